Background: an optimization exercise with open tools, aiming at small area. Do not read the settings as production practice.
Function was checked by simulation only, so behaviour that the tests miss may differ from the original.
Runs are listed by start time; runs that overlapped did not see each other's results, and the first one shown may already differ from the original design.
The series may have gaps, and a smaller design here may also do less where the tests do not look.
Power figures rest on the tool's default switching activity, not on a simulated workload.

## constraint.sdc

```tcl
create_clock -name core_clock -period 10.0 [get_ports {CLK}]
set_input_delay 2.0000 -clock core_clock [delete_from_list [all_inputs] [get_ports {CLK}]]
set_output_delay 2.0000 -clock core_clock [all_outputs]
set_load 0.01 [all_outputs]
```

## config.mk

```make
export PLATFORM = sky130hd
export DESIGN_NAME = data_mem_256x8
export DESIGN_NICKNAME = data_mem_256x8
export VERILOG_FILES = /design/flow/design.v
export SDC_FILE = /design/flow/constraint.sdc
export NUM_CORES = 4
export LEC_CHECK = 0
export CAP_MARGIN = 20
export CORE_MARGIN = 2
export CORE_UTILIZATION = 40
export SLEW_MARGIN = 20
```

## design.v

```verilog
module data_mem_256x8 #(
    parameter int AW = 8,
    parameter int DW = 8
) (
    input  logic          CLK,
    input  logic          reset_i,
    input  logic [AW-1:0] DataAddress,
    input  logic          ReadMem,
    input  logic          WriteMem,
    input  logic [DW-1:0] DataIn,
    output logic [DW-1:0] DataOut
);
    logic [DW-1:0] my_memory [0:2**AW-1];
    logic wr_en;
    always_comb begin
        wr_en = WriteMem && !reset_i;
    end
    always_ff @(posedge CLK) begin
        if (wr_en) begin
            my_memory[DataAddress] <= DataIn;
        end
    end
    always_comb begin
        DataOut = '0;
        if (ReadMem) begin
            DataOut = my_memory[DataAddress];
        end
    end
endmodule
```

## run.sh

```bash
#!/bin/bash
# synth_recipe.tcl (not shown) runs the flow's synth.tcl, then flattens the netlist and writes it again
# the make line also repeats each setting of config.mk as NAME=value (left out here)
make -C /OpenROAD-flow-scripts/flow DESIGN_CONFIG=/design/flow/config.mk WORK_HOME=/design/flow/orfs CLKGATE_MAP_FILE= SYNTH_SCRIPT=/design/flow/synth_recipe.tcl finish
```

==> results of run 1 <==
[where the power goes]
group,switching [uW],internal (uW)
registers,2.11,9460
clock network,3260,4290
logic,577,282
total,3840,14000
[area by class of cell]
type                            instances  area, um2  area share
Antenna cell                            3       7.51   0.0000836
Clock buffer                          258       5310      0.0591
Clock inverter                        114       1250      0.0139
Inverter                                1       6.26   0.0000697
Multi-Input combinational cell       1660      17300       0.192
Sequential cell                      2048      61500       0.685
Tap cell                             2656       3320      0.0370
Timing Repair Buffer                  111       1110      0.0123
[how the worst max path moves through the flow]
| stage | from | end |
|---|---|---|
| 2_1_floorplan | DataAddress[0] | DataOut[6] |
| 3_3_place_gp | DataAddress[0] | DataOut[2] |
| 3_5_place_dp | DataAddress[3] | DataOut[2] |
| 4_1_cts | DataAddress[3] | DataOut[2] |
| 5_1_grt | DataAddress[3] | DataOut[2] |
| 6_report | DataAddress[1] | DataOut[3] |
[worst max-delay path, cell delays in order]
cell and delay, ps:
buf_8 590, buf_4 400, mux4_2 240, nor2b_1 170, a211oi_1 100, a2111oi_0 920, nor4_1 360, a221oi_1 910
clkdlybuf4s50_1 690
[metal layers]
layer / track usage / up-vias
met1: 0.271 / 20800
met4: 0.0615 / 10
met3: 0.0322 / 338
met5: 0 / -
met2: 0.308 / 1507
li1: - / 16500
[Yosys cell counts (45+ instances only)]
| cell | number | area [um2] |
|---|---|---|
| a22oi_1 | 49 | 368 |
| buf_2 | 58 | 290 |
| nor2_1 | 306 | 1150 |
| mux4_2 | 395 | 8900 |
| edfxtp_1 | 2048 | 61500 |
| clkbuf_1 | 82 | 308 |
| nand3_1 | 45 | 225 |
| nand2_1 | 141 | 529 |
| mux2i_1 | 255 | 2550 |
| mux2_2 | 57 | 642 |
| o22ai_1 | 51 | 319 |
[placed cells by master (no fill, tap or decap), types with 6 or more instances in the layout]
| master | instances |
|---|---|
| edfxtp_1 | 2048 |
| mux4_2 | 395 |
| nor2_1 | 304 |
| mux2i_1 | 255 |
| clkbuf_16 | 204 |
| nand2_1 | 127 |
| buf_4 | 71 |
| mux2_2 | 57 |
| clkbuf_1 | 54 |
| o22ai_1 | 51 |
| a22oi_1 | 49 |
| nand3_1 | 45 |
| a211oi_1 | 41 |
| clkinv_1 | 36 |
| clkinv_2 | 34 |
| nor2b_1 | 33 |
| o21ai_0 | 31 |
| nand4_1 | 30 |
| a221oi_1 | 28 |
| a21oi_1 | 27 |
| o221ai_1 | 24 |
| bufinv_16 | 20 |
| a31oi_1 | 16 |
| or3_1 | 15 |
| nand2_2 | 14 |
| o211ai_1 | 14 |
| nor3_1 | 13 |
| clkdlybuf4s50_1 | 13 |
| buf_12 | 13 |
| nand2b_1 | 11 |
| nor4_1 | 11 |
| buf_8 | 10 |
| a32oi_1 | 8 |
| nand4b_1 | 7 |
| o41ai_1 | 7 |
| a2111oi_0 | 6 |
| inv_16 | 6 |
| clkinvlp_4 | 6 |
[stage by stage]
stage | hold WS (ps) | instances
after floorplan | 2100 | 3950
after global placement | 2460 | 6476
after detailed placement | 2480 | 6476
after CTS | 1560 | 6848
after global routing | 1590 | 6849
final | 1600 | 6851
[cells by family (layout without fill, tap and decap cells)]
| family | after synthesis | count (layout) |
|---|---|---|
| muxes | 707 | 707 |
| and+or+nand+nor | 635 | 635 |
| DFF | 2048 | 2048 |
| other | 0 | 3 |
| AOI/OAI and AO/OA | 318 | 318 |
| buffers and inverters | 242 | 484 |
==> key figures, run 1 <==
Detailed routing
  – Met1 wire length: 83200 um
  – Final antenna-violating net count: 0
  – DRT iter0 DRCs: 4363
  – Via-per-instance ratio: 5.71
  – DR top layer: met5
  – TritonRoute pass-1 iters: 8
  – Via count: 39100
  – DRC: 0
  – DR WL met3: 13900 um
  – WL met2: 95900 um
  – WL final: 199000 um
  – Post-detailed-route wirelength per cell: 29.0 um

Logic synthesis
  – Number of flops mapped to enable cells by yosys: 2048
  – Ys async rst share: 0
  – Ys Warns: 1
  – Ys flop type: edfxtp_1
  – Post-synthesis cell area: 0.0802 mm2
  – Register area share after synthesis: 0.767
  – Post-synthesis mux area share: 0.151
  – Compound-Gate Fraction of Synth Area: 0.0284
  – Net Count, Synth: 3970
  – Adder-Cell Fraction of Synth Area: 0
  – Simple-gate share of the synthesized area: 0.0349
  – Synth Area per Inst: 20.3 um2
  – Synth cell types: 57
  – Cell count after synthesis: 3950
  – XOR/XNOR share of the synthesized area: 0
  – Synth Register Bits: 2048
  – Largest family of logic cells by synthesized area: multiplexers

CTS
  – # Post-CTS Setup Buffers: 0
  – Clock sink count: 2048
  – Longest Clk Path Bufs: 3
  – CTS tree: done
  – H-tree Lvls: 4
  – CTS root buf: clkbuf_16
  – Cts hold-fix bufs: 0
  – Clk slew on worst S/H paths: 60 ps
  – Cts bufs inserted: 204
  – Cts repair resizes: 0

Global route
  – Grt total ovfl: 0
  – GRT Util Overall: 0.193
  – First-pass GRT wire length: 286000 um
  – Pin count of the biggest net entering global routing: 139
  – Vias in the first global route: 39400
  – Initial antenna violation count: 11

Floorplan
  – Die Width: 452 um
  – Rows: 164
  – Full die area: 0.204 mm2
  – Io pins: 28
  – Initial Util: 0.402
  – Core area: 0.199 mm2
  – Die height: 452 um

Timing
  – Final worst-path cycle share: 0.851
  – RSZ-0062 raised after global routing: false
  – Count of final max-slew check failures: 0
  – Post-Route Setup TNS: 0 ps
  – Slew @ Worst Pin: 1210 ps
  – Fmax: 118 MHz
  – Min Tclk post-route: 8510 ps
  – Final worst setup slack: 1490 ps
  – Final Setup Violations: 0
  – Max_slew headroom: 0.188
  – Hold Fails Final Rpt: 0

Worst setup path
  – CP endpoint kind: output port
  – Max FO, Critical Path: 84
  – Crit Path Class: input pin to output port
  – Crit start category: input pin
  – CP arrival: 6510 ps
  – CP required: 8000 ps

Min path
  – Worst min path class: input pin to flip-flop
  – Min-delay src: DataIn[5]
  – Hold depth: 1
  – Worst hold path endpoint: my_memory[51][5]

Cells and area
  – Synth-to-Final Area Change: 11.9%
  – Util after Layout: 0.450
  – Share of cells above drive strength 1: 0.206
  – Design Area, Final: 0.0898 mm2
  – Fillers: 16800
  – Max FFs per register: 2048
  – Nets: 4046

Power and ir drop
  – Worst VDD drop: 0.000193 V
  – Pleak: 0.0277 uW
  – Pwr/cell area: 199 mW/mm2
  – Total power: 17900 uW

Place
  – Post-DP HPWL: 117000 um
  – Cell area after placement: 0.0832 mm2
  – Port bufs: 27
  – Placement Setup Slack: 1510 ps
  – RD Place Congestion: 0.863

Outcome
  – Status: no timing/DRC/antenna violations

Flow run
  – Max-Cap Viols: 0
==> run 2: too many edits to list; what changed since run 1 <==
design.v: 29 -> 2265 lines; modules unchanged: 0
  dm_nor2: new, 3 lines
  dm_nand2: new, 3 lines
  dm_nand3: new, 3 lines
  dm_nand4: new, 3 lines
  dm_oa31: new, 3 lines
  dm_aoi222: new, 4 lines
  data_mem_256x8: edited, 29 -> 2246 lines, shown in part
==> module dm_nor2 as of run 2 <==
module dm_nor2 (input logic a, input logic b, output logic y);
    assign y = ~(a | b);
endmodule
==> module dm_nand2 as of run 2 <==
module dm_nand2 (input logic a, input logic b, output logic y);
    assign y = ~(a & b);
endmodule
==> module dm_nand3 as of run 2 <==
module dm_nand3 (input logic a, input logic b, input logic c, output logic y);
    assign y = ~(a & b & c);
endmodule
==> module dm_nand4 as of run 2 <==
module dm_nand4 (input logic a, input logic b, input logic c, input logic d, output logic y);
    assign y = ~(a & b & c & d);
endmodule
==> module dm_oa31 as of run 2 <==
module dm_oa31 (input logic a, input logic b, input logic c, input logic e, output logic y);
    assign y = (a | b | c) & e;
endmodule
==> module dm_aoi222 as of run 2 <==
module dm_aoi222 (input logic a1, input logic a2, input logic b1, input logic b2,
                  input logic c1, input logic c2, output logic y);
    assign y = ~((a1 & a2) | (b1 & b2) | (c1 & c2));
endmodule
==> module data_mem_256x8, changes in run 2, first 45 of 2247 lines <==
@@ -10,20 +10,2237 @@
     input  logic [DW-1:0] DataIn,
     output logic [DW-1:0] DataOut
 );
-    logic [DW-1:0] my_memory [0:2**AW-1];
-    logic wr_en;
+    logic [7:0] my_memory [0:255];
+    logic        wr_en;
+    logic [15:0] lo_n;            
+    logic [15:0] hi_n;            
+    logic [255:0] sel;
+    assign wr_en = WriteMem & ~reset_i;
     always_comb begin
-        wr_en = WriteMem && !reset_i;
+        for (int j = 0; j < 16; j++) begin
+            lo_n[j] = ~(DataAddress[3:0] == j[3:0]);
+            hi_n[j] = ~(DataAddress[7:4] == j[3:0]);
+        end
     end
     always_ff @(posedge CLK) begin
         if (wr_en) begin
             my_memory[DataAddress] <= DataIn;
         end
     end
-    always_comb begin
-        DataOut = '0;
-        if (ReadMem) begin
-            DataOut = my_memory[DataAddress];
-        end
-    end
+    dm_nor2  u_sl0 (.a(lo_n[0]), .b(hi_n[0]), .y(sel[0]));
+    dm_nor2  u_sl1 (.a(lo_n[1]), .b(hi_n[0]), .y(sel[1]));
+    dm_nor2  u_sl2 (.a(lo_n[2]), .b(hi_n[0]), .y(sel[2]));
+    dm_nor2  u_sl3 (.a(lo_n[3]), .b(hi_n[0]), .y(sel[3]));
+    dm_nor2  u_sl4 (.a(lo_n[4]), .b(hi_n[0]), .y(sel[4]));
+    dm_nor2  u_sl5 (.a(lo_n[5]), .b(hi_n[0]), .y(sel[5]));
+    dm_nor2  u_sl6 (.a(lo_n[6]), .b(hi_n[0]), .y(sel[6]));
+    dm_nor2  u_sl7 (.a(lo_n[7]), .b(hi_n[0]), .y(sel[7]));
+    dm_nor2  u_sl8 (.a(lo_n[8]), .b(hi_n[0]), .y(sel[8]));
+    dm_nor2  u_sl9 (.a(lo_n[9]), .b(hi_n[0]), .y(sel[9]));
+    dm_nor2  u_sl10 (.a(lo_n[10]), .b(hi_n[0]), .y(sel[10]));
+    dm_nor2  u_sl11 (.a(lo_n[11]), .b(hi_n[0]), .y(sel[11]));
+    dm_nor2  u_sl12 (.a(lo_n[12]), .b(hi_n[0]), .y(sel[12]));
+    dm_nor2  u_sl13 (.a(lo_n[13]), .b(hi_n[0]), .y(sel[13]));
+    dm_nor2  u_sl14 (.a(lo_n[14]), .b(hi_n[0]), .y(sel[14]));
--- a/config.mk
+++ b/config.mk
@@ -7,5 +7,10 @@
 export LEC_CHECK = 0
 export CAP_MARGIN = 20
 export CORE_MARGIN = 2
-export CORE_UTILIZATION = 40
+export CORE_UTILIZATION = 60
+export CTS_BUF_LIST = sky130_fd_sc_hd__clkbuf_8
+export CTS_CLUSTER_DIAMETER = 60
+export CTS_CLUSTER_SIZE = 16
 export SLEW_MARGIN = 20
+export SYNTH_HIERARCHICAL = 1
+export SYNTH_MINIMUM_KEEP_SIZE = 0
==> key figures, run 2 <==
Power and ir drop
  – Pleak: 0.0227 uW (was 0.0277 uW)
  – Pwr/cell area: 175 mW/mm2 (was 199 mW/mm2)
  – Total power: 13900 uW (was 17900 uW)
  – Worst VDD drop: 0.000169 V (was 0.000193 V)

Worst setup path
  – CP endpoint kind: output port (unchanged)
  – Crit Path Class: input pin to output port (unchanged)
  – CP arrival: 7090 ps (was 6510 ps)
  – Crit-path slowest cell: clkdlybuf4s50_1 (was a2111oi_0)
  – Crit start category: input pin (unchanged)
  – Max FO, Critical Path: 22 (was 84)
  – Crit path cell chain: clkdlybuf4s50_1 > or4b_2 > buf_4 > nor2_1 > a222oi_1 > nand4_1 > nor2_1 > nand3_1 > o31a_1 > clkdlybuf4s50_1 (was buf_8 > buf_4 > mux4_2 > nor2b_1 > a211oi_1 > a2111oi_0 > nor4_1 > a221oi_1 > clkdlybuf4s50_1)
  – CP required: 8000 ps (about the same)
  – Critical path's largest stage delay: 1070 ps (was 920 ps)

CTS
  – Cts hold-fix bufs: 0 (unchanged)
  – Clock sink count: 2048 (unchanged)
  – H-tree Lvls: 4 (unchanged)
  – Clk slew on worst S/H paths: 90 ps (was 60 ps)
  – Cts bufs inserted: 151 (was 204)
  – CTS tree: done (unchanged)
  – CTS root buf: clkbuf_8 (was clkbuf_16)
  – Cts repair resizes: 0 (unchanged)
  – Longest Clk Path Bufs: 3 (unchanged)
  – # Post-CTS Setup Buffers: 0 (unchanged)

Logic synthesis
  – Synth cell types: 24 (was 57)
  – Synth Area per Inst: 20.0 um2 (was 20.3 um2)
  – Ys flop type: edfxtp_1 (unchanged)
  – Synth Register Bits: 2048 (unchanged)
  – Net Count, Synth: 3694 (was 3970)
  – Commonest cells in the netlist: edfxtp_1 (2048), a222oi_1 (680), nor2_1 (344) (was edfxtp_1 (2048), mux4_2 (395), nor2_1 (306))
  – Area leader, netlist: edfxtp_1 (unchanged)
  – Number of flops mapped to enable cells by yosys: 2048 (unchanged)
  – Synth top area share: 0.839 (was 0.767)
  – Post-synthesis cell area: 0.0733 mm2 (was 0.0802 mm2)
  – Synth top area cells: edfxtp_1 (84%), a222oi_1 (9.3%), nor2_1 (1.8%), nand4_1 (1.6%), nor3_1 (1.4%) (was edfxtp_1 (77%), mux4_2 (11%), mux2i_1 (3.2%), nor2_1 (1.4%), mux2_2 (0.80%))
  – Register area share after synthesis: 0.839 (was 0.767)
  – Ys Warns: 7 (was 1)
  – Ys async rst share: 0 (unchanged)
  – Count leader, synth: edfxtp_1 (unchanged)
  – Cell count after synthesis: 3674 (was 3950)

Outcome
  – Status: no timing/DRC/antenna violations (unchanged)

Place
  – Placement Setup Slack: 1060 ps (was 1510 ps)
  – Cell area after placement: 0.0761 mm2 (was 0.0832 mm2)
  – Port bufs: 27 (unchanged)
  – Post-DP HPWL: 120000 um (was 117000 um)
  – RD Place Congestion: 0.926 (was 0.863)

Timing
  – Final worst-path cycle share: 0.909 (was 0.851)
  – Slew @ Worst Pin: 1200 ps (was 1210 ps)
  – Count of final max-slew check failures: 0 (unchanged)
  – Max_slew headroom: 0.198 (was 0.188)
  – Final Setup Violations: 0 (unchanged)
  – Fmax: 110 MHz (was 118 MHz)
  – Post-Route Setup TNS: 0 ps (unchanged)
  – Final worst setup slack: 912 ps (was 1490 ps)
  – Min Tclk post-route: 9090 ps (was 8510 ps)
  – RSZ-0062 raised after global routing: false (unchanged)
  – Hold Fails Final Rpt: 0 (unchanged)
  – Final hold slack: 1650 ps (was 1600 ps)

Cells and area
  – Share of cells above drive strength 1: 0.131 (was 0.206)
  – Max FFs per register: 2048 (unchanged)
  – Nets: 3872 (was 4046)
  – Commonest non-fill, non-tap cell in the layout: edfxtp_1 (unchanged)
  – Synth-to-Final Area Change: 8.22% (was 11.9%)
  – Fillers: 8097 (was 16800)
  – Design Area, Final: 0.0793 mm2 (was 0.0898 mm2)
  – Most frequent cells in the layout: edfxtp_1 (2048), a222oi_1 (680), nor2_1 (344), nor3_2 (222), nand4_1 (185) (was edfxtp_1 (2048), mux4_2 (395), nor2_1 (304), mux2i_1 (255), clkbuf_16 (204))

Detailed routing
  – Final antenna-violating net count: 0 (unchanged)
  – WL met2: 92400 um (was 95900 um)
  – Met1 wire length: 75700 um (was 83200 um)
  – DRC: 0 (unchanged)
  – TritonRoute pass-1 iters: 10 (was 8)
  – Via count: 41600 (was 39100)
  – DR WL met3: 22300 um (was 13900 um)
  – Post-detailed-route wirelength per cell: 35.8 um (was 29.0 um)
  – DRT iter0 DRCs: 9399 (was 4363)
  – WL final: 197000 um (was 199000 um)
  – Via-per-instance ratio: 7.53 (was 5.71)
  – DR top layer: met5 (unchanged)

Global route
  – Vias in the first global route: 39400 (about the same)
  – Initial antenna violation count: 8 (was 11)
  – Pin count of the biggest net entering global routing: 164 (was 139)
  – Grt total ovfl: 0 (unchanged)
  – First-pass GRT wire length: 281000 um (was 286000 um)
  – GRT Util Overall: 0.313 (was 0.193)

Floorplan
  – Initial Util: 0.603 (was 0.402)
  – Die height: 354 um (was 452 um)
  – Full die area: 0.125 mm2 (was 0.204 mm2)
  – Rows: 128 (was 164)
  – Core area: 0.122 mm2 (was 0.199 mm2)
  – Die Width: 354 um (was 452 um)
  – Io pins: 28 (unchanged)

Min path
  – Min-delay src: DataIn[4] (was DataIn[5])
  – Worst min path class: input pin to flip-flop (unchanged)
  – Hold depth: 1 (unchanged)
  – Worst hold path endpoint: my_memory[197][4] (was my_memory[51][5])

Flow run
  – Max-Cap Viols: 0 (unchanged)
## run 2: power by group
group          internal (uW)  leakage, uW  switching, uW
sequential              9440       0.0184           2.81
clock                   1500      0.00126           2510
combinational           64.3      0.00306            354
total                  11000       0.0227           2870
## run 2: per-module statistics from Yosys (local to each module, per instance)
module,area (um2),cells inside,flops+latches
dm_nand3,5.00,1,0
dm_nor2,3.75,1,0
dm_nand4,6.26,1,0
dm_aoi222,10.0,1,0
data_mem_256x8,63900,2434,2048
dm_oa31,8.76,1,0
dm_nand2,3.75,1,0
## run 2: metrics by stage
step / util / cells
after floorplan: - / 3674
after global placement: 0.625 / 5315
after detailed placement: 0.626 / 5318
after CTS: 0.646 / 5508
after global routing: 0.653 / 5515
final: 0.653 / 5517
## run 2: metal layers
layer,global-route usage,vias up
li1,-,16900
met1,0.458,21400
met2,0.480,2876
met3,0.0596,362
met4,0.107,8
met5,0,-
## run 2: worst max-delay path by stage
stage                      end  slack, ps           start  cells after the start
finish              DataOut[1]        910  DataAddress[1]                     10
global route        DataOut[4]        800  DataAddress[1]                     10
CTS                 DataOut[4]       1040  DataAddress[1]                     10
detailed placement  DataOut[4]       1060  DataAddress[1]                     10
global placement    DataOut[4]       1110  DataAddress[1]                     10
floorplan           DataOut[0]       3730  DataAddress[7]                      9
## run 2: cells by family (layout without fill, tap and decap cells)
kind of cell | after synthesis | after routing | share of synthesized area
flip-flops | 2048 | 2048 | 0.839
AND/OR/NAND/NOR | 847 | 847 | 0.0609
buffers and inverters | 91 | 306 | 0.00638
other | 0 | 3 | 0
AO/OA/AOI/OAI | 688 | 688 | 0.0938
## run 2: cell type report
class / instances / area (um2) / share of cell area
Antenna cell: 3 / 7.51 / 0.0000946
Clock inverter: 31 / 224 / 0.00282
Multi-Input combinational cell: 1535 / 12300 / 0.155
Clock buffer: 159 / 2190 / 0.0276
Tap cell: 1625 / 2030 / 0.0256
Sequential cell: 2048 / 61500 / 0.775
Timing Repair Buffer: 116 / 1050 / 0.0132
## run 2: worst max-delay path: cells and delay by family
kind | cells | cell delay [ps]
compound gates | 2 | 900
buf+inv | 3 | 2180
simple gates | 5 | 1950
==> run 3: changes to the inputs <==
--- a/config.mk
+++ b/config.mk
@@ -8,9 +8,9 @@
 export CAP_MARGIN = 20
 export CORE_MARGIN = 2
 export CORE_UTILIZATION = 60
-export CTS_BUF_LIST = sky130_fd_sc_hd__clkbuf_8
-export CTS_CLUSTER_DIAMETER = 60
-export CTS_CLUSTER_SIZE = 16
+export CTS_BUF_LIST = sky130_fd_sc_hd__clkbuf_16
+export CTS_CLUSTER_DIAMETER = 80
+export CTS_CLUSTER_SIZE = 24
 export SLEW_MARGIN = 20
 export SYNTH_HIERARCHICAL = 1
 export SYNTH_MINIMUM_KEEP_SIZE = 0
==> key figures, run 3 <==
Detailed routing
  – TritonRoute pass-1 iters: 10 (unchanged)
  – Final antenna-violating net count: 0 (unchanged)
  – Post-detailed-route wirelength per cell: 36.2 um (was 35.8 um)
  – DRC: 0 (unchanged)
  – Via-per-instance ratio: 7.60 (was 7.53)
  – DRT iter0 DRCs: 9218 (was 9399)
  – WL final: 197000 um (about the same)
  – Via count: 41300 (was 41600)

Power and ir drop
  – Psw: 2830 uW (was 2870 uW)
  – Pwr/cell area: 178 mW/mm2 (was 175 mW/mm2)
  – Worst VDD drop: 0.000159 V (was 0.000169 V)
  – Sequential share of power: 0.667 (was 0.681)
  – Pleak: 0.0227 uW (about the same)
  – Sw frac: 0.200 (was 0.207)
  – Clock power frac: 0.303 (was 0.289)
  – Combinational fraction of design power: 0.030 (about the same)
  – Int Power: 11300 uW (was 11000 uW)

CTS
  – Longest Clk Path Bufs: 3 (unchanged)
  – Cts hold-fix bufs: 0 (unchanged)
  – # Post-CTS Setup Buffers: 0 (unchanged)
  – H-tree Lvls: 3 (was 4)
  – CTS tree: done (unchanged)
  – Clock sink count: 2048 (unchanged)
  – Clk slew on worst S/H paths: 90 ps (about the same)
  – Cts repair resizes: 0 (unchanged)
  – Cts bufs inserted: 97 (was 151)
  – CTS root buf: clkbuf_16 (was clkbuf_8)

Logic synthesis
  – Count leader, synth: edfxtp_1 (unchanged)
  – Synth Area per Inst: 20.0 um2 (unchanged)
  – Synth cell types: 24 (unchanged)
  – Cell count after synthesis: 3674 (unchanged)
  – Synth Register Bits: 2048 (unchanged)
  – Commonest cells in the netlist: edfxtp_1 (2048), a222oi_1 (680), nor2_1 (344) (unchanged)
  – Synth top area cells: edfxtp_1 (84%), a222oi_1 (9.3%), nor2_1 (1.8%), nand4_1 (1.6%), nor3_1 (1.4%) (unchanged)
  – Post-synthesis cell area: 0.0733 mm2 (unchanged)
  – Ys async rst share: 0 (unchanged)
  – Ys Warns: 7 (unchanged)
  – Register area share after synthesis: 0.839 (unchanged)
  – Number of flops mapped to enable cells by yosys: 2048 (unchanged)
  – Area leader, netlist: edfxtp_1 (unchanged)
  – Ys flop type: edfxtp_1 (unchanged)
  – Net Count, Synth: 3694 (unchanged)
  – Synth top area share: 0.839 (unchanged)

Min path
  – Worst min path class: input pin to flip-flop (unchanged)
  – Hold depth: 1 (unchanged)

Place
  – RD Place Congestion: 0.926 (unchanged)
  – Port bufs: 27 (unchanged)
  – Post-DP HPWL: 120000 um (unchanged)

Global route
  – Pin count of the biggest net entering global routing: 164 (unchanged)
  – First-pass GRT wire length: 280000 um (was 281000 um)
  – Initial antenna violation count: 3 (was 8)
  – Vias in the first global route: 39100 (was 39400)
  – Grt total ovfl: 0 (unchanged)
  – GRT Util Overall: 0.310 (was 0.313)

Timing
  – Final worst-path cycle share: 0.909 (about the same)
  – Max_slew headroom: 0.189 (was 0.198)
  – Final Setup Violations: 0 (unchanged)
  – Post-Route Setup TNS: 0 ps (unchanged)
  – Fmax: 110 MHz (about the same)
  – Min Tclk post-route: 9090 ps (about the same)
  – Slew @ Worst Pin: 1220 ps (was 1200 ps)
  – Final hold slack: 1830 ps (was 1650 ps)
  – Count of final max-slew check failures: 0 (unchanged)
  – RSZ-0062 raised after global routing: false (unchanged)
  – Hold Fails Final Rpt: 0 (unchanged)

Cells and area
  – Max FFs per register: 2048 (unchanged)
  – Util after Layout: 0.654 (was 0.653)
  – Nets: 3815 (was 3872)
  – Synth-to-Final Area Change: 8.48% (was 8.22%)
  – Most frequent cells in the layout: edfxtp_1 (2048), a222oi_1 (680), nor2_1 (344), nor3_2 (224), nand4_1 (185) (was edfxtp_1 (2048), a222oi_1 (680), nor2_1 (344), nor3_2 (222), nand4_1 (185))
  – Share of cells above drive strength 1: 0.118 (was 0.131)
  – Commonest non-fill, non-tap cell in the layout: edfxtp_1 (unchanged)

Worst setup path
  – Crit start category: input pin (unchanged)
  – Crit Path Class: input pin to output port (unchanged)
  – CP endpoint kind: output port (unchanged)
  – Max FO, Critical Path: 22 (unchanged)
  – CP arrival: 7090 ps (about the same)
  – CP required: 8000 ps (about the same)

Floorplan
  – Rows: 128 (unchanged)
  – Io pins: 28 (unchanged)
  – Core area: 0.122 mm2 (unchanged)
  – Initial Util: 0.603 (unchanged)
  – Die Width: 354 um (unchanged)
  – Die height: 354 um (unchanged)
  – Full die area: 0.125 mm2 (unchanged)

Outcome
  – Status: no timing/DRC/antenna violations (unchanged)

Flow run
  – Max-Cap Viols: 0 (unchanged)
## run 3: cell counts after synthesis
Identical to the previous run, type by type.
## run 3: path summary, 6_finish.rpt
check                            to            from  slack, ps
setup / recovery         DataOut[1]  DataAddress[1]        910
hold / removal    my_memory[197][4]       DataIn[4]       1830
## run 3: cells by family (layout without fill, tap and decap cells)
group / Yosys count / after routing / share of synthesized area
AO/OA/AOI/OAI: 688 / 688 / 0.0938
AND/OR/NAND/NOR: 847 / 847 / 0.0609
flip-flops: 2048 / 2048 / 0.839
buffers and inverters: 91 / 227 / 0.00638
other: 0 / 1 / 0
## run 3: through the flow
stage / worst slack, ps / instance area, um2 / cells / total power, uW
after floorplan: 3730 / 73300 / 3674 / 9740
after global routing: 805 / 79500 / 5435 / 14500
final: 912 / 79500 / 5436 / 14200
after detailed placement: 1060 / 76100 / 5318 / 10000
after CTS: 1050 / 78700 / 5432 / 14200
after global placement: 1110 / 76000 / 5315 / 10000
## run 3: power by group through the flow
| stage | clock [uW] | sequential (uW) | combinational [uW] |
|---|---|---|---|
| 4_1_cts | 4350 | 9440 | 405 |
| 3_3_place_gp | 0 | 9640 | 392 |
| 6_report | 4290 | 9440 | 418 |
| 3_5_place_dp | 0 | 9640 | 406 |
| 2_1_floorplan | 0 | 9640 | 98.8 |
| 5_1_grt | 4620 | 9440 | 433 |
## run 3: layer usage
layer	part of all wire	global-route usage	up-vias
met5	0.00023	0	-
li1	-	-	16800
met3	0.11	0.0532	339
met2	0.47	0.480	2848
met1	0.39	0.458	21300
met4	0.034	0.0997	6
## run 3: cell type report
type	count	area [um2]
multi-input combinational	1535	12300
timing repair buffer	113	1030
sequential	2048	61500
tap	1625	2030
clock buffer	99	2480
clock inverter	15	138
fill	8049	42000
antenna	1	2.50
## run 3: modules after synthesis (local to each module, per instance)
module	cells	flops+latches	cell area (um2)	copies in the design
dm_oa31	1	0	8.76	8
data_mem_256x8	2434	2048	63900	1
dm_aoi222	1	0	10.0	680
dm_nand4	1	0	6.26	184
dm_nand3	1	0	5.00	8
dm_nor2	1	0	3.75	344
dm_nand2	1	0	3.75	16
## run 3: critical path: stages
cell and delay, ps:
clkdlybuf4s50_1 1050, or4b_2 660, buf_4 570, nor2_1 290, a222oi_1 370, nand4_1 270, nor2_1 340, nand3_1 410
o31a_1 520, clkdlybuf4s50_1 540
==> run 4: changes to the inputs <==
==> config.mk (replaced) <==
export PLATFORM = sky130hd
export DESIGN_NAME = data_mem_256x8
export DESIGN_NICKNAME = data_mem_256x8
export VERILOG_FILES = /design/flow/design.v
export SDC_FILE = /design/flow/constraint.sdc
export NUM_CORES = 4
export LEC_CHECK = 0
export CAP_MARGIN = 10
export CORE_MARGIN = 2
export CORE_UTILIZATION = 80
export CTS_BUF_LIST = sky130_fd_sc_hd__clkbuf_8
export CTS_CLUSTER_DIAMETER = 60
export CTS_CLUSTER_SIZE = 16
export SLEW_MARGIN = 10
export SYNTH_HIERARCHICAL = 1
export SYNTH_MINIMUM_KEEP_SIZE = 0
==> key figures, run 4 <==
CTS
  – CTS tree: done (unchanged)
  – Longest Clk Path Bufs: 3 (unchanged)
  – Clk slew on worst S/H paths: 90 ps (about the same)
  – H-tree Lvls: 4 (was 3)
  – Cts hold-fix bufs: 0 (unchanged)
  – Cts repair resizes: 0 (unchanged)
  – Clock sink count: 2048 (unchanged)
  – Cts bufs inserted: 146 (was 97)
  – # Post-CTS Setup Buffers: 0 (unchanged)
  – CTS root buf: clkbuf_8 (was clkbuf_16)

Worst setup path
  – Crit Path Class: input pin to output port (unchanged)
  – Max FO, Critical Path: 21 (was 22)
  – Crit start category: input pin (unchanged)
  – Crit path depth: 10 (unchanged)
  – Crit-path leading delay family: buffers and inverters (unchanged)
  – CP arrival: 7310 ps (was 7090 ps)
  – CP endpoint kind: output port (unchanged)
  – Crit-path slowest cell: clkdlybuf4s50_1 (unchanged)
  – WP buf/inv: 3 (unchanged)
  – Critical path's largest stage delay: 1190 ps (was 1050 ps)
  – CP required: 8000 ps (about the same)
  – Crit path cell chain: clkdlybuf4s50_1 > or4b_1 > buf_4 > nor2_1 > a222oi_1 > nand4_1 > nor2_1 > nand4_1 > o31a_1 > clkdlybuf4s50_1 (was clkdlybuf4s50_1 > or4b_2 > buf_4 > nor2_1 > a222oi_1 > nand4_1 > nor2_1 > nand3_1 > o31a_1 > clkdlybuf4s50_1)

Detailed routing
  – DRT iter0 DRCs: 11800 (was 9218)
  – Post-detailed-route wirelength per cell: 37.1 um (was 36.2 um)
  – DRC: 0 (unchanged)
  – WL final: 187000 um (was 197000 um)
  – Final antenna-violating net count: 0 (unchanged)
  – Via count: 42700 (was 41300)
  – TritonRoute pass-1 iters: 14 (was 10)
  – Via-per-instance ratio: 8.46 (was 7.60)

Timing
  – Final hold slack: 1710 ps (was 1830 ps)
  – Hold Fails Final Rpt: 0 (unchanged)
  – Count of final max-slew check failures: 0 (unchanged)
  – Fmax: 107 MHz (was 110 MHz)
  – Final Setup Violations: 0 (unchanged)
  – Post-Route Setup TNS: 0 ps (unchanged)
  – Min Tclk post-route: 9310 ps (was 9090 ps)
  – RSZ-0062 raised after global routing: false (unchanged)
  – Final worst-path cycle share: 0.931 (was 0.909)
  – Max_slew headroom: 0.132 (was 0.189)
  – Slew @ Worst Pin: 1290 ps (was 1220 ps)

Cells and area
  – Util after Layout: 0.851 (was 0.654)
  – Synth-to-Final Area Change: 5.98% (was 8.48%)
  – Commonest non-fill, non-tap cell in the layout: edfxtp_1 (unchanged)
  – Max FFs per register: 2048 (unchanged)
  – Share of cells above drive strength 1: 0.0906 (was 0.118)
  – Most frequent cells in the layout: edfxtp_1 (2048), a222oi_1 (680), nor2_1 (344), nand4_1 (185), nor3_1 (174) (was edfxtp_1 (2048), a222oi_1 (680), nor2_1 (344), nor3_2 (224), nand4_1 (185))
  – Fin cells: 5046 (was 5436)
  – Design Area, Final: 0.0777 mm2 (was 0.0795 mm2)
  – Nets: 3859 (was 3815)
  – Fillers: 3829 (was 8049)

Global route
  – Grt total ovfl: 0 (unchanged)
  – First-pass GRT wire length: 269000 um (was 280000 um)
  – Initial antenna violation count: 9 (was 3)
  – Pin count of the biggest net entering global routing: 125 (was 164)
  – GRT Util Overall: 0.401 (was 0.310)
  – Vias in the first global route: 40200 (was 39100)

Logic synthesis
  – Synth top area cells: edfxtp_1 (84%), a222oi_1 (9.3%), nor2_1 (1.8%), nand4_1 (1.6%), nor3_1 (1.4%) (unchanged)
  – Synth top area share: 0.839 (unchanged)
  – Ys async rst share: 0 (unchanged)
  – Synth cell types: 24 (unchanged)
  – Area leader, netlist: edfxtp_1 (unchanged)
  – Number of flops mapped to enable cells by yosys: 2048 (unchanged)
  – Register area share after synthesis: 0.839 (unchanged)
  – Ys Warns: 7 (unchanged)
  – Synth Area per Inst: 20.0 um2 (unchanged)
  – Synth Register Bits: 2048 (unchanged)
  – Count leader, synth: edfxtp_1 (unchanged)
  – Commonest cells in the netlist: edfxtp_1 (2048), a222oi_1 (680), nor2_1 (344) (unchanged)
  – Post-synthesis cell area: 0.0733 mm2 (unchanged)
  – Cell count after synthesis: 3674 (unchanged)
  – Net Count, Synth: 3694 (unchanged)
  – Ys flop type: edfxtp_1 (unchanged)

Power and ir drop
  – Pleak: 0.0225 uW (was 0.0227 uW)
  – Pwr/cell area: 176 mW/mm2 (was 178 mW/mm2)
  – Worst VDD drop: 0.000187 V (was 0.000159 V)

Min path
  – Min-delay src: DataIn[4] (unchanged)
  – Hold depth: 1 (unchanged)
  – Worst hold path endpoint: my_memory[248][4] (was my_memory[197][4])
  – Worst min path class: input pin to flip-flop (unchanged)

Place
  – RD Place Congestion: 0.928 (was 0.926)
  – Port bufs: 27 (unchanged)
  – Cell area after placement: 0.0753 mm2 (was 0.0761 mm2)
  – Cells after DPL: 4865 (was 5318)
  – Post-DP HPWL: 114000 um (was 120000 um)

Floorplan
  – Initial Util: 0.803 (was 0.603)
  – Die Width: 307 um (was 354 um)
  – Full die area: 0.0941 mm2 (was 0.125 mm2)
  – Core area: 0.0912 mm2 (was 0.122 mm2)
  – Die height: 307 um (was 354 um)
  – Rows: 111 (was 128)
  – Io pins: 28 (unchanged)

Flow run
  – Max-Cap Viols: 0 (unchanged)

Outcome
  – Status: no timing/DRC/antenna violations (unchanged)
run 4: cell counts after synthesis:
Identical to the previous run, type by type.
run 4: stage by stage:
step / total power [uW] / worst slack, ps
after floorplan: 9740 / 3730
after detailed placement: 10000 / 944
final: 13600 / 693
after global placement: 10000 / 1080
after CTS: 13600 / 952
after global routing: 13900 / 724
run 4: how the worst max path moves through the flow:
| stage | slack [ps] | start | end |
|---|---|---|---|
| after floorplan | 3730 | DataAddress[7] | DataOut[0] |
| after global placement | 1080 | DataAddress[2] | DataOut[2] |
| after detailed placement | 940 | DataAddress[4] | DataOut[3] |
| after CTS | 950 | DataAddress[4] | DataOut[3] |
| after global routing | 720 | DataAddress[1] | DataOut[2] |
| final | 690 | DataAddress[4] | DataOut[6] |
run 4: per-layer routing:
layer	vias to the layer above	global-route usage	wire length [um]
met2	4297	0.600	86000
met5	-	0	52
met3	551	0.112	31500
li1	16900	-	-
met4	8	0.165	8520
met1	20900	0.576	61200
run 4: logic make-up after synthesis:
kind of cell	count (synthesis)	share of synthesized area
DFF	2048	0.839
buffers and inverters	91	0.00638
AOI/OAI and AO/OA	688	0.0938
and+or+nand+nor	847	0.0609
run 4: area by class of cell:
cell class,instances,area [um2],area share
clock inverter,10,82.6,0.00106
antenna,6,15.0,0.000193
tap,1186,1480,0.0191
timing repair buffer,108,903,0.0116
clock buffer,153,2110,0.0271
sequential,2048,61500,0.792
multi-input combinational,1535,11600,0.149
run 4: where the power goes:
part	internal [uW]	switching (uW)	total, uW
registers	9440	2.90	9440
clock network	1400	2400	3800
logic	59.0	335	394
run 4: per-module statistics from Yosys (local to each module, per instance):
module | cells | area, um2
dm_nand3 | 1 | 5.00
dm_oa31 | 1 | 8.76
dm_aoi222 | 1 | 10.0
dm_nor2 | 1 | 3.75
data_mem_256x8 | 2434 | 63900
dm_nand2 | 1 | 3.75
dm_nand4 | 1 | 6.26
==> run 5: changes to the inputs <==
==> flow/run.sh (new file) <==
#!/bin/bash
# The standard layout (standard.sh: the ORFS flow, unchanged synthesis), with one change:
# clock tree synthesis without dummy loads, on small clock buffers and small sink clusters.
# All of ORFS's output goes to standard_flow.log here; each step's own log is under orfs/logs.
set -euo pipefail
bash standard.sh \
  "CTS_ARGS=-sink_clustering_enable -repair_clock_nets -dont_use_dummy_load -buf_list sky130_fd_sc_hd__clkbuf_4 -sink_clustering_size 10 -sink_clustering_max_diameter 40" \
  finish > standard_flow.log 2>&1
==> standard.sh (new file) <==
#!/bin/bash
# synth_recipe.tcl (not shown) runs the flow's synth.tcl, then flattens the netlist and writes it again
# the make line also repeats each setting of config.mk as NAME=value (left out here)
make -C /OpenROAD-flow-scripts/flow DESIGN_CONFIG=/design/flow/config.mk WORK_HOME=/design/flow/orfs CLKGATE_MAP_FILE= SYNTH_SCRIPT=/design/flow/synth_recipe.tcl "${@:-finish}"
--- a/config.mk
+++ b/config.mk
@@ -8,9 +8,9 @@
 export CAP_MARGIN = 10
 export CORE_MARGIN = 2
 export CORE_UTILIZATION = 80
-export CTS_BUF_LIST = sky130_fd_sc_hd__clkbuf_8
-export CTS_CLUSTER_DIAMETER = 60
-export CTS_CLUSTER_SIZE = 16
+export CTS_BUF_LIST = sky130_fd_sc_hd__clkbuf_4
+export CTS_CLUSTER_DIAMETER = 40
+export CTS_CLUSTER_SIZE = 10
 export SLEW_MARGIN = 10
 export SYNTH_HIERARCHICAL = 1
 export SYNTH_MINIMUM_KEEP_SIZE = 0
removed: run.sh
==> key figures, run 5 <==
Floorplan
  – Core area: 0.0912 mm2 (unchanged)
  – Die height: 307 um (unchanged)
  – Rows: 111 (unchanged)
  – Io pins: 28 (unchanged)
  – Full die area: 0.0941 mm2 (unchanged)
  – Initial Util: 0.803 (unchanged)
  – Die Width: 307 um (unchanged)

Timing
  – Hold Fails Final Rpt: 0 (unchanged)
  – RSZ-0062 raised after global routing: false (unchanged)
  – Slew @ Worst Pin: 1330 ps (was 1290 ps)
  – Post-Route Setup TNS: 0 ps (unchanged)
  – Max_slew headroom: 0.105 (was 0.132)
  – Final worst-path cycle share: 0.931 (about the same)
  – Final Setup Violations: 0 (unchanged)
  – Count of final max-slew check failures: 0 (unchanged)
  – Min Tclk post-route: 9310 ps (about the same)
  – Fmax: 107 MHz (about the same)

Flow run
  – Max-Cap Viols: 0 (unchanged)

Place
  – RD Place Congestion: 0.928 (unchanged)
  – Cell area after placement: 0.0753 mm2 (unchanged)
  – Port bufs: 27 (unchanged)
  – Post-DP HPWL: 114000 um (unchanged)

Worst setup path
  – Max FO, Critical Path: 21 (unchanged)
  – CP endpoint kind: output port (unchanged)
  – CP arrival: 7310 ps (about the same)
  – CP required: 8000 ps (about the same)
  – Crit start category: input pin (unchanged)
  – Crit Path Class: input pin to output port (unchanged)

Detailed routing
  – Post-detailed-route wirelength per cell: 36.5 um (was 37.1 um)
  – WL met2: 86400 um (was 86000 um)
  – DRT iter0 DRCs: 11200 (was 11800)
  – Final antenna-violating net count: 0 (unchanged)
  – WL final: 187000 um (about the same)
  – Met1 wire length: 61500 um (was 61200 um)
  – DRC: 0 (unchanged)
  – Via count: 43100 (was 42700)
  – DR WL met3: 31000 um (was 31500 um)
  – Via-per-instance ratio: 8.42 (was 8.46)
  – TritonRoute pass-1 iters: 15 (was 14)
  – DR top layer: met5 (unchanged)

Min path
  – Worst min path class: input pin to flip-flop (unchanged)

Logic synthesis
  – Ys async rst share: 0 (unchanged)
  – Post-synthesis cell area: 0.0733 mm2 (unchanged)
  – Synth top area share: 0.839 (unchanged)
  – Ys Warns: 7 (unchanged)
  – Commonest cells in the netlist: edfxtp_1 (2048), a222oi_1 (680), nor2_1 (344) (unchanged)
  – Synth top area cells: edfxtp_1 (84%), a222oi_1 (9.3%), nor2_1 (1.8%), nand4_1 (1.6%), nor3_1 (1.4%) (unchanged)
  – Count leader, synth: edfxtp_1 (unchanged)
  – Area leader, netlist: edfxtp_1 (unchanged)
  – Net Count, Synth: 3694 (unchanged)
  – Register area share after synthesis: 0.839 (unchanged)
  – Synth cell types: 24 (unchanged)
  – Synth Register Bits: 2048 (unchanged)
  – Synth Area per Inst: 20.0 um2 (unchanged)
  – Number of flops mapped to enable cells by yosys: 2048 (unchanged)
  – Cell count after synthesis: 3674 (unchanged)
  – Ys flop type: edfxtp_1 (unchanged)

Cells and area
  – Fillers: 3943 (was 3829)
  – Most frequent cells in the layout: edfxtp_1 (2048), a222oi_1 (680), nor2_1 (344), clkbuf_4 (228), nand4_1 (185) (was edfxtp_1 (2048), a222oi_1 (680), nor2_1 (344), nand4_1 (185), nor3_1 (174))
  – Multi-input gate area: 0.0116 mm2 (about the same)
  – Share of cells above drive strength 1: 0.106 (was 0.0906)
  – Synth-to-Final Area Change: 5.35% (was 5.98%)
  – Design Area, Final: 0.0772 mm2 (was 0.0777 mm2)
  – Max FFs per register: 2048 (unchanged)
  – Nets: 3946 (was 3859)
  – Commonest non-fill, non-tap cell in the layout: edfxtp_1 (unchanged)
  – Register Area: 0.0615 mm2 (unchanged)

Global route
  – First-pass GRT wire length: 270000 um (was 269000 um)
  – GRT Util Overall: 0.401 (about the same)
  – Pin count of the biggest net entering global routing: 125 (unchanged)
  – Initial antenna violation count: 8 (was 9)
  – Grt total ovfl: 0 (unchanged)
  – Vias in the first global route: 40600 (was 40200)

CTS
  – # Post-CTS Setup Buffers: 0 (unchanged)
  – Clock sink count: 2048 (unchanged)
  – Cts repair resizes: 0 (unchanged)
  – H-tree Lvls: 4 (unchanged)
  – CTS root buf: clkbuf_4 (was clkbuf_8)
  – CTS tree: done (unchanged)
  – Longest Clk Path Bufs: 3 (unchanged)
  – Cts hold-fix bufs: 0 (unchanged)
  – Cts bufs inserted: 227 (was 146)
  – Clk slew on worst S/H paths: 100 ps (was 90 ps)

Power and ir drop
  – Pleak: 0.0224 uW (was 0.0225 uW)
  – Pwr/cell area: 172 mW/mm2 (was 176 mW/mm2)
  – Worst VDD drop: 0.000164 V (was 0.000187 V)

Outcome
  – Status: no timing/DRC/antenna violations (unchanged)
==> run 5: cell counts after synthesis <==
No cell type changed its count.
==> run 5: per-module statistics from Yosys, one instance, submodules excluded <==
module          cell area (um2)  flops+latches  cells inside  times used
data_mem_256x8            63900           2048          2434           1
dm_aoi222                  10.0              0             1         680
dm_oa31                    8.76              0             1           8
dm_nand4                   6.26              0             1         184
dm_nand3                   5.00              0             1           8
dm_nand2                   3.75              0             1          16
dm_nor2                    3.75              0             1         344
==> run 5: worst paths after layout <==
path	cells past startpoint	slack [ps]	endpoint	from
worst max-delay path	9	690	DataOut[2]	DataAddress[1]
worst min-delay path	1	1420	my_memory[243][4]	DataIn[4]
==> run 5: report_power, final <==
group | internal, uW | switching, uW
logic | 59.0 | 334
clock network | 1040 | 2400
registers | 9440 | 2.87
total | 10500 | 2730
==> run 5: stage by stage <==
step	hold WS, ps	utilization	total power, uW	cells	worst slack [ps]
after floorplan	2100	-	9740	3674	3730
after global placement	2610	0.825	10000	4865	1080
after detailed placement	2640	0.825	10000	4865	944
after CTS	1360	0.844	13200	5092	929
after global routing	1350	0.846	13600	5115	784
final	1420	0.846	13300	5120	686
==> run 5: cells by family after synthesis <==
group,after synthesis,synth area share
AO/OA/AOI/OAI,688,0.0938
buffers and inverters,91,0.00638
flip-flops,2048,0.839
AND/OR/NAND/NOR,847,0.0609
==> run 5: final cells by class <==
type                       count  share of cell area
timing repair buffer         114              0.0121
antenna                       10            0.000324
tap                         1186              0.0192
clock buffer                 227              0.0221
multi-input combinational   1535               0.150
sequential                  2048               0.796
==> run 5: routing by layer <==
metal | track usage | vias to the layer above
met1 | 0.580 | 21100
met5 | 0 | -
met3 | 0.108 | 570
li1 | - | 17200
met2 | 0.599 | 4287
met4 | 0.165 | 8
==> run 5: worst max-delay path: stages <==
cell             delay (ps)
clkdlybuf4s50_1        1030
or4b_2                 1060
nor2_1                  370
a222oi_1                800
nand4_1                 260
nor2_1                  350
nand4_1                 360
o31a_1                  520
clkdlybuf4s50_1         530
==> run 6: changes to the inputs <==
--- a/design.v
+++ b/design.v
@@ -1,6 +1,9 @@
 module dm_nor2 (input logic a, input logic b, output logic y);
     assign y = ~(a | b);
 endmodule
+module dm_and2 (input logic a, input logic b, output logic y);
+    assign y = a & b;
+endmodule
 module dm_nand2 (input logic a, input logic b, output logic y);
     assign y = ~(a & b);
 endmodule
@@ -41,9 +44,15 @@
             hi_n[j] = ~(DataAddress[7:4] == j[3:0]);
         end
     end
+    logic [15:0] whi;
+    for (genvar j = 0; j < 16; j++) begin : g_whi
+        dm_and2 u_whi (.a(wr_en), .b(~hi_n[j]), .y(whi[j]));
+    end
     always_ff @(posedge CLK) begin
-        if (wr_en) begin
-            my_memory[DataAddress] <= DataIn;
+        for (int j = 0; j < 16; j++) begin
+            if (whi[j]) begin
+                my_memory[{j[3:0], DataAddress[3:0]}] <= DataIn;
+            end
         end
     end
     dm_nor2  u_sl0 (.a(lo_n[0]), .b(hi_n[0]), .y(sel[0]));
==> key figures, run 6 <==
Timing
  – Post-Route Setup TNS: 0 ps (unchanged)
  – RSZ-0062 raised after global routing: false (unchanged)
  – Final worst-path cycle share: 0.930 (was 0.931)
  – Hold Fails Final Rpt: 0 (unchanged)
  – Min Tclk post-route: 9300 ps (was 9310 ps)
  – Final hold slack: 1350 ps (was 1420 ps)
  – Slew @ Worst Pin: 1260 ps (was 1330 ps)
  – Count of final max-slew check failures: 0 (unchanged)
  – Final worst setup slack: 699 ps (was 686 ps)
  – Max_slew headroom: 0.156 (was 0.105)
  – Fmax: 108 MHz (was 107 MHz)
  – Final Setup Violations: 0 (unchanged)

Flow run
  – Max-Cap Viols: 0 (unchanged)

Cells and area
  – Synth-to-Final Area Change: 4.99% (was 5.35%)
  – Commonest non-fill, non-tap cell in the layout: edfxtp_1 (unchanged)
  – Multi-input gate area: 0.0114 mm2 (was 0.0116 mm2)
  – Max FFs per register: 2048 (unchanged)
  – Util after Layout: 0.850 (was 0.846)
  – Nets: 4028 (was 3946)
  – Most frequent cells in the layout: edfxtp_1 (2048), a222oi_1 (680), nor2_1 (576), clkbuf_4 (226), nand4_1 (186) (was edfxtp_1 (2048), a222oi_1 (680), nor2_1 (344), clkbuf_4 (228), nand4_1 (185))
  – Design Area, Final: 0.0769 mm2 (was 0.0772 mm2)
  – Share of cells above drive strength 1: 0.0884 (was 0.106)
  – Register Area: 0.0615 mm2 (unchanged)
  – Fillers: 3819 (was 3943)

Worst setup path
  – Crit path depth: 11 (was 9)
  – CP Launch Point: DataAddress[1] (unchanged)
  – Crit Path Class: input pin to output port (unchanged)
  – CP most frequent cell: nor2_1
  – CP arrival: 7300 ps (was 7310 ps)
  – Crit path cell chain: clkdlybuf4s50_1 > nor2_1 > nand2_1 > buf_4 > nor2_1 > a222oi_1 > nand4_1 > nor2_1 > nand4_1 > o31a_1 > clkdlybuf4s50_1 (was clkdlybuf4s50_1 > or4b_2 > nor2_1 > a222oi_1 > nand4_1 > nor2_1 > nand4_1 > o31a_1 > clkdlybuf4s50_1)
  – Crit-path leading delay family: simple AND/OR/NAND/NOR gates (unchanged)
  – Crit path capture: DataOut[1] (was DataOut[2])
  – CP required: 8000 ps (about the same)
  – WP buf/inv: 3 (was 2)
  – Max FO, Critical Path: 11 (was 21)
  – CP endpoint kind: output port (unchanged)
  – Crit-path slowest cell: clkdlybuf4s50_1 (was or4b_2)
  – Crit start category: input pin (unchanged)
  – Critical path's largest stage delay: 820 ps (was 1060 ps)

Logic synthesis
  – Cell count after synthesis: 3744 (was 3674)
  – Ys Warns: 7 (unchanged)
  – Count leader, synth: edfxtp_1 (unchanged)
  – Commonest cells in the netlist: edfxtp_1 (2048), a222oi_1 (680), nor2_1 (576) (was edfxtp_1 (2048), a222oi_1 (680), nor2_1 (344))
  – Synth Area per Inst: 19.6 um2 (was 20.0 um2)
  – Synth cell types: 22 (was 24)
  – Ys async rst share: 0 (unchanged)
  – Synth top area cells: edfxtp_1 (84%), a222oi_1 (9.3%), nor2_1 (3.0%), nand4_1 (1.6%), nand3b_1 (0.33%) (was edfxtp_1 (84%), a222oi_1 (9.3%), nor2_1 (1.8%), nand4_1 (1.6%), nor3_1 (1.4%))
  – Synth Register Bits: 2048 (unchanged)
  – Synth top area share: 0.840 (was 0.839)
  – Net Count, Synth: 3764 (was 3694)
  – Ys flop type: edfxtp_1 (unchanged)
  – Register area share after synthesis: 0.840 (was 0.839)
  – Number of flops mapped to enable cells by yosys: 2048 (unchanged)
  – Post-synthesis cell area: 0.0732 mm2 (was 0.0733 mm2)
  – Area leader, netlist: edfxtp_1 (unchanged)

Detailed routing
  – WL final: 192000 um (was 187000 um)
  – Final antenna-violating net count: 0 (unchanged)
  – DRC: 0 (unchanged)
  – DRT iter0 DRCs: 11300 (was 11200)
  – Via count: 43900 (was 43100)
  – Post-detailed-route wirelength per cell: 37.0 um (was 36.5 um)
  – TritonRoute pass-1 iters: 12 (was 15)
  – Via-per-instance ratio: 8.45 (was 8.42)

Power and ir drop
  – Worst VDD drop: 0.000176 V (was 0.000164 V)
  – Pleak: 0.0227 uW (was 0.0224 uW)
  – Pwr/cell area: 173 mW/mm2 (was 172 mW/mm2)

Min path
  – Worst min path class: input pin to flip-flop (unchanged)
  – Min-delay src: DataIn[5] (was DataIn[4])

CTS
  – CTS root buf: clkbuf_4 (unchanged)
  – Clk slew on worst S/H paths: 110 ps (was 100 ps)
  – Cts repair resizes: 0 (unchanged)
  – Cts hold-fix bufs: 0 (unchanged)
  – Clock sink count: 2048 (unchanged)
  – H-tree Lvls: 4 (unchanged)
  – CTS tree: done (unchanged)
  – # Post-CTS Setup Buffers: 0 (unchanged)
  – Cts bufs inserted: 226 (was 227)
  – Longest Clk Path Bufs: 3 (unchanged)

Floorplan
  – Rows: 110 (was 111)
  – Initial Util: 0.810 (was 0.803)
  – Die Width: 307 um (about the same)
  – Die height: 307 um (about the same)
  – Full die area: 0.0940 mm2 (was 0.0941 mm2)
  – Io pins: 28 (unchanged)
  – Core area: 0.0904 mm2 (was 0.0912 mm2)

Outcome
  – Status: no timing/DRC/antenna violations (unchanged)

Place
  – Cell area after placement: 0.0751 mm2 (was 0.0753 mm2)
  – Post-DP HPWL: 118000 um (was 114000 um)
  – Port bufs: 27 (unchanged)
  – Placement Setup Slack: 983 ps (was 944 ps)
  – RD Place Congestion: 0.932 (was 0.928)

Global route
  – GRT Util Overall: 0.413 (was 0.401)
  – Vias in the first global route: 41700 (was 40600)
  – First-pass GRT wire length: 275000 um (was 270000 um)
  – Initial antenna violation count: 5 (was 8)
  – Grt total ovfl: 0 (unchanged)
  – Pin count of the biggest net entering global routing: 124 (was 125)
## run 6: cell count changes in the layout (fill, tap and decap cells not counted), sizes merged, moves of 16 or more
cell | before | now
or3b | 0 | 16
nor3 | 256 | 6
nand3b | 0 | 32
nand3 | 8 | 36
and2 | 0 | 16
buf | 83 | 60
nor2 | 344 | 612
nand2 | 17 | 36
## run 6: metal layers
metal,vias to the layer above,share of wire,global-route usage
li1,17200,-,-
met1,21300,0.32,0.584
met2,4675,0.45,0.615
met3,776,0.17,0.108
met4,4,0.062,0.209
met5,-,0.00011,0
## run 6: cells by family (layout without fill, tap and decap cells)
group	count (synthesis)	after routing	synth area share
AOI/OAI and AO/OA	688	688	0.0939
buffers and inverters	51	313	0.00455
DFF	2048	2048	0.840
other	0	13	0
and+or+nand+nor	957	957	0.0616
## run 6: worst min path at each step
| stage | endpoint | slack (ps) | depth (start not counted) |
|---|---|---|---|
| floorplan | my_memory[0][0] | 2100 | 0 |
| global placement | my_memory[211][5] | 2580 | 1 |
| detailed placement | my_memory[211][5] | 2630 | 1 |
| CTS | my_memory[202][5] | 1330 | 1 |
| global route | my_memory[202][5] | 1350 | 1 |
| finish | my_memory[202][5] | 1350 | 1 |
## run 6: per-stage QoR
step           power [uW]  instances
3_3_place_gp        10000       4955
5_1_grt             13600       5189
4_1_cts             13300       5182
3_5_place_dp        10000       4956
6_report            13300       5195
2_1_floorplan        9730       3744
## run 6: final cells by class
class	instances	area share
diodes	13	0.000423
well taps	1176	0.0191
inverters	2	0.0000977
repair buffers	85	0.00967
clock buffers	226	0.0221
multi-input cells	1645	0.149
flip-flops and latches	2048	0.800
## run 6: modules after synthesis, one instance, submodules excluded
module | area, um2 | flops+latches | cells | copies in the design
dm_oa31 | 8.76 | 0 | 1 | 8
dm_nand4 | 6.26 | 0 | 1 | 184
dm_nand3 | 5.00 | 0 | 1 | 8
data_mem_256x8 | 63700 | 2048 | 2488 | 1
dm_and2 | 6.26 | 0 | 1 | 16
dm_nand2 | 3.75 | 0 | 1 | 16
dm_nor2 | 3.75 | 0 | 1 | 344
dm_aoi222 | 10.0 | 0 | 1 | 680
## run 6: where the power goes
group / total [uW] / switching [uW] / internal, uW
Combinational: 400 / 344 / 55.7
Sequential: 9440 / 2.97 / 9440
Clock: 3440 / 2410 / 1030
==> run 7: changes to the inputs <==
==> flow/run.sh (replaced) <==
#!/bin/bash
# The standard layout (standard.sh: the ORFS flow, unchanged synthesis), with two changes:
# clock tree synthesis without dummy loads, on small clock buffers and small sink clusters;
# and the port buffers (one per input and output port, as in the standard flow) are buf_1.
# All of ORFS's output goes to standard_flow.log here; each step's own log is under orfs/logs.
set -euo pipefail
bash standard.sh \
  "CTS_ARGS=-sink_clustering_enable -repair_clock_nets -dont_use_dummy_load -buf_list sky130_fd_sc_hd__clkbuf_4 -sink_clustering_size 10 -sink_clustering_max_diameter 40" \
  "BUFFER_PORTS_ARGS=-buffer_cell sky130_fd_sc_hd__buf_1" \
  finish > standard_flow.log 2>&1
==> key figures, run 7 <==
Logic synthesis
  – Commonest cells in the netlist: edfxtp_1 (2048), a222oi_1 (680), nor2_1 (576) (unchanged)
  – Post-synthesis cell area: 0.0732 mm2 (unchanged)
  – Cell count after synthesis: 3744 (unchanged)
  – Net Count, Synth: 3764 (unchanged)
  – Number of flops mapped to enable cells by yosys: 2048 (unchanged)
  – Count leader, synth: edfxtp_1 (unchanged)
  – Synth cell types: 22 (unchanged)
  – Ys flop type: edfxtp_1 (unchanged)
  – Synth top area cells: edfxtp_1 (84%), a222oi_1 (9.3%), nor2_1 (3.0%), nand4_1 (1.6%), nand3b_1 (0.33%) (unchanged)
  – Register area share after synthesis: 0.840 (unchanged)
  – Synth Area per Inst: 19.6 um2 (unchanged)
  – Area leader, netlist: edfxtp_1 (unchanged)
  – Synth Register Bits: 2048 (unchanged)
  – Ys Warns: 7 (unchanged)
  – Synth top area share: 0.840 (unchanged)
  – Ys async rst share: 0 (unchanged)

Detailed routing
  – Post-detailed-route wirelength per cell: 36.4 um (was 37.0 um)
  – DRT iter0 DRCs: 11600 (was 11300)
  – DRC: 0 (unchanged)
  – Final antenna-violating net count: 0 (unchanged)
  – TritonRoute pass-1 iters: 14 (was 12)
  – Via count: 43400 (was 43900)
  – Via-per-instance ratio: 8.35 (was 8.45)
  – WL final: 189000 um (was 192000 um)

Power and ir drop
  – Sw frac: 0.206 (was 0.207)
  – Worst VDD drop: 0.000160 V (was 0.000176 V)
  – Pwr/cell area: 173 mW/mm2 (about the same)
  – Sequential share of power: 0.712 (was 0.711)
  – Int Power: 10500 uW (about the same)
  – Clock power frac: 0.259 (about the same)
  – Combinational fraction of design power: 0.029 (was 0.030)
  – Psw: 2730 uW (was 2750 uW)
  – Pleak: 0.0226 uW (was 0.0227 uW)

CTS
  – Longest Clk Path Bufs: 3 (unchanged)
  – Cts bufs inserted: 229 (was 226)
  – CTS tree: done (unchanged)
  – CTS root buf: clkbuf_4 (unchanged)
  – # Post-CTS Setup Buffers: 0 (unchanged)
  – Cts hold-fix bufs: 0 (unchanged)
  – Clock sink count: 2048 (unchanged)
  – Clk slew on worst S/H paths: 100 ps (was 110 ps)
  – Cts repair resizes: 0 (unchanged)
  – H-tree Lvls: 4 (unchanged)

Worst setup path
  – CP endpoint kind: output port (unchanged)
  – Crit Path Class: input pin to output port (unchanged)
  – CP arrival: 6700 ps (was 7300 ps)
  – WP buf/inv: 2 (was 3)
  – Critical path's largest stage delay: 880 ps (was 820 ps)
  – Crit-path leading delay family: simple AND/OR/NAND/NOR gates (unchanged)
  – Crit path cell chain: buf_2 > nor2b_1 > nand3_1 > nor2_1 > a222oi_1 > nand4_1 > nor2_1 > nand4_1 > o31a_1 > buf_1 (was clkdlybuf4s50_1 > nor2_1 > nand2_1 > buf_4 > nor2_1 > a222oi_1 > nand4_1 > nor2_1 > nand4_1 > o31a_1 > clkdlybuf4s50_1)
  – Crit start category: input pin (unchanged)
  – Max FO, Critical Path: 30 (was 11)
  – Crit-path slowest cell: nand3_1 (was clkdlybuf4s50_1)
  – CP required: 8000 ps (about the same)

Timing
  – RSZ-0062 raised after global routing: false (unchanged)
  – Hold Fails Final Rpt: 0 (unchanged)
  – Fmax: 115 MHz (was 108 MHz)
  – Max_slew headroom: 0.181 (was 0.156)
  – Count of final max-slew check failures: 0 (unchanged)
  – Min Tclk post-route: 8700 ps (was 9300 ps)
  – Final Setup Violations: 0 (unchanged)
  – Final worst-path cycle share: 0.870 (was 0.930)
  – Slew @ Worst Pin: 1230 ps (was 1260 ps)
  – Post-Route Setup TNS: 0 ps (unchanged)

Floorplan
  – Core area: 0.0904 mm2 (unchanged)
  – Rows: 110 (unchanged)
  – Full die area: 0.0940 mm2 (unchanged)
  – Die height: 307 um (unchanged)
  – Io pins: 28 (unchanged)
  – Initial Util: 0.810 (unchanged)
  – Die Width: 307 um (unchanged)

Flow run
  – Max-Cap Viols: 0 (unchanged)

Place
  – Cells after DPL: 4954 (was 4956)
  – Port bufs: 27 (unchanged)
  – RD Place Congestion: 0.973 (was 0.932)
  – Post-DP HPWL: 117000 um (was 118000 um)

Cells and area
  – Max FFs per register: 2048 (unchanged)
  – Most frequent cells in the layout: edfxtp_1 (2048), a222oi_1 (680), nor2_1 (576), clkbuf_4 (238), nand4_1 (186) (was edfxtp_1 (2048), a222oi_1 (680), nor2_1 (576), clkbuf_4 (226), nand4_1 (186))
  – Commonest non-fill, non-tap cell in the layout: edfxtp_1 (unchanged)
  – Synth-to-Final Area Change: 4.75% (was 4.99%)
  – Nets: 4029 (was 4028)
  – Fillers: 3962 (was 3819)
  – Share of cells above drive strength 1: 0.0881 (was 0.0884)
  – Fin cells: 5193 (was 5195)

Min path
  – Min-delay src: DataIn[6] (was DataIn[5])
  – Worst min path class: input pin to flip-flop (unchanged)
  – Hold depth: 1 (unchanged)
  – Worst hold path endpoint: my_memory[226][6] (was my_memory[202][5])

Global route
  – First-pass GRT wire length: 273000 um (was 275000 um)
  – Initial antenna violation count: 16 (was 5)
  – Vias in the first global route: 41700 (unchanged)
  – Pin count of the biggest net entering global routing: 101 (was 124)
  – Grt total ovfl: 0 (unchanged)
  – GRT Util Overall: 0.407 (was 0.413)

Outcome
  – Status: no timing/DRC/antenna violations (unchanged)
[run 7: cell counts after synthesis]
No cell type changed its count.
[run 7: power groups by stage]
stage / clock network, uW / logic (uW) / registers, uW
final: 3430 / 382 / 9440
after global routing: 3720 / 383 / 9450
after CTS: 3430 / 359 / 9440
after detailed placement: 0 / 360 / 9640
after global placement: 0 / 346 / 9640
after floorplan: 0 / 96.2 / 9640
[run 7: through the flow]
| stage | utilization | total power (uW) | hold slack, ps | instance area, um2 | setup slack [ps] |
|---|---|---|---|---|---|
| 5_1_grt | 0.848 | 13600 | 1020 | 76700 | 1550 |
| 3_3_place_gp | 0.829 | 9980 | 2270 | 75000 | 1950 |
| 6_report | 0.848 | 13300 | 1100 | 76700 | 1300 |
| 4_1_cts | 0.848 | 13200 | 971 | 76700 | 1800 |
| 2_1_floorplan | - | 9730 | 2100 | 73200 | 4050 |
| 3_5_place_dp | 0.829 | 10000 | 2280 | 75000 | 1810 |
[run 7: cells by family after synthesis]
logic type | synth area share
AND/OR/NAND/NOR | 0.0616
buffers and inverters | 0.00455
flip-flops | 0.840
AO/OA/AOI/OAI | 0.0939
[run 7: cell type report]
cell class	count	area (um2)	share of cell area
timing repair buffer	83	557	0.00726
multi-input combinational	1645	11400	0.149
antenna	10	25.0	0.000326
tap	1176	1470	0.0192
inverter	2	7.51	0.0000979
sequential	2048	61500	0.802
clock buffer	229	1720	0.0224
[run 7: per-layer routing]
layer  global-route usage  wire (um)  up-vias
met4                0.159       8600       12
met1                0.575      60800    20900
met5                    0         73        -
li1                     -          -    17200
met2                0.612      85900     4626
met3                0.129      33700      659
[run 7: worst max path at each step]
| stage | start | end | slack (ps) | cells past startpoint |
|---|---|---|---|---|
| 3_3_place_gp | DataAddress[3] | DataOut[7] | 1950 | 10 |
| 4_1_cts | DataAddress[3] | DataOut[7] | 1800 | 10 |
| 6_report | DataAddress[3] | DataOut[6] | 1300 | 10 |
| 2_1_floorplan | DataAddress[2] | DataOut[0] | 4050 | 10 |
| 5_1_grt | DataAddress[3] | DataOut[0] | 1550 | 11 |
| 3_5_place_dp | DataAddress[3] | DataOut[7] | 1810 | 10 |
[run 7: per-module statistics from Yosys (local to each module, per instance)]
module	area, um2	flip-flops and latches	cells
data_mem_256x8	63700	2048	2488
dm_aoi222	10.0	0	1
dm_oa31	8.76	0	1
dm_and2	6.26	0	1
dm_nand4	6.26	0	1
dm_nand3	5.00	0	1
dm_nand2	3.75	0	1
dm_nor2	3.75	0	1
==> run 8: changes to the inputs <==
==> flow/run.sh (replaced) <==
#!/bin/bash
# The standard layout (standard.sh: the ORFS flow, unchanged synthesis), with three changes:
# clock tree synthesis without dummy loads, on small clock buffers and small sink clusters;
# the port buffers (one per input and output port, as in the standard flow) are buf_1; and
# after global routing, ORFS's power recovery (RECOVER_POWER) downsizes gates off the critical
# paths. All of ORFS's output goes to standard_flow.log here; each step's own log is under
# orfs/logs.
set -euo pipefail
bash standard.sh \
  "CTS_ARGS=-sink_clustering_enable -repair_clock_nets -dont_use_dummy_load -buf_list sky130_fd_sc_hd__clkbuf_4 -sink_clustering_size 10 -sink_clustering_max_diameter 40" \
  "BUFFER_PORTS_ARGS=-buffer_cell sky130_fd_sc_hd__buf_1" \
  RECOVER_POWER=100 \
  finish > standard_flow.log 2>&1
==> key figures, run 8 <==
Place
  – Post-DP HPWL: 117000 um (unchanged)
  – RD Place Congestion: 0.973 (unchanged)
  – Port bufs: 27 (unchanged)
  – Cell area after placement: 0.0750 mm2 (unchanged)
  – Cells after DPL: 4954 (unchanged)

Min path
  – Worst min path class: input pin to flip-flop (unchanged)

Logic synthesis
  – Count leader, synth: edfxtp_1 (unchanged)
  – Ys async rst share: 0 (unchanged)
  – Ys Warns: 7 (unchanged)
  – Number of flops mapped to enable cells by yosys: 2048 (unchanged)
  – Post-synthesis mux area share: 0 (unchanged)
  – Cell count after synthesis: 3744 (unchanged)
  – Net Count, Synth: 3764 (unchanged)
  – Synth Area per Inst: 19.6 um2 (unchanged)
  – Area leader, netlist: edfxtp_1 (unchanged)
  – Post-synthesis cell area: 0.0732 mm2 (unchanged)
  – Synth Register Bits: 2048 (unchanged)
  – Ys flop type: edfxtp_1 (unchanged)
  – Synth top area share: 0.840 (unchanged)
  – XOR/XNOR share of the synthesized area: 0 (unchanged)
  – Largest family of logic cells by synthesized area: compound AO/OA/AOI/OAI gates (unchanged)
  – Compound-Gate Fraction of Synth Area: 0.0939 (unchanged)
  – Register area share after synthesis: 0.840 (unchanged)
  – Synth top area cells: edfxtp_1 (84%), a222oi_1 (9.3%), nor2_1 (3.0%), nand4_1 (1.6%), nand3b_1 (0.33%) (unchanged)
  – Synth cell types: 22 (unchanged)
  – Commonest cells in the netlist: edfxtp_1 (2048), a222oi_1 (680), nor2_1 (576) (unchanged)
  – Simple-gate share of the synthesized area: 0.0616 (unchanged)
  – Adder-Cell Fraction of Synth Area: 0 (unchanged)

CTS
  – Clk slew on worst S/H paths: 100 ps (about the same)
  – Clock sink count: 2048 (unchanged)
  – Longest Clk Path Bufs: 3 (unchanged)
  – Cts hold-fix bufs: 0 (unchanged)
  – Cts repair resizes: 0 (unchanged)
  – CTS tree: done (unchanged)
  – # Post-CTS Setup Buffers: 0 (unchanged)
  – H-tree Lvls: 4 (unchanged)
  – Cts bufs inserted: 229 (unchanged)
  – CTS root buf: clkbuf_4 (unchanged)

Cells and area
  – Commonest non-fill, non-tap cell in the layout: edfxtp_1 (unchanged)
  – Max FFs per register: 2048 (unchanged)
  – Synth-to-Final Area Change: 4.44% (was 4.75%)
  – Most frequent cells in the layout: edfxtp_1 (2048), a222oi_1 (680), nor2_1 (612), clkbuf_4 (232), nand4_1 (186) (was edfxtp_1 (2048), a222oi_1 (680), nor2_1 (576), clkbuf_4 (238), nand4_1 (186))
  – Design Area, Final: 0.0765 mm2 (was 0.0767 mm2)
  – Util after Layout: 0.846 (was 0.848)
  – Fin cells: 5195 (was 5193)
  – Share of cells above drive strength 1: 0.0684 (was 0.0881)
  – Nets: 4029 (unchanged)

Timing
  – Final worst-path cycle share: 0.921 (was 0.870)
  – Final hold slack: 1190 ps (was 1100 ps)
  – Max_slew headroom: -2.27 (was 0.181)
  – Slew @ Worst Pin: 4900 ps (was 1230 ps)
  – Min Tclk post-route: 9210 ps (was 8700 ps)
  – RSZ-0062 raised after global routing: false (unchanged)
  – Fmax: 109 MHz (was 115 MHz)
  – Hold Fails Final Rpt: 0 (unchanged)
  – Count of final max-slew check failures: 2106 (was 0)
  – Final Setup Violations: 0 (unchanged)
  – Post-Route Setup TNS: 0 ps (unchanged)

Worst setup path
  – Crit path cell chain: buf_2 > nor2b_1 > nand3_1 > clkbuf_1 > nor2_1 > a222oi_1 > nand4_1 > nor2_1 > nand4_1 > o31a_1 > buf_1 (was buf_2 > nor2b_1 > nand3_1 > nor2_1 > a222oi_1 > nand4_1 > nor2_1 > nand4_1 > o31a_1 > buf_1)
  – Max FO, Critical Path: 30 (unchanged)
  – Crit-path slowest cell: clkbuf_1 (was nand3_1)
  – CP arrival: 7210 ps (was 6700 ps)
  – Crit Path Class: input pin to output port (unchanged)
  – Crit-path leading delay family: simple AND/OR/NAND/NOR gates (unchanged)
  – CP required: 8000 ps (about the same)
  – Crit start category: input pin (unchanged)
  – Critical path's largest stage delay: 880 ps (about the same)
  – WP buf/inv: 3 (was 2)
  – CP endpoint kind: output port (unchanged)

Floorplan
  – Die Width: 307 um (unchanged)
  – Full die area: 0.0940 mm2 (unchanged)
  – Core area: 0.0904 mm2 (unchanged)
  – Io pins: 28 (unchanged)
  – Initial Util: 0.810 (unchanged)
  – Die height: 307 um (unchanged)
  – Rows: 110 (unchanged)

Detailed routing
  – Via-per-instance ratio: 8.36 (was 8.35)
  – Final antenna-violating net count: 0 (unchanged)
  – WL final: 189000 um (about the same)
  – Via count: 43400 (about the same)
  – DRT iter0 DRCs: 11600 (about the same)
  – Post-detailed-route wirelength per cell: 36.3 um (was 36.4 um)
  – TritonRoute pass-1 iters: 13 (was 14)
  – DRC: 0 (unchanged)

Global route
  – Grt total ovfl: 0 (unchanged)
  – Global routing's busiest layer: met2 (unchanged)
  – GRT Util Overall: 0.407 (unchanged)
  – Pin count of the biggest net entering global routing: 101 (unchanged)
  – GR Layer Usage met3: 0.129 (unchanged)
  – Met2 Usage GRT: 0.612 (unchanged)
  – Vias in the first global route: 41700 (unchanged)
  – Initial antenna violation count: 17 (was 16)
  – First-pass GRT wire length: 273000 um (unchanged)
  – Met1 usage: 0.575 (unchanged)

Outcome
  – Status: finished with violations (was no timing/DRC/antenna violations)
  – Layout check faults: max-capacitance violations, max-slew violations

Power and ir drop
  – Pwr/cell area: 174 mW/mm2 (was 173 mW/mm2)
  – Pleak: 0.0225 uW (was 0.0226 uW)
  – Worst VDD drop: 0.000159 V (was 0.000160 V)

Flow run
  – Max-Cap Viols: 29 (was 0)
-- run 8: final cells by class --
cell class / count / area [um2]
Fill cell: 4032 / 14000
Antenna cell: 12 / 30.0
Multi-Input combinational cell: 1645 / 11300
Inverter: 2 / 7.51
Clock buffer: 229 / 1720
Sequential cell: 2048 / 61500
Timing Repair Buffer: 83 / 444
Tap cell: 1176 / 1470
-- run 8: where the power goes --
| part | internal, uW | switching [uW] |
|---|---|---|
| sequential | 9470 | 2.91 |
| combinational | 40.9 | 332 |
| clock | 1040 | 2390 |
| total | 10600 | 2720 |
-- run 8: worst paths after layout --
path / to / slack [ps] / start / cells after the start
setup / recovery: DataOut[3] / 790 / DataAddress[3] / 11
hold / removal: my_memory[226][6] / 1190 / DataIn[6] / 1
-- run 8: Yosys stat by module (local to each module, per instance), a selection --
module,flip-flops and latches,cells
data_mem_256x8,2048,2488
dm_and2,0,1
dm_aoi222,0,1
dm_nand2,0,1
dm_nand4,0,1
dm_oa31,0,1
-- run 8: cells by family after synthesis --
| group | after synthesis |
|---|---|
| flops | 2048 |
| simple gates | 957 |
| buf+inv | 51 |
| compound gates | 688 |
-- run 8: metrics by stage --
| step | total power [uW] | setup slack [ps] |
|---|---|---|
| after floorplan | 9730 | 4050 |
| final | 13300 | 786 |
| after CTS | 13200 | 1800 |
| after global routing | 13600 | 928 |
| after detailed placement | 10000 | 1810 |
| after global placement | 9980 | 1950 |
-- run 8: routing by layer --
metal | vias up | part of all wire
met1 | 20900 | 0.32
met2 | 4685 | 0.46
met5 | - | 0.00042
met3 | 647 | 0.18
li1 | 17200 | -
met4 | 12 | 0.044
==> run 9: changes to the inputs <==
--- a/design.v
+++ b/design.v
@@ -1,9 +1,6 @@
 module dm_nor2 (input logic a, input logic b, output logic y);
     assign y = ~(a | b);
 endmodule
-module dm_and2 (input logic a, input logic b, output logic y);
-    assign y = a & b;
-endmodule
 module dm_nand2 (input logic a, input logic b, output logic y);
     assign y = ~(a & b);
 endmodule
@@ -38,15 +35,21 @@
     logic [15:0] hi_n;            
     logic [255:0] sel;
     assign wr_en = WriteMem & ~reset_i;
-    always_comb begin
-        for (int j = 0; j < 16; j++) begin
-            lo_n[j] = ~(DataAddress[3:0] == j[3:0]);
-            hi_n[j] = ~(DataAddress[7:4] == j[3:0]);
-        end
+    logic [7:0] a_n;
+    assign a_n = ~DataAddress;
+    for (genvar j = 0; j < 16; j++) begin : g_pre
+        dm_nand4 u_lo (.a(j[0] ? DataAddress[0] : a_n[0]), .b(j[1] ? DataAddress[1] : a_n[1]),
+                       .c(j[2] ? DataAddress[2] : a_n[2]), .d(j[3] ? DataAddress[3] : a_n[3]),
+                       .y(lo_n[j]));
+        dm_nand4 u_hi (.a(j[0] ? DataAddress[4] : a_n[4]), .b(j[1] ? DataAddress[5] : a_n[5]),
+                       .c(j[2] ? DataAddress[6] : a_n[6]), .d(j[3] ? DataAddress[7] : a_n[7]),
+                       .y(hi_n[j]));
     end
     logic [15:0] whi;
+    logic        wr_dis;
+    assign wr_dis = ~wr_en;
     for (genvar j = 0; j < 16; j++) begin : g_whi
-        dm_and2 u_whi (.a(wr_en), .b(~hi_n[j]), .y(whi[j]));
+        dm_nor2 u_whi (.a(wr_dis), .b(hi_n[j]), .y(whi[j]));
     end
     always_ff @(posedge CLK) begin
         for (int j = 0; j < 16; j++) begin
==> key figures, run 9 <==
Outcome
  – Status: finished with violations (unchanged)
  – Layout check faults: max-capacitance violations, max-slew violations (unchanged)

Floorplan
  – Full die area: 0.0936 mm2 (was 0.0940 mm2)
  – Initial Util: 0.809 (was 0.810)
  – Io pins: 28 (unchanged)
  – Die height: 306 um (was 307 um)
  – Core area: 0.0901 mm2 (was 0.0904 mm2)
  – Die Width: 306 um (was 307 um)
  – Rows: 110 (unchanged)

Worst setup path
  – CP arrival: 6860 ps (was 7210 ps)
  – Max FO, Critical Path: 17 (was 30)
  – CP endpoint kind: output port (unchanged)
  – CP required: 8000 ps (about the same)
  – Crit start category: input pin (unchanged)
  – Crit Path Class: input pin to output port (unchanged)

Place
  – Cell area after placement: 0.0749 mm2 (was 0.0750 mm2)
  – Post-DP HPWL: 115000 um (was 117000 um)
  – Port bufs: 27 (unchanged)
  – Placement Setup Slack: 1760 ps (was 1810 ps)
  – RD Place Congestion: 0.950 (was 0.973)

Logic synthesis
  – Cell count after synthesis: 3710 (was 3744)
  – Ys async rst share: 0 (unchanged)
  – Net Count, Synth: 3730 (was 3764)
  – Area leader, netlist: edfxtp_1 (unchanged)
  – Synth cell types: 18 (was 22)
  – Synth top area share: 0.843 (was 0.840)
  – Synth Area per Inst: 19.7 um2 (was 19.6 um2)
  – Synth Register Bits: 2048 (unchanged)
  – Count leader, synth: edfxtp_1 (unchanged)
  – Ys Warns: 7 (unchanged)
  – Ys flop type: edfxtp_1 (unchanged)
  – Commonest cells in the netlist: edfxtp_1 (2048), a222oi_1 (680), nor2_1 (616) (was edfxtp_1 (2048), a222oi_1 (680), nor2_1 (576))
  – Synth top area cells: edfxtp_1 (84%), a222oi_1 (9.3%), nor2_1 (3.2%), nand4_1 (1.9%), nand3b_1 (0.33%) (was edfxtp_1 (84%), a222oi_1 (9.3%), nor2_1 (3.0%), nand4_1 (1.6%), nand3b_1 (0.33%))
  – Number of flops mapped to enable cells by yosys: 2048 (unchanged)
  – Register area share after synthesis: 0.843 (was 0.840)
  – Post-synthesis cell area: 0.0729 mm2 (was 0.0732 mm2)

Detailed routing
  – TritonRoute pass-1 iters: 14 (was 13)
  – Via-per-instance ratio: 8.41 (was 8.36)
  – DRC: 0 (unchanged)
  – Final antenna-violating net count: 0 (unchanged)
  – Via count: 43500 (was 43400)
  – DRT iter0 DRCs: 11500 (was 11600)
  – WL final: 188000 um (was 189000 um)
  – Post-detailed-route wirelength per cell: 36.3 um (about the same)

CTS
  – Longest Clk Path Bufs: 3 (unchanged)
  – CTS tree: done (unchanged)
  – Clk slew on worst S/H paths: 110 ps (was 100 ps)
  – Clock sink count: 2048 (unchanged)
  – CTS root buf: clkbuf_4 (unchanged)
  – Cts bufs inserted: 227 (was 229)
  – Cts repair resizes: 0 (unchanged)
  – # Post-CTS Setup Buffers: 0 (unchanged)
  – Cts hold-fix bufs: 0 (unchanged)
  – H-tree Lvls: 4 (unchanged)

Cells and area
  – Synth-to-Final Area Change: 4.65% (was 4.44%)
  – Nets: 4006 (was 4029)
  – Most frequent cells in the layout: edfxtp_1 (2048), a222oi_1 (680), nor2_1 (616), clkbuf_4 (229), nand4_1 (216) (was edfxtp_1 (2048), a222oi_1 (680), nor2_1 (612), clkbuf_4 (232), nand4_1 (186))
  – Multi-input gate area: 0.0111 mm2 (was 0.0113 mm2)
  – Max FFs per register: 2048 (unchanged)
  – Fillers: 3946 (was 4032)
  – Design Area, Final: 0.0763 mm2 (was 0.0765 mm2)
  – Share of cells above drive strength 1: 0.0673 (was 0.0684)
  – Commonest non-fill, non-tap cell in the layout: edfxtp_1 (unchanged)
  – Register Area: 0.0615 mm2 (unchanged)

Global route
  – Initial antenna violation count: 12 (was 17)
  – Pin count of the biggest net entering global routing: 187 (was 101)
  – GRT Util Overall: 0.404 (was 0.407)
  – Grt total ovfl: 0 (unchanged)
  – Vias in the first global route: 41400 (was 41700)
  – First-pass GRT wire length: 270000 um (was 273000 um)

Timing
  – Min Tclk post-route: 8860 ps (was 9210 ps)
  – Count of final max-slew check failures: 2334 (was 2106)
  – Hold Fails Final Rpt: 0 (unchanged)
  – Post-Route Setup TNS: 0 ps (unchanged)
  – Fmax: 113 MHz (was 109 MHz)
  – RSZ-0062 raised after global routing: false (unchanged)
  – Final Setup Violations: 0 (unchanged)
  – Final worst setup slack: 1140 ps (was 786 ps)
  – Slew @ Worst Pin: 5060 ps (was 4900 ps)
  – Final hold slack: 1640 ps (was 1190 ps)
  – Max_slew headroom: -2.37 (was -2.27)
  – Final worst-path cycle share: 0.886 (was 0.921)

Flow run
  – Max-Cap Viols: 33 (was 29)

Power and ir drop
  – Pwr/cell area: 174 mW/mm2 (about the same)
  – Worst VDD drop: 0.000150 V (was 0.000159 V)
  – Pleak: 0.0224 uW (was 0.0225 uW)

Min path
  – Worst min path class: input pin to flip-flop (unchanged)
[run 9: changes by cell type after synthesis, moves of 8 or more]
cell,change
nor2_1,+40
nor2_2,-36
nand4_1,+30
nand3_1,-21
nand2_1,-19
and2_1,-16
buf_6,-11
nand3_2,+9
nor2b_1,-9
or3b_1,+8
[run 9: final timing paths]
check            from           endpoint  slack [ps]  cells past startpoint
max    DataAddress[4]         DataOut[1]        1140                     11
min         DataIn[0]  my_memory[151][0]        1640                      1
[run 9: layer usage]
metal  GRT usage  wire length (um)  vias to the layer above
met5           0                68                        -
met4       0.189             10600                       10
met3       0.103             32300                      721
met2       0.603             85600                     4672
met1       0.580             59200                    20900
li1            -                 -                    17100
[run 9: final cells by class]
type	count	area share
tap	1176	0.0193
multi-input combinational	1613	0.146
antenna	7	0.000229
inverter	8	0.000393
sequential	2048	0.806
timing repair buffer	88	0.00610
clock buffer	227	0.0223
[run 9: per-module statistics from Yosys, one instance, submodules excluded]
module | flops+latches | copies in the design
dm_nand4 | 0 | 216
dm_nand2 | 0 | 16
dm_nand3 | 0 | 8
dm_nor2 | 0 | 360
dm_oa31 | 0 | 8
dm_aoi222 | 0 | 680
data_mem_256x8 | 2048 | 1
[run 9: critical path: stages]
cell      delay (ps)
clkbuf_1         300
inv_1            230
nand4_1          130
clkbuf_1        1090
nor2_1           460
a222oi_1         670
nand4_1          320
nor2_1           560
nand4_1          410
o31a_1           480
buf_1            160
[run 9: through the flow]
stage	cells	utilization	total power (uW)
global placement	4930	0.830	9980
detailed placement	4932	0.830	10000
global route	5167	0.847	13600
CTS	5159	0.849	13200
floorplan	3710	-	9720
finish	5167	0.847	13300
[run 9: cell families after synthesis]
group | synth area share
AND/OR/NAND/NOR | 0.0592
flip-flops | 0.843
buffers and inverters | 0.00338
AO/OA/AOI/OAI | 0.0943
[run 9: where the power goes]
part           internal [uW]  switching, uW
clock                   1040           2390
sequential              9470           2.93
combinational           37.6            329

[static timing again, ports no longer ideal]
Ports are ideal in the flow. The routed layouts listed here were re-timed in OpenROAD.
Step 1 (the two cells are an assumption about what drives the block):
set clk [get_ports {CLK}]
set_driving_cell -lib_cell sky130_fd_sc_hd__clkbuf_16 $clk
set_driving_cell -lib_cell sky130_fd_sc_hd__buf_2 [delete_from_list [all_inputs] $clk]
Step 2 adds t to the input delays and takes it off the output delays; t is the mean of the earliest and latest rising clock arrival at the registers after step 1. Input paths then give back, and output paths get back, about the clock's delay inside the block.
Slacks: ideal ports / drivers / drivers and shift; pairs: ideal ports / drivers.
| run | t (ns) | setup slack, ns | worst register clock-pin slew, ns |
|---|---|---|---|
| run 1 | 0.910 | 1.491 / 1.424 / 1.424 | 0.06 / 0.06 |
| run 2 | 0.968 | 0.912 / 0.883 / 0.883 | 0.10 / 0.10 |
| run 3 | 0.788 | 0.912 / 0.883 / 0.883 | 0.10 / 0.10 |
| run 4 | 0.933 | 0.693 / 0.600 / 0.600 | 0.10 / 0.10 |
| run 5 | 1.228 | 0.686 / 0.653 / 0.653 | 0.11 / 0.11 |
| run 6 | 1.255 | 0.699 / 0.665 / 0.665 | 0.11 / 0.11 |
| run 7 | 1.237 | 1.304 / 1.160 / 1.160 | 0.12 / 0.12 |
| run 8 | 1.241 | 0.786 / 0.648 / -0.016 | 0.11 / 0.11 |
| run 9 | 1.222 | 1.138 / 1.058 / 0.081 | 0.12 / 0.12 |
The setup slack of run 9, which loses most, moves by -0.080 ns with the drivers and by -1.057 ns with both steps.
